From an optimization exercise on the open Yosys and OpenROAD flow, aimed at small area; shortcuts taken in it are not production practice.
In this exercise RTL edits were held to simulation tests only and were not proved equivalent to the original.
Order is by start time. A run may have started before the one above it ended, and the first run may already hold edits.
The series may have gaps, and a smaller design here may also do less where the tests do not look.

[design.v]
package uarch_pkg;
  localparam int unsigned PIPE_WIDTH = 2;
  localparam int unsigned TAG_WIDTH  = 4;
  localparam int unsigned ROB_DEPTH  = 1 << TAG_WIDTH;
  localparam int unsigned CDB_PORTS  = 2;
  localparam int unsigned AREG_W     = 5;
  localparam int unsigned XLEN       = 32;
  localparam int unsigned CWP_W      = 1 + AREG_W + TAG_WIDTH + XLEN;
  typedef struct packed {
    logic                 we;
    logic [AREG_W-1:0]    addr;
    logic [TAG_WIDTH-1:0] tag;
    logic [XLEN-1:0]      data;
  } prf_commit_write_port_t;
  typedef struct packed {
    logic              valid;
    logic              done;
    logic              has_rd;
    logic [AREG_W-1:0] rd;
    logic [XLEN-1:0]   data;
  } rob_entry_t;
  function automatic logic [1:0] popcount2(input logic [1:0] v);
    popcount2 = {1'b0, v[0]} + {1'b0, v[1]};
  endfunction
endpackage
import uarch_pkg::*;
module rob (
  input  logic                                   clk,
  input  logic                                   rst,
  input  logic                                   flush,
  input  logic [PIPE_WIDTH-1:0]                  rob_alloc_req,
  input  logic [PIPE_WIDTH-1:0][AREG_W-1:0]      rob_alloc_rd,
  input  logic [PIPE_WIDTH-1:0]                  rob_alloc_has_rd,
  input  logic                                   rob_alloc_fire,
  output logic [PIPE_WIDTH-1:0]                  rob_alloc_gnt,
  output logic [PIPE_WIDTH-1:0][TAG_WIDTH-1:0]   rob_alloc_tags,
  input  logic [CDB_PORTS-1:0]                   cdb_valid,
  input  logic [CDB_PORTS-1:0][TAG_WIDTH-1:0]    cdb_tag,
  input  logic [CDB_PORTS-1:0][XLEN-1:0]         cdb_data,
  output logic [PIPE_WIDTH-1:0][CWP_W-1:0]       commit_write_ports,
  output logic                                   rob_empty,
  output logic                                   rob_full
);
  localparam int unsigned CNT_W = TAG_WIDTH + 1;
  logic [ROB_DEPTH-1:0]             valid_q;
  logic [ROB_DEPTH-1:0]             done_q;
  logic [ROB_DEPTH-1:0]             has_rd_q;
  logic [ROB_DEPTH-1:0][AREG_W-1:0] rd_q;
  logic [ROB_DEPTH-1:0][XLEN-1:0]   data_q;
  logic [ROB_DEPTH-1:0]             valid_d;
  logic [ROB_DEPTH-1:0]             done_d;
  logic [ROB_DEPTH-1:0]             has_rd_d;
  logic [ROB_DEPTH-1:0][AREG_W-1:0] rd_d;
  logic [ROB_DEPTH-1:0][XLEN-1:0]   data_d;
  logic [TAG_WIDTH-1:0] head_q, head_d, tail_q, tail_d;
  logic [CNT_W-1:0]     count_q, count_d;
  logic                 kill;
  logic [CNT_W-1:0]     free_slots;
  logic [1:0]           n_req, n_alloc, n_commit;
  logic [TAG_WIDTH-1:0] head_p1;
  logic                 c0, c1;
  logic                 cwp0_we, cwp1_we;
  logic [AREG_W-1:0]    cwp0_addr, cwp1_addr;
  logic [TAG_WIDTH-1:0] cwp0_tag, cwp1_tag;
  logic [XLEN-1:0]      cwp0_data, cwp1_data;
  assign commit_write_ports[0] = {cwp0_we, cwp0_addr, cwp0_tag, cwp0_data};
  assign commit_write_ports[1] = {cwp1_we, cwp1_addr, cwp1_tag, cwp1_data};
  assign kill       = rst | flush;
  assign free_slots = CNT_W'(ROB_DEPTH) - count_q;
  assign n_req      = {1'b0, rob_alloc_req[0]} + {1'b0, rob_alloc_req[1]};
  assign head_p1    = head_q + TAG_WIDTH'(1);
  assign rob_empty  = (count_q == '0);
  assign rob_full   = (count_q == CNT_W'(ROB_DEPTH));
  always_comb begin
    rob_alloc_gnt     = '0;
    rob_alloc_tags[0] = tail_q;
    rob_alloc_tags[1] = rob_alloc_req[0] ? tail_q + TAG_WIDTH'(1) : tail_q;
    if (!kill && (free_slots >= CNT_W'(n_req))) rob_alloc_gnt = rob_alloc_req;
  end
  always_comb begin
    c0 = valid_q[head_q] && done_q[head_q];
    c1 = c0 && valid_q[head_p1] && done_q[head_p1];
    cwp0_we   = c0 && has_rd_q[head_q] && !kill;
    cwp0_addr = rd_q[head_q];
    cwp0_tag  = head_q;
    cwp0_data = data_q[head_q];
    cwp1_we   = c1 && has_rd_q[head_p1] && !kill;
    cwp1_addr = rd_q[head_p1];
    cwp1_tag  = head_p1;
    cwp1_data = data_q[head_p1];
    n_commit = {1'b0, c0} + {1'b0, c1};
  end
  always_comb begin
    for (int i = 0; i < ROB_DEPTH; i++) begin
      valid_d[i]  = valid_q[i];
      done_d[i]   = done_q[i];
      has_rd_d[i] = has_rd_q[i];
      rd_d[i]     = rd_q[i];
      data_d[i]   = data_q[i];
    end
    n_alloc   = rob_alloc_fire ? ({1'b0, rob_alloc_gnt[0]} + {1'b0, rob_alloc_gnt[1]}) : 2'd0;
    for (int p = CDB_PORTS - 1; p >= 0; p--) begin
      if (cdb_valid[p] && valid_q[cdb_tag[p]]) begin
        done_d[cdb_tag[p]] = 1'b1;
        data_d[cdb_tag[p]] = cdb_data[p];
      end
    end
    if (c0) valid_d[head_q]  = 1'b0;
    if (c1) valid_d[head_p1] = 1'b0;
    for (int i = 0; i < PIPE_WIDTH; i++) begin
      if (rob_alloc_fire && rob_alloc_gnt[i]) begin
        valid_d[rob_alloc_tags[i]]  = 1'b1;
        done_d[rob_alloc_tags[i]]   = 1'b0;
        has_rd_d[rob_alloc_tags[i]] = rob_alloc_has_rd[i];
        rd_d[rob_alloc_tags[i]]     = rob_alloc_rd[i];
        data_d[rob_alloc_tags[i]]   = '0;
      end
    end
    head_d  = head_q + TAG_WIDTH'(n_commit);
    tail_d  = tail_q + TAG_WIDTH'(n_alloc);
    count_d = count_q + CNT_W'(n_alloc) - CNT_W'(n_commit);
    if (flush) begin
      for (int i = 0; i < ROB_DEPTH; i++) begin
        valid_d[i] = 1'b0;
        done_d[i]  = 1'b0;
      end
      head_d  = '0;
      tail_d  = '0;
      count_d = '0;
    end
  end
  always_ff @(posedge clk) begin
    if (rst) begin
      head_q  <= '0;
      tail_q  <= '0;
      count_q <= '0;
      for (int i = 0; i < ROB_DEPTH; i++) begin
        valid_q[i]  <= 1'b0;
        done_q[i]   <= 1'b0;
        has_rd_q[i] <= 1'b0;
        rd_q[i]     <= '0;
        data_q[i]   <= '0;
      end
    end else begin
      head_q  <= head_d;
      tail_q  <= tail_d;
      count_q <= count_d;
      for (int i = 0; i < ROB_DEPTH; i++) begin
        valid_q[i]  <= valid_d[i];
        done_q[i]   <= done_d[i];
        has_rd_q[i] <= has_rd_d[i];
        rd_q[i]     <= rd_d[i];
        data_q[i]   <= data_d[i];
      end
    end
  end
endmodule
[run.sh]
#!/bin/bash
# synth_recipe.tcl (not shown) runs the flow's synth.tcl, then flattens the netlist and writes it again
# the make line also repeats each setting of config.mk as NAME=value (left out here)
make -C /OpenROAD-flow-scripts/flow DESIGN_CONFIG=/design/flow/config.mk WORK_HOME=/design/flow/orfs CLKGATE_MAP_FILE= SYNTH_SCRIPT=/design/flow/synth_recipe.tcl finish
[config.mk]
export PLATFORM = sky130hd
export DESIGN_NAME = rob
export DESIGN_NICKNAME = rob
export VERILOG_FILES = /design/flow/design.v
export SDC_FILE = /design/flow/constraint.sdc
export NUM_CORES = 4
export LEC_CHECK = 0
export CAP_MARGIN = 20
export CORE_MARGIN = 2
export CORE_UTILIZATION = 40
export SLEW_MARGIN = 20
[constraint.sdc]
create_clock -name core_clock -period 6.0 [get_ports {clk}]
set_input_delay 1.2000 -clock core_clock [delete_from_list [all_inputs] [get_ports {clk}]]
set_output_delay 1.2000 -clock core_clock [all_outputs]
set_load 0.01 [all_outputs]
==> results of run 1 <==
Yosys cell counts, drive strengths merged, types with 40 or more instances:
library cell	number
nor2	593
nor3	97
inv	40
mux4	360
a211oi	565
dfxtp	653
a31oi	43
a21oi	44
clkbuf	341
nand3	90
mux2i	549
buf	174
a311oi	44
o21ai	56
nand2	308
and3	61
logic make-up after synthesis:
logic type               after synthesis  share of synthesized area (%)
buffers and inverters                556                           5.23
AO/OA/AOI/OAI                        867                           15.5
adder cells (fa/ha/maj)               40                           1.31
flip-flops                           653                           31.6
AND/OR/NAND/NOR                     1256                           13.1
XOR/XNOR                              13                          0.275
multiplexers                         911                           32.9
state kept, by name, summed over array words and instances, names as in the netlist:
signal    flops
data_q      512
rd_q         80
done_q       16
has_rd_q     16
valid_q      16
count_q       5
head_q        4
tail_q        4
metal layers:
| layer | vias up | wire [um] | track usage [%] |
|---|---|---|---|
| li1 | 16007 | - | - |
| met1 | 18379 | 66200 | 41.7 |
| met2 | 2244 | 72000 | 44.8 |
| met3 | 442 | 17500 | 5.84 |
| met4 | 10 | 7170 | 12.5 |
| met5 | - | 51 | 0 |
through the flow:
step                      area [sq um]  cells  setup WS [ps]  hold WS [ps]  util [%]
after floorplan                  41400   4296           1490           467         -
after global routing             46600   5560            180           514      45.6
after CTS                        46600   5556            294           501      45.6
after detailed placement         44000   5413            396           487      43.0
final                            46600   5562            281           502      45.6
after global placement           44000   5413            450           481      43.0
worst max-delay path, stage by stage (launching register included):
cell and delay (ps):
dfxtp_4 630, buf_4 710, buf_4 760, mux4_2 600
mux4_2 580, clkdlybuf4s50_1 530
worst paths after layout:
path,start,endpoint,slack [ps]
setup / recovery,head_q[1],commit_write_ports[3],280
hold / removal,rd_q[9],rd_q[9],500
setup reg to reg,head_q[0],count_q[4],1040
hold reg to reg,rd_q[9],rd_q[9],500
layout make-up:
type	count	share of cell area [%]
multi-input cells	3087	56.8
flip-flops and latches	653	28.1
repair buffers	264	5.44
clock buffers	127	5.13
well taps	1368	3.67
clock inverters	16	0.518
inverters	41	0.344
diodes	6	0.0322
==> results.py, run 1 <==
metrics = {
    "outcome": {
        "outcome": "finished clean",
    },
    "synth": {
        "async_flop_share_pct": 0,
        "yosys_most_used_dff": "dfxtp_1",
        "synth-edff-count": 0,
        "ys_ff_latch": 653,
        "ys_warn_count": 1,
        "yosysUniqueCellTypes": 75,
        "synth-seq-area-share_pct": 31.6,
        "synth.net_count": 4427,
        "ys_top_cells_by_area": "dfxtp_1, mux4_2, mux2i_1",
        "syn_area_sq_um": 41400,
        "avgSynthCellArea_sq_um": 9.63,
        "synth_top_area_cell": "dfxtp_1",
        "netlist_instances": 4296,
        "synth_top_area_share_pct": 31.6,
    },
    "detailed_routing": {
        "postRouteAntennaNets": 0,
        "drt_iter0_markers": 4712,
        "drc": 0,
        "drt_wl_total_mm": 163,
        "viasPerCell": 6.67,
        "first_pass_iters": 6,
        "via_count": 37082,
        "wl_per_cell_um": 29.3,
    },
    "die": {
        "coreArea_sq_um": 102000,
        "die_y_um": 326,
        "fp-row-count": 117,
        "die_w_um": 326,
        "ios": 188,
        "initial_core_util_pct": 40.5,
        "dieArea_sq_um": 106000,
    },
    "cells_and_area": {
        "nets": 4257,
        "seqCellArea_sq_um": 13100,
        "fillers": 9647,
        "area_growth_pct": 12.7,
        "drive_gt1_share_pct": 14.9,
        "final_cell_mix": "dfxtp_1, nor2_1, a211oi_1",
        "multi_input_area_sq_um": 26500,
        "final_common_cell": "dfxtp_1",
    },
    "critical_path": {
        "crit_fanout": 44,
        "end_kind": "primary output",
        "critPathRequiredTime_ps": 4800,
        "critical_path_class": "reg2out",
        "start_kind": "flop",
        "r2r_cells": 16,
        "critPathArrivalTime_ps": 4520,
    },
    "clocking": {
        "cts_hold_buf": 0,
        "cts_made_buffers": 79,
        "cts.sinks": 653,
        "cts_htree_levels": 3,
        "cts_tree": "done",
        "cts_resized": 0,
        "clk_root_buffer_cell": "clkbuf_16",
        "worstSkewPairLatency_ps": 670,
        "cts_setup_buffers": 0,
        "path_clk_slew_ps": 60,
        "cts_max_path_buffers": 3,
    },
    "global_routing": {
        "grt_max_degree": 137,
        "grt_overflow_total": 0,
        "antenna_found_initial": 13,
        "grt_pass1_vias": 34754,
        "grt_use_total_pct": 29.8,
        "grt_pass1_wl_mm": 240,
    },
    "timing": {
        "period_minus_slack_ps": 5720,
        "worstMarginPinSlew_ps": 1160,
        "setup_viol": 0,
        "finClkSkew_ps": 32.1,
        "fin_setup_tns_ps": 0,
        "rsz0062_at_grt": "false",
        "fmax_ghz": 0.175,
        "slew_violations": 0,
        "slew_headroom_pct": 22.3,
        "min_period_over_period_pct": 95.3,
        "finalHoldViolations": 0,
    },
    "min_path": {
        "hold_depth": 2,
        "hp-class": "reg2reg",
    },
    "place": {
        "gp_congestion": 0.921,
        "port_buffers": 187,
        "place_hpwl_mm": 94.8,
    },
    "flow_run": {
        "drv_cap": 0,
    },
}
Power of run 1 is not shown: the default activity estimate is doubtful for this run.
==> inputs of run 2 (changes only) <==
==> design.v (replaced) <==
package uarch_pkg;
  localparam int unsigned PIPE_WIDTH = 2;
  localparam int unsigned TAG_WIDTH  = 4;
  localparam int unsigned ROB_DEPTH  = 1 << TAG_WIDTH;
  localparam int unsigned CDB_PORTS  = 2;
  localparam int unsigned AREG_W     = 5;
  localparam int unsigned XLEN       = 32;
  localparam int unsigned CWP_W      = 1 + AREG_W + TAG_WIDTH + XLEN;
  typedef struct packed {
    logic                 we;
    logic [AREG_W-1:0]    addr;
    logic [TAG_WIDTH-1:0] tag;
    logic [XLEN-1:0]      data;
  } prf_commit_write_port_t;
  typedef struct packed {
    logic              valid;
    logic              done;
    logic              has_rd;
    logic [AREG_W-1:0] rd;
    logic [XLEN-1:0]   data;
  } rob_entry_t;
  function automatic logic [1:0] popcount2(input logic [1:0] v);
    popcount2 = {1'b0, v[0]} + {1'b0, v[1]};
  endfunction
endpackage
import uarch_pkg::*;
module rob (
  input  logic                                   clk,
  input  logic                                   rst,
  input  logic                                   flush,
  input  logic [PIPE_WIDTH-1:0]                  rob_alloc_req,
  input  logic [PIPE_WIDTH-1:0][AREG_W-1:0]      rob_alloc_rd,
  input  logic [PIPE_WIDTH-1:0]                  rob_alloc_has_rd,
  input  logic                                   rob_alloc_fire,
  output logic [PIPE_WIDTH-1:0]                  rob_alloc_gnt,
  output logic [PIPE_WIDTH-1:0][TAG_WIDTH-1:0]   rob_alloc_tags,
  input  logic [CDB_PORTS-1:0]                   cdb_valid,
  input  logic [CDB_PORTS-1:0][TAG_WIDTH-1:0]    cdb_tag,
  input  logic [CDB_PORTS-1:0][XLEN-1:0]         cdb_data,
  output logic [PIPE_WIDTH-1:0][CWP_W-1:0]       commit_write_ports,
  output logic                                   rob_empty,
  output logic                                   rob_full
);
  localparam int unsigned CNT_W  = TAG_WIDTH + 1;
  localparam int unsigned HALF   = ROB_DEPTH / 2;
  localparam int unsigned PAY_W  = 1 + AREG_W + XLEN;
  logic [ROB_DEPTH-1:0]             done_q;
  logic [ROB_DEPTH-1:0]             has_rd_q;
  logic [ROB_DEPTH-1:0][AREG_W-1:0] rd_q;
  logic [ROB_DEPTH-1:0][XLEN-1:0]   data_q;
  logic [TAG_WIDTH-1:0]             head_q, tail_q;
  logic [CNT_W-1:0]                 count_q;
  logic                 kill;
  logic                 ok1, ok2;
  logic [TAG_WIDTH-1:0] head_p1, tag1;
  logic [1:0]           n_alloc, n_commit;
  logic                 c0, c1;
  assign kill      = rst | flush;
  assign head_p1   = head_q + TAG_WIDTH'(1);
  assign rob_empty = (count_q == '0);
  assign rob_full  = count_q[TAG_WIDTH];
  assign ok1  = !count_q[TAG_WIDTH];
  assign ok2  = ok1 && !(&count_q[TAG_WIDTH-1:0]);
  assign tag1 = rob_alloc_req[0] ? tail_q + TAG_WIDTH'(1) : tail_q;
  always_comb begin
    rob_alloc_gnt     = '0;
    rob_alloc_tags[0] = tail_q;
    rob_alloc_tags[1] = tag1;
    if (!kill && ((&rob_alloc_req) ? ok2 : ok1)) rob_alloc_gnt = rob_alloc_req;
  end
  logic [HALF-1:0]  sel_e, sel_o;
  logic [PAY_W-1:0] pay_e, pay_o, pay0, pay1;
  logic             done_e, done_o, done0, done1;
  logic [PAY_W:0]   col_e [HALF], col_o [HALF];
  always_comb begin
    for (int j = 0; j < HALF; j++) begin
      sel_e[j] = (head_p1[TAG_WIDTH-1:1] == (TAG_WIDTH-1)'(j));
      sel_o[j] = (head_q[TAG_WIDTH-1:1]  == (TAG_WIDTH-1)'(j));
      col_e[j] = {done_q[2*j],   has_rd_q[2*j],   rd_q[2*j],   data_q[2*j]};
      col_o[j] = {done_q[2*j+1], has_rd_q[2*j+1], rd_q[2*j+1], data_q[2*j+1]};
    end
  end
  for (genvar b = 0; b <= PAY_W; b++) begin : g_rd
    logic [HALF-1:0] qe, qo;
    logic            ye, yo;
    for (genvar j = 0; j < HALF; j++) begin : g_j
      assign qe[j] = col_e[j][b];
      assign qo[j] = col_o[j][b];
    end
    rob_rmux8 u_e (.sel(sel_e), .q(qe), .y(ye));
    rob_rmux8 u_o (.sel(sel_o), .q(qo), .y(yo));
    if (b == PAY_W) begin : g_done
      assign done0 = head_q[0] ? yo : ye;
      assign done1 = head_q[0] ? ye : yo;
    end else begin : g_pay
      assign pay0[b] = head_q[0] ? yo : ye;
      assign pay1[b] = head_q[0] ? ye : yo;
    end
  end
  assign c0 = (count_q != '0) && done0;
  assign c1 = c0 && (count_q[TAG_WIDTH:1] != '0) && done1;
  assign n_commit = {1'b0, c0} + {1'b0, c1};
  assign commit_write_ports[0] = {c0 && pay0[PAY_W-1] && !kill, pay0[PAY_W-2:XLEN], head_q,  pay0[XLEN-1:0]};
  assign commit_write_ports[1] = {c1 && pay1[PAY_W-1] && !kill, pay1[PAY_W-2:XLEN], head_p1, pay1[XLEN-1:0]};
  logic [ROB_DEPTH-1:0] w0, w1, wh, a0, a1, ah;
  always_comb begin
    for (int i = 0; i < ROB_DEPTH; i++) begin
      w0[i] = cdb_valid[0] && (cdb_tag[0] == TAG_WIDTH'(i));
      w1[i] = cdb_valid[1] && (cdb_tag[1] == TAG_WIDTH'(i)) && !w0[i];
      wh[i] = !(w0[i] || w1[i]);
      a0[i] = rob_alloc_fire && rob_alloc_gnt[0] && (tail_q == TAG_WIDTH'(i));
      a1[i] = rob_alloc_fire && rob_alloc_gnt[1] && (tag1   == TAG_WIDTH'(i));
      ah[i] = !(a0[i] || a1[i]);
    end
  end
  logic [ROB_DEPTH-1:0][XLEN-1:0]   data_n;
  logic [ROB_DEPTH-1:0][AREG_W-1:0] rd_n;
  logic [ROB_DEPTH-1:0]             has_rd_n;
  logic [XLEN-1:0]                  cdb_data_n0, cdb_data_n1;
  logic [AREG_W:0]                  alloc_n0, alloc_n1;
  assign cdb_data_n0 = ~cdb_data[0];
  assign cdb_data_n1 = ~cdb_data[1];
  assign alloc_n0    = ~{rob_alloc_has_rd[0], rob_alloc_rd[0]};
  assign alloc_n1    = ~{rob_alloc_has_rd[1], rob_alloc_rd[1]};
  for (genvar i = 0; i < ROB_DEPTH; i++) begin : g_ent
    for (genvar b = 0; b < XLEN; b++) begin : g_d
      rob_wbit u_w (.ne0(!w0[i]), .nd0(cdb_data_n0[b]), .ne1(!w1[i]), .nd1(cdb_data_n1[b]),
                    .h(wh[i]), .q(data_q[i][b]), .y(data_n[i][b]));
    end
    for (genvar b = 0; b <= AREG_W; b++) begin : g_a
      if (b == AREG_W) begin : g_h
        rob_wbit u_w (.ne0(!a0[i]), .nd0(alloc_n0[b]), .ne1(!a1[i]), .nd1(alloc_n1[b]),
                      .h(ah[i]), .q(has_rd_q[i]), .y(has_rd_n[i]));
      end else begin : g_r
        rob_wbit u_w (.ne0(!a0[i]), .nd0(alloc_n0[b]), .ne1(!a1[i]), .nd1(alloc_n1[b]),
                      .h(ah[i]), .q(rd_q[i][b]), .y(rd_n[i][b]));
      end
    end
  end
  always_ff @(posedge clk) begin
    data_q   <= data_n;
    rd_q     <= rd_n;
    has_rd_q <= has_rd_n;
    for (int i = 0; i < ROB_DEPTH; i++) done_q[i] <= ah[i] & (done_q[i] | !wh[i]);
  end
  assign n_alloc = rob_alloc_fire ? ({1'b0, rob_alloc_gnt[0]} + {1'b0, rob_alloc_gnt[1]}) : 2'd0;
  always_ff @(posedge clk) begin
    if (kill) begin
      head_q  <= '0;
      tail_q  <= '0;
      count_q <= '0;
    end else begin
      head_q  <= head_q + TAG_WIDTH'(n_commit);
      tail_q  <= tail_q + TAG_WIDTH'(n_alloc);
      count_q <= count_q + CNT_W'(n_alloc) - CNT_W'(n_commit);
    end
  end
endmodule
module rob_wbit (
  input  logic ne0, nd0, ne1, nd1, h, q,
  output logic y
);
  assign y = !((ne0 | nd0) & (ne1 | nd1) & !(h & q));
endmodule
module rob_rmux8 (
  input  logic [7:0] sel,
  input  logic [7:0] q,
  output logic       y
);
  assign y = |(sel & q);
endmodule
==> flow/run.sh (new file) <==
#!/bin/bash
# Own layout flow: the standard ORFS layout, with one change in synthesis: the technology
# mapping runs an area-oriented ABC script (flow/abc_area.script) in place of ORFS's, through
# flow/synth.tcl, which is synth_recipe.tcl with the abc command wrapped.  Registers, their names
# and cell types are those of the standard synthesis; every later step is the standard one.
set -euo pipefail
W=$(pwd)
bash standard.sh \
  SYNTH_SCRIPT="$W/flow/synth.tcl" \
  MY_ABC_SCRIPT="$W/flow/abc_area.script" \
  finish > "$W/flow_make.log" 2>&1
==> flow/abc_area.script (new file) <==
strash
&get -n
&st
&dch
&nf -R 1000
&put
==> flow/synth.tcl (new file) <==
# synth_recipe.tcl (the standard synthesis) with ORFS's abc call given this flow's ABC script.
proc synth {args} { yosys synth -nofsm -noshare {*}$args }
proc abc {args} {
  set i [lsearch -exact $args -script]
  if { $i >= 0 } { set args [lreplace $args $i [expr {$i + 1}] -script $::env(MY_ABC_SCRIPT)] }
  yosys abc {*}$args
}
source $::env(SCRIPTS_DIR)/synth.tcl
# left out here: clear keep_hierarchy, flatten, clean up, hide names made inside functions, write 1_2_yosys.v
==> standard.sh (new file) <==
#!/bin/bash
# synth_recipe.tcl (not shown) runs the flow's synth.tcl, then flattens the netlist and writes it again
# the make line also repeats each setting of config.mk as NAME=value (left out here)
make -C /OpenROAD-flow-scripts/flow DESIGN_CONFIG=/design/flow/config.mk WORK_HOME=/design/flow/orfs CLKGATE_MAP_FILE= SYNTH_SCRIPT=/design/flow/synth_recipe.tcl "${@:-finish}"
--- a/config.mk
+++ b/config.mk
@@ -9,3 +9,4 @@
 export CORE_MARGIN = 2
 export CORE_UTILIZATION = 40
 export SLEW_MARGIN = 20
+export SYNTH_HIERARCHICAL = 1
removed: run.sh
==> run 2 against run 1 <==
Effect of this change: sequential cell count shrank 16; clock skew shrank 11 ps; area after synthesis shrank 37%; highest routed layer is now met4.
==> results.py, run 2 <==
metrics = {
    "outcome": {
        "outcome": "finished clean",
    },
    "critical_path": {
        "crit_fanout": 17,
        "path_buf_inv": 4,
        "critPathArrivalTime_ps": 4590,
        "critPathMaxStageDelay_ps": 480,
        "slowest_stage": "clkdlybuf4s50_1",
        "cp_cell_sequence": "ha_1 -> xnor2_2 -> clkinv_1 -> nand2_1 -> nor2_4 -> buf_12 -> buf_4 -> a22o_1 -> a221oi_1 -> nand3_1 -> mux2_1 -> clkdlybuf4s50_1",
        "critical_path_class": "reg2out",
        "start_kind": "flop",
        "cp_top_family": "buffers and inverters",
        "critPathRequiredTime_ps": 4800,
        "end_kind": "primary output",
    },
    "cells_and_area": {
        "reg_top3": "data_q x512, rd_q x80",
        "nets": 3139,
        "largest_register_ffs": 512,
        "drive_gt1_share_pct": 7.31,
        "final_cell_mix": "nand2_1, dfxtp_1, o221ai_1",
        "diodes": 0,
        "final_common_cell": "nand2_1",
        "regMostFlops": "data_q",
        "area_growth_pct": 24.1,
    },
    "detailed_routing": {
        "drt_wl_total_mm": 110,
        "first_pass_iters": 6,
        "via_count": 27116,
        "drc": 0,
        "wl_per_cell_um": 27.8,
        "postRouteAntennaNets": 0,
        "drt_iter0_markers": 3226,
        "viasPerCell": 6.89,
    },
    "synth": {
        "ys_top_cells_by_area": "dfxtp_1, o221ai_1, nand2_1",
        "avgSynthCellArea_sq_um": 9.72,
        "ys_ff_latch": 637,
        "synth_top_area_cell": "dfxtp_1",
        "synth.net_count": 2806,
        "yosys-top-cells-count": "nand2_1, dfxtp_1, o221ai_1",
        "synth-edff-count": 0,
        "synth_top_area_share_pct": 48.7,
        "synth-seq-area-share_pct": 48.7,
        "yosysUniqueCellTypes": 34,
        "async_flop_share_pct": 0,
        "netlist_instances": 2691,
        "ys_warn_count": 9,
        "synth.most_common_cell": "nand2_1",
        "yosys_most_used_dff": "dfxtp_1",
        "syn_area_sq_um": 26200,
    },
    "timing": {
        "worstMarginPinSlew_ps": 1190,
        "finalHoldViolations": 0,
        "slew_headroom_pct": 20.3,
        "setup_viol": 0,
        "hold_slack_ps": 457,
        "fmax_ghz": 0.173,
        "period_minus_slack_ps": 5790,
        "fin_setup_tns_ps": 0,
        "slew_violations": 0,
        "finClkSkew_ps": 20.8,
        "rsz0062_at_grt": "false",
        "min_period_over_period_pct": 96.6,
    },
    "flow_run": {
        "drv_cap": 0,
    },
    "die": {
        "die_y_um": 260,
        "die_w_um": 260,
        "initial_core_util_pct": 40.5,
        "ios": 188,
        "dieArea_sq_um": 67500,
        "coreArea_sq_um": 64600,
        "fp-row-count": 93,
    },
    "global_routing": {
        "grt_pass1_wl_mm": 164,
        "grt_use_total_pct": 31.6,
        "antenna_found_initial": 0,
        "grt_pass1_vias": 26514,
        "grt_overflow_total": 0,
        "grt_max_degree": 46,
    },
    "place": {
        "place_hpwl_mm": 64.9,
        "gp_congestion": 0.912,
        "port_buffers": 187,
    },
    "clocking": {
        "cts_made_buffers": 71,
        "cts_max_path_buffers": 3,
        "worstSkewPairLatency_ps": 620,
        "clk_root_buffer_cell": "clkbuf_16",
        "cts_tree": "done",
        "cts.sinks": 637,
        "cts_hold_buf": 0,
        "cts_htree_levels": 3,
        "path_clk_slew_ps": 60,
    },
    "min_path": {
        "hp-class": "reg2reg",
    },
}
## run 2: cell types whose count changed after synthesis, moves of 75 or more
| cell | before | now |
|---|---|---|
| o221ai_1 | 3 | 608 |
| clkbuf_1 | 341 | 0 |
| nand2_1 | 308 | 640 |
| a211oi_1 | 563 | 1 |
| mux4_2 | 360 | 0 |
| nor2_1 | 593 | 38 |
| a221oi_1 | 1 | 78 |
| nor3_1 | 97 | 8 |
| mux2_1 | 0 | 75 |
| buf_1 | 116 | 0 |
| mux2i_1 | 549 | 2 |
| clkinv_1 | 0 | 116 |
| a22oi_1 | 3 | 156 |
## run 2: area by class of cell
cell class                 instances  area [sq um]
timing repair buffer             259          2550
tap                              855          1070
clock buffer                     109          2170
sequential                       637         12800
fill                            5852         32100
inverter                         116           439
clock inverter                    19           193
multi-input combinational       1939         13300
## run 2: path summary, 6_finish.rpt
path             start                endpoint  slack (ps)  cells after the start
max          head_q[1]  commit_write_ports[57]         210                     12
min          done_q[9]               done_q[9]         460                      2
max reg2reg  head_q[1]              count_q[4]         790                     21
min reg2reg  done_q[9]               done_q[9]         460                      2
## run 2: timing repair
action,in CTS,in global routing
gates cloned,1,0
pin swaps,2,0
setup buffers,4,0
gates resized for setup,1,4
setup endpoints to repair,1,2
## run 2: kinds of logic after synthesis
kind of cell    after synthesis  synth area share, %
compound gates              958                 31.0
simple gates                872                 13.8
flops                       637                 48.7
buf+inv                     116                 1.66
mux                          77                 3.30
fa+ha+maj                    23                 1.21
xor+xnor                      8                0.268
## run 2: worst reg2reg max path: cells and delay by family (launching register included)
family | cells | cell delay [ps]
AOI/OAI and AO/OA | 7 | 1120
xor gates and xnor gates | 1 | 370
adders and majority gates | 4 | 1540
buffers and inverters | 3 | 610
DFF | 1 | 430
and+or+nand+nor | 6 | 1090
## run 2: stage by stage
stage	setup slack (ps)	util, %	instances	cell area, sq um
2_1_floorplan	189	-	2691	26200
3_5_place_dp	497	46.4	3798	30000
6_report	205	50.3	3934	32500
3_3_place_gp	568	46.3	3797	29900
4_1_cts	52.4	50.1	3931	32400
5_1_grt	55.9	50.3	3934	32500
## run 2: modules after synthesis, one instance, submodules excluded
| module | cells | times used |
|---|---|---|
| rob_rmux8 | 5 | 78 |
| rob_wbit | 2 | 608 |
| rob | 1085 | 1 |
## run 2: layer usage
metal,global-route usage (%),part of all wire (%)
met5,0,0
met4,14.9,5.0
met3,6.66,9.8
met2,49.6,44
met1,41.5,41
Power of run 2 is not shown: the default activity estimate is doubtful for this run.
==> inputs of run 3 (changes only) <==
--- a/design.v
+++ b/design.v
@@ -167,5 +167,21 @@
   input  logic [7:0] q,
   output logic       y
 );
-  assign y = |(sel & q);
+  logic [2:0] g;
+  rob_aoi222 u_g0 (.a1(sel[0]), .a2(q[0]), .b1(sel[1]), .b2(q[1]), .c1(sel[2]), .c2(q[2]), .y(g[0]));
+  rob_aoi222 u_g1 (.a1(sel[3]), .a2(q[3]), .b1(sel[4]), .b2(q[4]), .c1(sel[5]), .c2(q[5]), .y(g[1]));
+  rob_aoi22  u_g2 (.a1(sel[6]), .a2(q[6]), .b1(sel[7]), .b2(q[7]), .y(g[2]));
+  assign y = !(&g);
 endmodule
+module rob_aoi222 (
+  input  logic a1, a2, b1, b2, c1, c2,
+  output logic y
+);
+  assign y = !((a1 & a2) | (b1 & b2) | (c1 & c2));
+endmodule
+module rob_aoi22 (
+  input  logic a1, a2, b1, b2,
+  output logic y
+);
+  assign y = !((a1 & a2) | (b1 & b2));
+endmodule
==> flow/run.sh (replaced) <==
#!/bin/bash
# Own layout flow: the standard ORFS layout (standard.sh) with these changes, all aimed at
# cell area:
# - synthesis: flow/synth.tcl is synth_recipe.tcl with ORFS's abc call given an area-oriented ABC
#   script (flow/abc_area.script), and the full-adder extraction turned off (ADDER_MAP_FILE empty)
#   so ABC maps the few small adders itself.  Registers, their names and cell types are those of
#   the standard synthesis.
# - port buffers: every input and output still gets its own buffer, a buf_1 in place of
#   clkdlybuf4s50_1.
# - clock tree: small clock buffers and no dummy loads.
set -euo pipefail
W=$(pwd)
bash standard.sh \
  SYNTH_SCRIPT="$W/flow/synth.tcl" \
  MY_ABC_SCRIPT="$W/flow/abc_area.script" \
  ADDER_MAP_FILE= \
  BUFFER_PORTS_ARGS="-buffer_cell sky130_fd_sc_hd__buf_1" \
  CTS_ARGS="-sink_clustering_enable -repair_clock_nets -dont_use_dummy_load -buf_list {sky130_fd_sc_hd__clkbuf_4 sky130_fd_sc_hd__clkbuf_8}" \
  finish > "$W/flow_make.log" 2>&1
==> flow/abc_area.script (replaced) <==
strash
dch
amap
==> run 3 against run 2 <==
Effect of this change: core utilization shrank 3.3 points; routed wire length grew 5.3%; first-iteration DRC count grew 26%; sequential share of layout area grew 3.9 points; final cell count grew 0.36%; still clean on timing, DRC and antenna; area after synthesis shrank 2.6%; final area shrank 9.0%; global-route usage grew 1.8 points; worst hold slack lost 9.5 ps; non-clock buffer count shrank 6; critical path type unchanged; critical path depth shrank 2; worst setup slack gained 67 ps.
==> results.py, run 3 <==
metrics = {
    "outcome": {
        "outcome": "finished clean",
    },
    "timing": {
        "period_minus_slack_ps": 5730,
        "finalHoldViolations": 0,
        "worstMarginPinSlew_ps": 1210,
        "min_period_over_period_pct": 95.5,
        "rsz0062_at_grt": "false",
        "finClkSkew_ps": 66.5,
        "fmax_ghz": 0.175,
        "slew_headroom_pct": 19.1,
        "slew_violations": 0,
        "hold_slack_ps": 448,
        "setup_viol": 0,
        "fin_setup_tns_ps": 0,
    },
    "critical_path": {
        "critPathRequiredTime_ps": 4800,
        "r2r_end": "count_q[4]",
        "cp_cell_sequence": "clkinv_1 -> o22ai_1 -> clkinv_1 -> nor2_4 -> buf_4 -> a222oi_1 -> nand3_1 -> o22ai_1 -> nor3_1 -> buf_1",
        "crit_path_end": "commit_write_ports[83]",
        "r2r_cells": 21,
        "r2r_start": "head_q[1]",
        "crit_fanout": 38,
        "end_kind": "primary output",
        "slowest_stage": "dfxtp_1",
        "critical_path_class": "reg2out",
        "start_kind": "flop",
        "regToRegSetupSlack_ps": 1110,
        "critPathArrivalTime_ps": 4530,
        "crit_start": "head_q[3]",
        "critPathMaxStageDelay_ps": 710,
    },
    "die": {
        "die_w_um": 256,
        "coreArea_sq_um": 63000,
        "fp-row-count": 92,
        "dieArea_sq_um": 65700,
        "die_y_um": 256,
        "ios": 188,
        "initial_core_util_pct": 40.4,
    },
    "place": {
        "dpl.cell_count": 3835,
        "port_buffers": 187,
        "place_hpwl_mm": 65.2,
        "placed_area_sq_um": 28000,
        "gp_congestion": 0.987,
    },
    "global_routing": {
        "grt_max_degree": 80,
        "grt_overflow_total": 0,
        "grt_use_total_pct": 33.4,
        "antenna_found_initial": 3,
        "grt_pass1_vias": 27056,
        "grt_pass1_wl_mm": 168,
    },
    "flow_run": {
        "drv_cap": 0,
    },
    "synth": {
        "ys_top_cells_by_area": "dfxtp_1, o221ai_1, nand2_1",
        "async_flop_share_pct": 0,
        "avgSynthCellArea_sq_um": 9.30,
        "synth-edff-count": 0,
        "synth_top_area_share_pct": 50.1,
        "synth.net_count": 2830,
        "ys_ff_latch": 637,
        "synth-seq-area-share_pct": 50.1,
        "ys_warn_count": 9,
        "synth.most_common_cell": "nand2_1",
        "yosys_most_used_dff": "dfxtp_1",
        "synth_top_area_cell": "dfxtp_1",
        "syn_area_sq_um": 25500,
        "yosys-top-cells-count": "nand2_1, dfxtp_1, o221ai_1",
        "yosysUniqueCellTypes": 23,
        "netlist_instances": 2738,
    },
    "clocking": {
        "cts_setup_buffers": 0,
        "cts_max_path_buffers": 3,
        "path_clk_slew_ps": 50,
        "clk_root_buffer_cell": "clkbuf_8",
        "cts_tree": "done",
        "cts.sinks": 637,
        "cts_resized": 0,
        "worstSkewPairLatency_ps": 710,
        "cts_made_buffers": 108,
        "cts_htree_levels": 3,
        "cts_hold_buf": 0,
    },
    "cells_and_area": {
        "largest_register_ffs": 512,
        "final_cell_mix": "nand2_1, dfxtp_1, o221ai_1",
        "drive_gt1_share_pct": 6.71,
        "area_growth_pct": 16.0,
        "nets": 3193,
        "regMostFlops": "data_q",
        "final_common_cell": "nand2_1",
        "fin_cells": 3948,
        "final_area_sq_um": 29500,
        "reg_top3": "data_q x512, rd_q x80",
    },
    "detailed_routing": {
        "first_pass_iters": 11,
        "viasPerCell": 7.07,
        "drt_iter0_markers": 4059,
        "drt_wl_total_mm": 115,
        "postRouteAntennaNets": 0,
        "drc": 0,
        "via_count": 27919,
        "wl_per_cell_um": 29.2,
    },
    "min_path": {
        "hp-class": "reg2reg",
    },
}
-- run 3: worst max-delay path: cells and delay by family, from the launching register on --
| kind | cells | cell delay [ps] |
|---|---|---|
| flops | 1 | 710 |
| simple gates | 3 | 630 |
| compound gates | 3 | 920 |
| buf+inv | 4 | 1560 |
-- run 3: worst min path at each step --
| stage | from | slack (ps) | to | cells past startpoint |
|---|---|---|---|---|
| 2_1_floorplan | done_q[15] | 420 | done_q[15] | 2 |
| 3_3_place_gp | done_q[15] | 440 | done_q[15] | 2 |
| 5_1_grt | done_q[15] | 470 | done_q[15] | 2 |
| 3_5_place_dp | done_q[15] | 440 | done_q[15] | 2 |
| 6_report | done_q[15] | 450 | done_q[15] | 2 |
| 4_1_cts | done_q[15] | 450 | done_q[15] | 2 |
-- run 3: per-module statistics from Yosys (local to each module, per instance) --
module,cell area [sq um],copies in the design,cells
rob_rmux8,5.00,78,1
rob_aoi222,10.0,156,1
rob,15300,1,1210
rob_aoi22,7.51,78,1
rob_wbit,12.5,608,2
-- run 3: layout make-up --
type	count	area (sq um)
multi-input cells	1866	12100
diodes	3	7.51
clock buffers	108	1490
flip-flops and latches	637	12800
fillers	6056	33400
repair buffers	253	1290
well taps	846	1060
inverters	235	887
-- run 3: cell families after synthesis --
| logic type | share of synthesized area (%) |
|---|---|
| AO/OA/AOI/OAI | 32.5 |
| buffers and inverters | 3.46 |
| flip-flops | 50.1 |
| AND/OR/NAND/NOR | 13.9 |
-- run 3: metal layers --
layer  GRT usage, %  wire, um  share of wire [%]
met4           19.1      6670                5.8
met1           42.2     43300                 38
met2           51.1     50300                 44
met5         0.0731         0                  0
met3           9.52     15000                 13
-- run 3: per-stage QoR --
| step | util, % | worst slack, ps |
|---|---|---|
| floorplan | - | 146 |
| global placement | 44.3 | 1030 |
| detailed placement | 44.5 | 954 |
| CTS | 46.8 | 237 |
| global route | 46.9 | 28.6 |
| finish | 46.9 | 273 |
Power of run 3 is not shown: the default activity estimate is doubtful for this run.
==> inputs of run 4 (changes only) <==
--- a/design.v
+++ b/design.v
@@ -73,9 +73,10 @@
   logic             done_e, done_o, done0, done1;
   logic [PAY_W:0]   col_e [HALF], col_o [HALF];
   always_comb begin
+    for (int j = 0; j < HALF; j++)
+      sel_o[j] = (head_q[TAG_WIDTH-1:1] == (TAG_WIDTH-1)'(j));
+    sel_e = head_q[0] ? {sel_o[HALF-2:0], sel_o[HALF-1]} : sel_o;
     for (int j = 0; j < HALF; j++) begin
-      sel_e[j] = (head_p1[TAG_WIDTH-1:1] == (TAG_WIDTH-1)'(j));
-      sel_o[j] = (head_q[TAG_WIDTH-1:1]  == (TAG_WIDTH-1)'(j));
       col_e[j] = {done_q[2*j],   has_rd_q[2*j],   rd_q[2*j],   data_q[2*j]};
       col_o[j] = {done_q[2*j+1], has_rd_q[2*j+1], rd_q[2*j+1], data_q[2*j+1]};
     end
--- a/config.mk
+++ b/config.mk
@@ -7,6 +7,6 @@
 export LEC_CHECK = 0
 export CAP_MARGIN = 20
 export CORE_MARGIN = 2
-export CORE_UTILIZATION = 40
+export CORE_UTILIZATION = 65
 export SLEW_MARGIN = 20
 export SYNTH_HIERARCHICAL = 1
==> run 4 against run 3 <==
Effect of this change: still clean; worst hold slack got worse by 2.1 ps; register-to-register slack got worse by 130 ps; area after synthesis barely moved; core utilization rose by 28 points; final cell count fell by 8.8%; die area fell by 38%; sequential share of layout area rose by 0.72 points; clock skew fell by 22 ps; clock-buffer cell count fell by 9; global-route usage rose by 17 points; synthesized cell count fell by 0.15%; first-iteration DRC count rose by 16%; largest cell class unchanged.
==> results.py, run 4 <==
metrics = {
    "outcome": {
        "outcome": "finished clean",
    },
    "detailed_routing": {
        "wl_per_cell_um": 29.3,
        "via_count": 28631,
        "drt_iter0_markers": 4725,
        "drt_wl_total_mm": 105,
        "drc": 0,
        "postRouteAntennaNets": 0,
        "first_pass_iters": 14,
        "viasPerCell": 7.95,
    },
    "clocking": {
        "cts_tree": "done",
        "cts_made_buffers": 99,
        "path_clk_slew_ps": 60,
        "cts.sinks": 637,
        "cts_hold_buf": 0,
        "cts_max_path_buffers": 3,
        "clk_root_buffer_cell": "clkbuf_8",
        "cts_htree_levels": 3,
        "worstSkewPairLatency_ps": 700,
        "cts_resized": 0,
        "cts_setup_buffers": 0,
    },
    "place": {
        "place_hpwl_mm": 60.4,
        "gp_congestion": 0.969,
        "port_buffers": 187,
        "placed_area_sq_um": 27500,
    },
    "critical_path": {
        "end_kind": "primary output",
        "cp_common_cell": "clkinv_1",
        "critPathArrivalTime_ps": 4590,
        "critPathMaxStageDelay_ps": 910,
        "critical_path_class": "reg2out",
        "start_kind": "flop",
        "crit_fanout": 22,
        "critPathRequiredTime_ps": 4800,
        "cp_top_family": "buffers and inverters",
        "regToRegSetupSlack_ps": 980,
        "path_buf_inv": 5,
        "cp_cell_sequence": "clkinv_1 -> nor2_1 -> clkinv_1 -> o22ai_4 -> buf_4 -> a22oi_1 -> nand3_1 -> clkinv_1 -> o22ai_1 -> buf_1",
        "slowest_stage": "o22ai_4",
    },
    "synth": {
        "yosys-top-cells-count": "nand2_1, dfxtp_1, o221ai_1",
        "avgSynthCellArea_sq_um": 9.31,
        "synth-edff-count": 0,
        "ys_warn_count": 9,
        "ys_ff_latch": 637,
        "ys_top_cells_by_area": "dfxtp_1, o221ai_1, nand2_1",
        "yosys_most_used_dff": "dfxtp_1",
        "async_flop_share_pct": 0,
        "syn_area_sq_um": 25500,
        "yosysUniqueCellTypes": 24,
        "synth.most_common_cell": "nand2_1",
        "synth-seq-area-share_pct": 50.1,
        "synth_top_area_cell": "dfxtp_1",
        "netlist_instances": 2734,
        "synth_top_area_share_pct": 50.1,
        "synth.net_count": 2826,
    },
    "flow_run": {
        "drv_cap": 0,
    },
    "cells_and_area": {
        "fin_util_pct": 75.2,
        "seqCellArea_sq_um": 12800,
        "nets": 3175,
        "regMostFlops": "data_q",
        "final_cell_mix": "nand2_1, dfxtp_1, o221ai_1",
        "fillers": 2823,
        "drive_gt1_share_pct": 6.36,
        "largest_register_ffs": 512,
        "multi_input_area_sq_um": 12100,
        "area_growth_pct": 14.2,
        "final_area_sq_um": 29100,
        "final_common_cell": "nand2_1",
        "reg_top3": "data_q x512, rd_q x80",
    },
    "die": {
        "initial_core_util_pct": 65.9,
        "die_y_um": 202,
        "die_w_um": 202,
        "ios": 188,
        "dieArea_sq_um": 40800,
        "fp-row-count": 72,
        "coreArea_sq_um": 38600,
    },
    "global_routing": {
        "grt_overflow_total": 0,
        "grt_max_degree": 81,
        "grt_pass1_wl_mm": 159,
        "antenna_found_initial": 1,
        "grt_use_total_pct": 50.0,
        "grt_pass1_vias": 27581,
    },
    "timing": {
        "finClkSkew_ps": 44.8,
        "fmax_ghz": 0.173,
        "period_minus_slack_ps": 5790,
        "min_period_over_period_pct": 96.5,
        "rsz0062_at_grt": "false",
        "finalHoldViolations": 0,
        "worstMarginPinSlew_ps": 1320,
        "setup_viol": 0,
        "fin_setup_tns_ps": 0,
        "slew_violations": 0,
        "slew_headroom_pct": 11.7,
    },
    "min_path": {
        "hp-class": "reg2reg",
    },
}
[run 4: worst paths after layout]
check / start / to / cells after the start
worst max-delay path: head_q[1] / commit_write_ports[54] / 10
worst min-delay path: done_q[15] / done_q[15] / 2
worst max register to register: head_q[1] / count_q[3] / 22
worst min register to register: done_q[15] / done_q[15] / 2
[run 4: area by class of cell]
cell class | count | share of cell area, %
multi-input combinational | 1864 | 41.6
timing repair buffer | 248 | 4.54
antenna | 1 | 0.00861
clock buffer | 99 | 4.69
tap | 518 | 2.23
inverter | 233 | 3.01
sequential | 637 | 43.9
[run 4: worst reg2reg max path: cells and delay by family (launching register included)]
kind | cells | cell delay, ps
compound gates | 4 | 960
simple gates | 12 | 1790
buf+inv | 6 | 1510
flops | 1 | 650
[run 4: kinds of logic after synthesis]
kind of cell    share of synthesized area, %
compound gates                          32.5
simple gates                            13.9
flops                                   50.1
buf+inv                                 3.44
[run 4: per-module statistics from Yosys, one instance, submodules excluded]
module	cells inside	copies in the design
rob	1206	1
rob_wbit	2	608
rob_aoi222	1	156
rob_aoi22	1	78
rob_rmux8	1	78
[run 4: per-layer routing]
| layer | vias up | global-route usage (%) | part of all wire, % |
|---|---|---|---|
| li1 | 11757 | - | - |
| met1 | 13285 | 59.4 | 33 |
| met2 | 2850 | 75.0 | 43 |
| met3 | 737 | 17.8 | 16 |
| met4 | 2 | 36.1 | 7.8 |
| met5 | - | 0 | 0.011 |
[run 4: per-stage QoR]
step           setup slack, ps  hold WS [ps]  std cells
2_1_floorplan              455           417       2734
4_1_cts                    360           445       3592
3_3_place_gp              1160           430       3489
6_report                   207           446       3600
3_5_place_dp              1070           440       3493
5_1_grt                   92.6           460       3599
Power of run 4 is not shown: the default activity estimate is doubtful for this run.
==> inputs of run 5 (changes only) <==
--- a/flow/run.sh
+++ b/flow/run.sh
@@ -7,7 +7,8 @@
 #   the standard synthesis.
 # - port buffers: every input and output still gets its own buffer, a buf_1 in place of
 #   clkdlybuf4s50_1.
-# - clock tree: small clock buffers and no dummy loads.
+# - clock tree: clkbuf_8 buffers, each driving a cluster of at most 16 registers, and no dummy
+#   loads.
 set -euo pipefail
 W=$(pwd)
 bash standard.sh \
@@ -15,5 +16,5 @@
   MY_ABC_SCRIPT="$W/flow/abc_area.script" \
   ADDER_MAP_FILE= \
   BUFFER_PORTS_ARGS="-buffer_cell sky130_fd_sc_hd__buf_1" \
-  CTS_ARGS="-sink_clustering_enable -repair_clock_nets -dont_use_dummy_load -buf_list {sky130_fd_sc_hd__clkbuf_4 sky130_fd_sc_hd__clkbuf_8}" \
+  CTS_ARGS="-sink_clustering_enable -repair_clock_nets -dont_use_dummy_load -buf_list sky130_fd_sc_hd__clkbuf_8 -sink_clustering_size 16 -sink_clustering_max_diameter 80" \
   finish > "$W/flow_make.log" 2>&1
==> run 5 against run 4 <==
Effect of this change: worst setup slack lost 28 ps; core utilization shrank 2.0 points; routed wire length shrank 1.6%; clock-buffer cell count shrank 53; register-to-register slack barely moved; clock skew down 7.1 ps; sequential cell count is the same; sequential share of layout area up 1.2 points; via count fell by 2.0%; area after synthesis is the same; synthesized cell count stayed put; critical path depth stayed put; critical path type unchanged.
==> results.py, run 5 <==
metrics = {
    "min_path": {
        "hp-class": "reg2reg",
        "hold_depth": 2,
    },
    "timing": {
        "period_minus_slack_ps": 5820,
        "finClkSkew_ps": 37.7,
        "fin_setup_tns_ps": 0,
        "slew_headroom_pct": 15.9,
        "min_period_over_period_pct": 97.0,
        "worstMarginPinSlew_ps": 1260,
        "fmax_ghz": 0.172,
        "rsz0062_at_grt": "false",
        "finalHoldViolations": 0,
        "slew_violations": 0,
        "setup_viol": 0,
        "fin_ws_ps": 180,
    },
    "global_routing": {
        "grt_overflow_total": 0,
        "grt_max_degree": 81,
        "grt_pass1_vias": 27070,
        "antenna_found_initial": 2,
        "grt_pass1_wl_mm": 157,
        "grt_use_total_pct": 49.4,
    },
    "clocking": {
        "cts_tree": "done",
        "cts_htree_levels": 2,
        "path_clk_slew_ps": 110,
        "clk_root_buffer_cell": "clkbuf_8",
        "worstSkewPairLatency_ps": 690,
        "cts_made_buffers": 46,
        "cts_setup_buffers": 0,
        "cts.sinks": 637,
        "cts_resized": 0,
        "cts_max_path_buffers": 3,
        "cts_hold_buf": 0,
    },
    "cells_and_area": {
        "fin_cells": 3545,
        "largest_register_ffs": 512,
        "area_growth_pct": 11.2,
        "drive_gt1_share_pct": 4.66,
        "final_cell_mix": "nand2_1, dfxtp_1, o221ai_1",
        "fin_util_pct": 73.2,
        "nets": 3121,
        "reg_top3": "data_q x512, rd_q x80",
        "regMostFlops": "data_q",
        "diodes": 0,
        "final_common_cell": "nand2_1",
    },
    "outcome": {
        "outcome": "finished clean",
    },
    "detailed_routing": {
        "drc": 0,
        "postRouteAntennaNets": 0,
        "viasPerCell": 7.91,
        "drt_iter0_markers": 4638,
        "first_pass_iters": 10,
        "wl_per_cell_um": 29.3,
        "drt_wl_total_mm": 104,
        "via_count": 28048,
    },
    "synth": {
        "synthSimpleGateAreaFrac_pct": 13.9,
        "async_flop_share_pct": 0,
        "muxShareOfSynthArea_pct": 0,
        "avgSynthCellArea_sq_um": 9.31,
        "synthXorXnorAreaFrac_pct": 0,
        "ys_warn_count": 9,
        "synth_top_area_cell": "dfxtp_1",
        "ys_ff_latch": 637,
        "syn_area_sq_um": 25500,
        "ys_top_cells_by_area": "dfxtp_1, o221ai_1, nand2_1",
        "synth_comb_area_leader": "compound AO/OA/AOI/OAI gates",
        "synth_top_area_share_pct": 50.1,
        "yosysUniqueCellTypes": 24,
        "yosys-top-cells-count": "nand2_1, dfxtp_1, o221ai_1",
        "synth_compound_area_share_pct": 32.5,
        "synth-seq-area-share_pct": 50.1,
        "yosys_most_used_dff": "dfxtp_1",
        "synth.net_count": 2826,
        "synth_fa_ha_area_share_pct": 0,
        "synth-edff-count": 0,
        "synth.most_common_cell": "nand2_1",
        "netlist_instances": 2734,
    },
    "critical_path": {
        "critPathRequiredTime_ps": 4800,
        "r2r_cells": 19,
        "end_kind": "primary output",
        "start_kind": "flop",
        "critPathArrivalTime_ps": 4620,
        "critical_path_class": "reg2out",
        "crit_fanout": 22,
    },
    "die": {
        "die_w_um": 202,
        "ios": 188,
        "fp-row-count": 72,
        "initial_core_util_pct": 65.9,
        "dieArea_sq_um": 40800,
        "coreArea_sq_um": 38600,
        "die_y_um": 202,
    },
    "place": {
        "preCtsSetupSlack_ps": 1070,
        "port_buffers": 187,
        "gp_congestion": 0.969,
        "place_hpwl_mm": 60.4,
        "dpl.cell_count": 3493,
    },
    "flow_run": {
        "drv_cap": 0,
    },
}
==> run 5: cell count changes in the layout (fill, tap and decap cells not counted), sizes merged <==
cell    before  now
clkbuf      99   46
buf        248  247
diode        1    0
==> run 5: final cells by class <==
cell class / count / area [sq um]
clock buffer: 46 / 633
fill: 2943 / 10300
inverter: 233 / 876
multi-input combinational: 1864 / 12100
sequential: 637 / 12800
tap: 518 / 648
timing repair buffer: 247 / 1300
==> run 5: worst paths after layout <==
kind / from / to / slack [ps]
setup / recovery: head_q[1] / commit_write_ports[54] / 180
hold / removal: done_q[15] / done_q[15] / 450
setup reg to reg: head_q[1] / count_q[3] / 990
hold reg to reg: done_q[15] / done_q[15] / 450
==> run 5: cell families after synthesis <==
family | Yosys count
AND/OR/NAND/NOR | 900
flip-flops | 637
AO/OA/AOI/OAI | 964
buffers and inverters | 233
==> run 5: per-stage QoR <==
step           instance area (sq um)  hold WS (ps)
5_1_grt                        28300           466
4_1_cts                        28200           451
6_report                       28300           451
2_1_floorplan                  25500           417
3_3_place_gp                   27500           430
3_5_place_dp                   27500           440
==> run 5: critical path, cell delays in order (launching register included) <==
cell	delay, ps
dfxtp_1	670
clkinv_1	440
nor2_1	250
clkinv_1	360
o22ai_4	910
buf_4	470
a22oi_1	150
nand3_1	220
clkinv_1	110
o22ai_1	160
buf_1	180
==> run 5: modules after synthesis, one instance, submodules excluded <==
module | times used | flip-flops and latches
rob | 1 | 637
rob_aoi22 | 78 | 0
rob_aoi222 | 156 | 0
rob_rmux8 | 78 | 0
rob_wbit | 608 | 0
==> run 5: metal layers <==
| layer | vias up | part of all wire (%) | global-route usage [%] |
|---|---|---|---|
| li1 | 11620 | - | - |
| met1 | 13094 | 33 | 59.4 |
| met2 | 2656 | 43 | 74.4 |
| met3 | 674 | 16 | 16.5 |
| met4 | 4 | 7.9 | 35.4 |
| met5 | - | 0.021 | 0.357 |
Power of run 5 is not shown: the default activity estimate is doubtful for this run.
==> inputs of run 6 (changes only) <==
--- a/design.v
+++ b/design.v
@@ -68,18 +68,22 @@
     rob_alloc_tags[1] = tag1;
     if (!kill && ((&rob_alloc_req) ? ok2 : ok1)) rob_alloc_gnt = rob_alloc_req;
   end
-  logic [HALF-1:0]  sel_e, sel_o;
+  logic [HALF-1:0]  sel_e, sel_o, nsel_e, nsel_o;
   logic [PAY_W-1:0] pay_e, pay_o, pay0, pay1;
   logic             done_e, done_o, done0, done1;
   logic [PAY_W:0]   col_e [HALF], col_o [HALF];
   always_comb begin
     for (int j = 0; j < HALF; j++)
-      sel_o[j] = (head_q[TAG_WIDTH-1:1] == (TAG_WIDTH-1)'(j));
-    sel_e = head_q[0] ? {sel_o[HALF-2:0], sel_o[HALF-1]} : sel_o;
+      nsel_o[j] = (head_q[TAG_WIDTH-1:1] != (TAG_WIDTH-1)'(j));
+    nsel_e = head_q[0] ? {nsel_o[HALF-2:0], nsel_o[HALF-1]} : nsel_o;
     for (int j = 0; j < HALF; j++) begin
       col_e[j] = {done_q[2*j],   has_rd_q[2*j],   rd_q[2*j],   data_q[2*j]};
       col_o[j] = {done_q[2*j+1], has_rd_q[2*j+1], rd_q[2*j+1], data_q[2*j+1]};
     end
+  end
+  for (genvar j = 0; j < HALF; j++) begin : g_sel
+    rob_inv u_e (.a(nsel_e[j]), .y(sel_e[j]));
+    rob_inv u_o (.a(nsel_o[j]), .y(sel_o[j]));
   end
   for (genvar b = 0; b <= PAY_W; b++) begin : g_rd
     logic [HALF-1:0] qe, qo;
@@ -124,9 +128,13 @@
   assign alloc_n0    = ~{rob_alloc_has_rd[0], rob_alloc_rd[0]};
   assign alloc_n1    = ~{rob_alloc_has_rd[1], rob_alloc_rd[1]};
   for (genvar i = 0; i < ROB_DEPTH; i++) begin : g_ent
+    logic ne0, ne1, h;
+    rob_inv u_ne0 (.a(w0[i]), .y(ne0));
+    rob_inv u_ne1 (.a(w1[i]), .y(ne1));
+    rob_inv u_h   (.a(!wh[i]), .y(h));
     for (genvar b = 0; b < XLEN; b++) begin : g_d
-      rob_wbit u_w (.ne0(!w0[i]), .nd0(cdb_data_n0[b]), .ne1(!w1[i]), .nd1(cdb_data_n1[b]),
-                    .h(wh[i]), .q(data_q[i][b]), .y(data_n[i][b]));
+      rob_wbit u_w (.ne0(ne0), .nd0(cdb_data_n0[b]), .ne1(ne1), .nd1(cdb_data_n1[b]),
+                    .h(h), .q(data_q[i][b]), .y(data_n[i][b]));
     end
     for (genvar b = 0; b <= AREG_W; b++) begin : g_a
       if (b == AREG_W) begin : g_h
@@ -186,3 +194,9 @@
 );
   assign y = !((a1 & a2) | (b1 & b2));
 endmodule
+module rob_inv (
+  input  logic a,
+  output logic y
+);
+  assign y = !a;
+endmodule
==> run 6 against run 5 <==
Effect of this change: synthesized cell count is 1.7% higher; routed wire length is 2.2% higher; via count is 1.6% higher; worst hold slack better by 21 ps; final cell count is 1.3% higher; first-iteration DRC count is 16% higher; non-clock buffer count is 7 lower; final area is 0.82% lower; die area is 0.90% higher; highest routed layer is now met4.
==> results.py, run 6 <==
metrics = {
    "critical_path": {
        "cp_cell_sequence": "inv_4 -> nor2_1 -> a21oi_1 -> nand3_1 -> clkinv_1 -> buf_4 -> a22oi_1 -> nand3_1 -> o221ai_1 -> a31oi_1 -> o221ai_1 -> nor3_1 -> buf_1",
        "critPathMaxStageDelay_ps": 540,
        "slowest_stage": "buf_4",
        "critPathArrivalTime_ps": 4360,
        "start_kind": "flop",
        "crit_start": "head_q[0]",
        "r2r_start": "head_q[0]",
        "critical_path_class": "reg2out",
        "end_kind": "primary output",
        "path_buf_inv": 4,
        "cp_top_family": "buffers and inverters",
        "regToRegSetupSlack_ps": 1010,
        "crit_fanout": 45,
        "critPathRequiredTime_ps": 4800,
    },
    "detailed_routing": {
        "wl_per_cell_um": 29.6,
        "drt_iter0_markers": 5401,
        "via_count": 28507,
        "postRouteAntennaNets": 0,
        "viasPerCell": 7.94,
        "drc": 0,
        "first_pass_iters": 9,
        "drt_wl_total_mm": 106,
    },
    "synth": {
        "synth.most_common_cell": "dfxtp_1",
        "synth-seq-area-share_pct": 49.6,
        "synth-edff-count": 0,
        "syn_area_sq_um": 25700,
        "synth_top_area_cell": "dfxtp_1",
        "ys_top_cells_by_area": "dfxtp_1, o221ai_1, nand2_1",
        "yosys-top-cells-count": "dfxtp_1, nand2_1, o221ai_1",
        "yosys_most_used_dff": "dfxtp_1",
        "yosysUniqueCellTypes": 26,
        "ys_ff_latch": 637,
        "ys_warn_count": 9,
        "async_flop_share_pct": 0,
        "synth_top_area_share_pct": 49.6,
        "synth.net_count": 2873,
        "avgSynthCellArea_sq_um": 9.24,
        "netlist_instances": 2781,
    },
    "outcome": {
        "outcome": "finished clean",
    },
    "die": {
        "fp-row-count": 72,
        "coreArea_sq_um": 38800,
        "dieArea_sq_um": 41100,
        "die_w_um": 203,
        "ios": 188,
        "die_y_um": 203,
        "initial_core_util_pct": 66.2,
    },
    "timing": {
        "finalHoldViolations": 0,
        "setup_viol": 0,
        "hold_slack_ps": 472,
        "finClkSkew_ps": 41.8,
        "fin_setup_tns_ps": 0,
        "period_minus_slack_ps": 5560,
        "min_period_over_period_pct": 92.7,
        "slew_headroom_pct": 16.2,
        "rsz0062_at_grt": "false",
        "slew_violations": 0,
        "fmax_ghz": 0.180,
        "worstMarginPinSlew_ps": 1260,
    },
    "clocking": {
        "clk_root_buffer_cell": "clkbuf_8",
        "cts_made_buffers": 45,
        "cts_max_path_buffers": 3,
        "cts_tree": "done",
        "worstSkewPairLatency_ps": 680,
        "cts_htree_levels": 2,
        "cts_setup_buffers": 0,
        "path_clk_slew_ps": 100,
        "cts.sinks": 637,
        "cts_hold_buf": 0,
    },
    "min_path": {
        "hold_start": "data_q[457]",
        "hp-class": "reg2reg",
    },
    "cells_and_area": {
        "drive_gt1_share_pct": 3.69,
        "fillers": 2999,
        "nets": 3160,
        "largest_register_ffs": 512,
        "final_area_sq_um": 28100,
        "multi_input_area_sq_um": 11900,
        "regMostFlops": "data_q",
        "final_cell_mix": "dfxtp_1, nand2_1, o221ai_1",
        "reg_top3": "data_q x512, rd_q x80",
        "area_growth_pct": 9.30,
        "seqCellArea_sq_um": 12800,
        "final_common_cell": "dfxtp_1",
    },
    "global_routing": {
        "grt_use_total_pct": 49.8,
        "antenna_found_initial": 5,
        "use_met1_pct": 63.2,
        "grt_pass1_wl_mm": 158,
        "grt_max_degree": 46,
        "grt_pass1_vias": 27150,
        "met3_usage_pct": 17.0,
        "grt_use_met2_pct": 72.3,
        "grt-busiest-layer": "met2",
        "grt_overflow_total": 0,
    },
    "place": {
        "place_hpwl_mm": 59.2,
        "port_buffers": 187,
        "placed_area_sq_um": 27400,
        "gp_congestion": 0.983,
    },
    "flow_run": {
        "drv_cap": 0,
    },
}
[run 6: cell count changes in the layout (fill, tap and decap cells not counted), moves of 16 or more]
cell | before | now
o21a_1 | 0 | 16
nand2_1 | 652 | 635
or3_1 | 2 | 18
nor2_4 | 28 | 0
clkinv_1 | 232 | 265
o21ai_0 | 6 | 25
[run 6: modules after synthesis (local to each module, per instance)]
module	times used	cell area [sq um]	flip-flops and latches	cells
rob_aoi222	156	10.0	0	1
rob_aoi22	78	7.51	0	1
rob_inv	64	3.75	0	1
rob	1	15300	637	1189
rob_wbit	608	12.5	0	2
rob_rmux8	78	5.00	0	1
[run 6: cells by family (layout without fill, tap and decap cells)]
| group | count (synthesis) | count (layout) | share of synthesized area, % |
|---|---|---|---|
| AOI/OAI and AO/OA | 985 | 985 | 32.6 |
| and+or+nand+nor | 880 | 880 | 13.7 |
| DFF | 637 | 637 | 49.6 |
| buffers and inverters | 279 | 564 | 4.08 |
| other | 0 | 6 | 0 |
[run 6: area by class of cell]
type / instances / area share (%)
Antenna cell: 6 / 0.0535
Clock buffer: 45 / 2.21
Inverter: 279 / 3.74
Multi-Input combinational cell: 1865 / 42.3
Sequential cell: 637 / 45.4
Tap cell: 518 / 2.31
Timing Repair Buffer: 240 / 3.92
[run 6: worst min-delay path, stage by stage, from the launching register on]
cell	delay, ps
dfxtp_1	340
nand2_1	50
o221ai_1	50
[run 6: routing by layer]
metal	vias to the layer above	part of all wire [%]
li1	11725	-
met1	13299	34
met2	2806	41
met3	677	17
met4	0	7.2
met5	-	0
[run 6: final timing paths]
check,endpoint,cells after the start
max,commit_write_ports[83],13
min,data_q[457],2
max reg2reg,count_q[4],23
min reg2reg,data_q[457],2
[run 6: repair_timing]
item	CTS	global route
setup endpoints to repair	0	1
resized for setup	0	1
endpoints found under the hold margin	0	0
[run 6: stage by stage]
step / worst slack (ps) / utilization (%) / cells
after CTS: 177 / 72.3 / 3584
after floorplan: 122 / - / 2781
final: 435 / 72.3 / 3590
after global routing: 338 / 72.3 / 3586
after global placement: 1040 / 70.7 / 3539
after detailed placement: 848 / 70.7 / 3539
Power of run 6 is not shown: the default activity estimate is doubtful for this run.
==> inputs of run 7 (changes only) <==
--- a/design.v
+++ b/design.v
@@ -48,7 +48,7 @@
   logic [ROB_DEPTH-1:0]             has_rd_q;
   logic [ROB_DEPTH-1:0][AREG_W-1:0] rd_q;
   logic [ROB_DEPTH-1:0][XLEN-1:0]   data_q;
-  logic [TAG_WIDTH-1:0]             head_q, tail_q;
+  logic [TAG_WIDTH-1:0]             head_q, tail_q;   
   logic [CNT_W-1:0]                 count_q;
   logic                 kill;
   logic                 ok1, ok2;
@@ -61,6 +61,7 @@
   assign rob_full  = count_q[TAG_WIDTH];
   assign ok1  = !count_q[TAG_WIDTH];
   assign ok2  = ok1 && !(&count_q[TAG_WIDTH-1:0]);
+  assign tail_q = head_q + count_q[TAG_WIDTH-1:0];
   assign tag1 = rob_alloc_req[0] ? tail_q + TAG_WIDTH'(1) : tail_q;
   always_comb begin
     rob_alloc_gnt     = '0;
@@ -87,19 +88,19 @@
   end
   for (genvar b = 0; b <= PAY_W; b++) begin : g_rd
     logic [HALF-1:0] qe, qo;
-    logic            ye, yo;
+    logic            ye_n, yo_n;
     for (genvar j = 0; j < HALF; j++) begin : g_j
       assign qe[j] = col_e[j][b];
       assign qo[j] = col_o[j][b];
     end
-    rob_rmux8 u_e (.sel(sel_e), .q(qe), .y(ye));
-    rob_rmux8 u_o (.sel(sel_o), .q(qo), .y(yo));
+    rob_rmux8n u_e (.sel(sel_e), .q(qe), .y_n(ye_n));
+    rob_rmux8n u_o (.sel(sel_o), .q(qo), .y_n(yo_n));
     if (b == PAY_W) begin : g_done
-      assign done0 = head_q[0] ? yo : ye;
-      assign done1 = head_q[0] ? ye : yo;
+      assign done0 = !(head_q[0] ? yo_n : ye_n);
+      assign done1 = !(head_q[0] ? ye_n : yo_n);
     end else begin : g_pay
-      assign pay0[b] = head_q[0] ? yo : ye;
-      assign pay1[b] = head_q[0] ? ye : yo;
+      assign pay0[b] = !(head_q[0] ? yo_n : ye_n);
+      assign pay1[b] = !(head_q[0] ? ye_n : yo_n);
     end
   end
   assign c0 = (count_q != '0) && done0;
@@ -156,11 +157,9 @@
   always_ff @(posedge clk) begin
     if (kill) begin
       head_q  <= '0;
-      tail_q  <= '0;
       count_q <= '0;
     end else begin
       head_q  <= head_q + TAG_WIDTH'(n_commit);
-      tail_q  <= tail_q + TAG_WIDTH'(n_alloc);
       count_q <= count_q + CNT_W'(n_alloc) - CNT_W'(n_commit);
     end
   end
@@ -171,16 +170,16 @@
 );
   assign y = !((ne0 | nd0) & (ne1 | nd1) & !(h & q));
 endmodule
-module rob_rmux8 (
+module rob_rmux8n (
   input  logic [7:0] sel,
   input  logic [7:0] q,
-  output logic       y
+  output logic       y_n
 );
   logic [2:0] g;
   rob_aoi222 u_g0 (.a1(sel[0]), .a2(q[0]), .b1(sel[1]), .b2(q[1]), .c1(sel[2]), .c2(q[2]), .y(g[0]));
   rob_aoi222 u_g1 (.a1(sel[3]), .a2(q[3]), .b1(sel[4]), .b2(q[4]), .c1(sel[5]), .c2(q[5]), .y(g[1]));
   rob_aoi22  u_g2 (.a1(sel[6]), .a2(q[6]), .b1(sel[7]), .b2(q[7]), .y(g[2]));
-  assign y = !(&g);
+  assign y_n = &g;
 endmodule
 module rob_aoi222 (
   input  logic a1, a2, b1, b2, c1, c2,
--- a/config.mk
+++ b/config.mk
@@ -7,6 +7,6 @@
 export LEC_CHECK = 0
 export CAP_MARGIN = 20
 export CORE_MARGIN = 2
-export CORE_UTILIZATION = 65
+export CORE_UTILIZATION = 50
 export SLEW_MARGIN = 20
 export SYNTH_HIERARCHICAL = 1
==> run 7 against run 6 <==
Effect of this change: maximum frequency decreased by 2.4%; first-iteration DRC count decreased by 21%; via count decreased by 3.6%; sequential cell count decreased by 4; highest routed layer is now met5; final cell count increased by 2.5%; worst hold slack got worse by 2.2 ps.
==> results.py, run 7 <==
metrics = {
    "detailed_routing": {
        "viasPerCell": 7.47,
        "drc": 0,
        "drt_wl_total_mm": 113,
        "drt_iter0_markers": 4271,
        "via_count": 27488,
        "postRouteAntennaNets": 0,
        "wl_per_cell_um": 30.6,
        "first_pass_iters": 8,
    },
    "clocking": {
        "cts_resized": 0,
        "cts_made_buffers": 45,
        "worstSkewPairLatency_ps": 680,
        "cts_max_path_buffers": 3,
        "clk_root_buffer_cell": "clkbuf_8",
        "cts_htree_levels": 2,
        "cts_tree": "done",
        "cts.sinks": 633,
        "cts_setup_buffers": 0,
        "cts_hold_buf": 0,
        "path_clk_slew_ps": 120,
    },
    "cells_and_area": {
        "largest_register_ffs": 512,
        "fillers": 4605,
        "nets": 3103,
        "final_cell_mix": "nand2_1, dfxtp_1, o221ai_1",
        "drive_gt1_share_pct": 4.22,
        "diodes": 0,
        "regMostFlops": "data_q",
        "final_common_cell": "nand2_1",
        "reg_top3": "data_q x512, rd_q x80",
        "area_growth_pct": 10.4,
    },
    "flow_run": {
        "drv_cap": 0,
    },
    "synth": {
        "yosys-top-cells-count": "nand2_1, dfxtp_1, o221ai_1",
        "synth.net_count": 2804,
        "syn_area_sq_um": 25500,
        "synth-seq-area-share_pct": 49.8,
        "yosys_most_used_dff": "dfxtp_1",
        "netlist_instances": 2712,
        "ys_top_cells_by_area": "dfxtp_1, o221ai_1, nand2_1",
        "avgSynthCellArea_sq_um": 9.39,
        "async_flop_share_pct": 0,
        "synth.most_common_cell": "nand2_1",
        "yosysUniqueCellTypes": 26,
        "ys_ff_latch": 633,
        "synth-edff-count": 0,
        "synth_top_area_cell": "dfxtp_1",
        "synth_top_area_share_pct": 49.8,
        "ys_warn_count": 9,
    },
    "die": {
        "die_w_um": 230,
        "die_y_um": 230,
        "initial_core_util_pct": 50.7,
        "coreArea_sq_um": 50200,
        "dieArea_sq_um": 52700,
        "ios": 188,
        "fp-row-count": 82,
    },
    "timing": {
        "rsz0062_at_grt": "false",
        "finClkSkew_ps": 41.9,
        "fmax_ghz": 0.175,
        "setup_viol": 0,
        "fin_setup_tns_ps": 0,
        "worstMarginPinSlew_ps": 1050,
        "period_minus_slack_ps": 5700,
        "min_period_over_period_pct": 95.0,
        "finalHoldViolations": 0,
        "slew_headroom_pct": 30.0,
        "slew_violations": 0,
    },
    "place": {
        "place_hpwl_mm": 60.7,
        "port_buffers": 187,
        "gp_congestion": 0.930,
    },
    "critical_path": {
        "crit_fanout": 39,
        "r2r_cells": 15,
        "r2r_end": "count_q[3]",
        "critical_path_class": "reg2out",
        "start_kind": "flop",
        "crit_path_end": "commit_write_ports[83]",
        "critPathRequiredTime_ps": 4800,
        "crit_start": "head_q[1]",
        "r2r_start": "head_q[1]",
        "end_kind": "primary output",
        "critPathArrivalTime_ps": 4500,
        "regToRegSetupSlack_ps": 930,
    },
    "global_routing": {
        "grt_use_total_pct": 41.1,
        "grt_max_degree": 83,
        "grt_pass1_vias": 26242,
        "antenna_found_initial": 0,
        "grt_pass1_wl_mm": 166,
        "grt_overflow_total": 0,
    },
    "outcome": {
        "outcome": "finished clean",
    },
    "min_path": {
        "hp-class": "reg2reg",
    },
}
[run 7: cell types whose count changed in the layout (fill, tap and decap cells not counted), moves of 4 or more]
cell	change
and3_1	+76
diode_2	-6
dfxtp_1	-4
buf_4	+12
clkinv_1	-68
nand3_1	-85
a211oi_1	-4
o21ai_0	+12
[run 7: worst min path at each step]
stage	start	end	slack (ps)	cells after the start
floorplan	data_q[0]	data_q[0]	430	2
global placement	data_q[208]	data_q[208]	440	2
detailed placement	data_q[308]	data_q[308]	450	2
CTS	data_q[164]	data_q[164]	470	2
global route	data_q[125]	data_q[125]	490	2
finish	data_q[339]	data_q[339]	470	2
[run 7: logic make-up after synthesis]
logic type | count (synthesis) | share of synthesized area (%)
AO/OA/AOI/OAI | 996 | 33.1
AND/OR/NAND/NOR | 870 | 13.9
flip-flops | 633 | 49.8
buffers and inverters | 213 | 3.14
[run 7: per-module statistics from Yosys (local to each module, per instance)]
| module | copies in the design | flops+latches | area [sq um] |
|---|---|---|---|
| rob_inv | 64 | 0 | 3.75 |
| rob | 1 | 633 | 15000 |
| rob_aoi222 | 156 | 0 | 10.0 |
| rob_rmux8n | 78 | 0 | 6.26 |
| rob_aoi22 | 78 | 0 | 7.51 |
| rob_wbit | 608 | 0 | 12.5 |
[run 7: cell type report]
| type | instances | area [sq um] | share of cell area [%] |
|---|---|---|---|
| Sequential cell | 633 | 12700 | 45.1 |
| Multi-Input combinational cell | 1866 | 12000 | 42.6 |
| Timing Repair Buffer | 252 | 1190 | 4.23 |
| Tap cell | 672 | 841 | 2.99 |
| Inverter | 213 | 801 | 2.85 |
| Clock buffer | 45 | 619 | 2.20 |
[run 7: metrics by stage]
step	setup WS [ps]	hold slack, ps	area [sq um]	cells	utilization, %
after floorplan	60.3	431	25500	2712	-
final	301	470	28100	3681	56.0
after detailed placement	1100	446	27500	3636	54.8
after global placement	1260	440	27500	3636	54.8
after CTS	366	471	28100	3681	56.0
after global routing	64.7	489	28100	3681	56.0
[run 7: metal layers]
metal  vias to the layer above  GRT usage, %  wire (um)  share of wire (%)
li1                      11592             -          -                  -
met1                     13388          55.7      43500                 39
met2                      2140          60.4      47700                 42
met3                       366          12.3      16100                 14
met4                         2          17.9       5280                4.7
met5                         -         0.551         45              0.040
[run 7: worst max-delay path, stage by stage, from the launching register on]
cell and delay, ps:
dfxtp_1 590, nand3_1 150, inv_2 770, a222oi_1 310
and3_1 240, a221o_1 400, a311oi_1 700, clkinv_1 210
nor3_1 280, buf_1 180
Power of run 7 is not shown: the default activity estimate is doubtful for this run.
==> inputs of run 8 (changes only) <==
--- a/design.v
+++ b/design.v
@@ -69,7 +69,8 @@
     rob_alloc_tags[1] = tag1;
     if (!kill && ((&rob_alloc_req) ? ok2 : ok1)) rob_alloc_gnt = rob_alloc_req;
   end
-  logic [HALF-1:0]  sel_e, sel_o, nsel_e, nsel_o;
+  logic [HALF-1:0]  nsel_e, nsel_o;
+  logic [HALF-1:0]  sel_e [2], sel_o [2];
   logic [PAY_W-1:0] pay_e, pay_o, pay0, pay1;
   logic             done_e, done_o, done0, done1;
   logic [PAY_W:0]   col_e [HALF], col_o [HALF];
@@ -82,9 +83,11 @@
       col_o[j] = {done_q[2*j+1], has_rd_q[2*j+1], rd_q[2*j+1], data_q[2*j+1]};
     end
   end
-  for (genvar j = 0; j < HALF; j++) begin : g_sel
-    rob_inv u_e (.a(nsel_e[j]), .y(sel_e[j]));
-    rob_inv u_o (.a(nsel_o[j]), .y(sel_o[j]));
+  for (genvar k = 0; k < 2; k++) begin : g_selk
+    for (genvar j = 0; j < HALF; j++) begin : g_sel
+      rob_inv u_e (.a(nsel_e[j]), .y(sel_e[k][j]));
+      rob_inv u_o (.a(nsel_o[j]), .y(sel_o[k][j]));
+    end
   end
   for (genvar b = 0; b <= PAY_W; b++) begin : g_rd
     logic [HALF-1:0] qe, qo;
@@ -93,8 +96,8 @@
       assign qe[j] = col_e[j][b];
       assign qo[j] = col_o[j][b];
     end
-    rob_rmux8n u_e (.sel(sel_e), .q(qe), .y_n(ye_n));
-    rob_rmux8n u_o (.sel(sel_o), .q(qo), .y_n(yo_n));
+    rob_rmux8n u_e (.sel(sel_e[b % 2]), .q(qe), .y_n(ye_n));
+    rob_rmux8n u_o (.sel(sel_o[b % 2]), .q(qo), .y_n(yo_n));
     if (b == PAY_W) begin : g_done
       assign done0 = !(head_q[0] ? yo_n : ye_n);
       assign done1 = !(head_q[0] ? ye_n : yo_n);
@@ -129,13 +132,15 @@
   assign alloc_n0    = ~{rob_alloc_has_rd[0], rob_alloc_rd[0]};
   assign alloc_n1    = ~{rob_alloc_has_rd[1], rob_alloc_rd[1]};
   for (genvar i = 0; i < ROB_DEPTH; i++) begin : g_ent
-    logic ne0, ne1, h;
-    rob_inv u_ne0 (.a(w0[i]), .y(ne0));
-    rob_inv u_ne1 (.a(w1[i]), .y(ne1));
-    rob_inv u_h   (.a(!wh[i]), .y(h));
+    logic [1:0] ne0, ne1, h;
+    for (genvar k = 0; k < 2; k++) begin : g_k
+      rob_inv u_ne0 (.a(w0[i]), .y(ne0[k]));
+      rob_inv u_ne1 (.a(w1[i]), .y(ne1[k]));
+      rob_inv u_h   (.a(!wh[i]), .y(h[k]));
+    end
     for (genvar b = 0; b < XLEN; b++) begin : g_d
-      rob_wbit u_w (.ne0(ne0), .nd0(cdb_data_n0[b]), .ne1(ne1), .nd1(cdb_data_n1[b]),
-                    .h(h), .q(data_q[i][b]), .y(data_n[i][b]));
+      rob_wbit u_w (.ne0(ne0[b / 16]), .nd0(cdb_data_n0[b]), .ne1(ne1[b / 16]), .nd1(cdb_data_n1[b]),
+                    .h(h[b / 16]), .q(data_q[i][b]), .y(data_n[i][b]));
     end
     for (genvar b = 0; b <= AREG_W; b++) begin : g_a
       if (b == AREG_W) begin : g_h
--- a/config.mk
+++ b/config.mk
@@ -5,8 +5,8 @@
 export SDC_FILE = /design/flow/constraint.sdc
 export NUM_CORES = 4
 export LEC_CHECK = 0
-export CAP_MARGIN = 20
+export CAP_MARGIN = 10
 export CORE_MARGIN = 2
 export CORE_UTILIZATION = 50
-export SLEW_MARGIN = 20
+export SLEW_MARGIN = 10
 export SYNTH_HIERARCHICAL = 1
==> run 8 against run 7 <==
Effect of this change: global-route usage shrank 0.95 points; die area grew 0.94%; critical endpoint unchanged; maximum frequency grew 1.3%; clock-buffer cell count is the same; non-clock buffer count shrank 43; still clean; final area shrank 0.24%; register-to-register slack gained 50 ps; clock skew shrank 13 ps; final cell count grew 0.84%; routed wire length shrank 1.3%; synthesized cell count grew 2.4%; first-iteration DRC count shrank 20%.
==> results.py, run 8 <==
metrics = {
    "outcome": {
        "outcome": "finished clean",
    },
    "clocking": {
        "clk_root_buffer_cell": "clkbuf_8",
        "cts_hold_buf": 0,
        "path_clk_slew_ps": 100,
        "cts_made_buffers": 45,
        "cts_htree_levels": 2,
        "cts_tree": "done",
        "cts.sinks": 633,
        "cts_resized": 0,
        "cts_max_path_buffers": 3,
        "worstSkewPairLatency_ps": 690,
        "cts_setup_buffers": 0,
    },
    "synth": {
        "synth-seq-area-share_pct": 49.3,
        "async_flop_share_pct": 0,
        "netlist_instances": 2777,
        "synth.net_count": 2869,
        "synth_top_area_share_pct": 49.3,
        "yosys_most_used_dff": "dfxtp_1",
        "avgSynthCellArea_sq_um": 9.25,
        "syn_area_sq_um": 25700,
        "synth.most_common_cell": "nand2_1",
        "synth-edff-count": 0,
        "ys_top_cells_by_area": "dfxtp_1, o221ai_1, nand2_1",
        "ys_warn_count": 13,
        "yosys-top-cells-count": "nand2_1, dfxtp_1, o221ai_1",
        "yosysUniqueCellTypes": 26,
        "synth_top_area_cell": "dfxtp_1",
        "ys_ff_latch": 633,
    },
    "die": {
        "ios": 188,
        "die_y_um": 231,
        "fp-row-count": 83,
        "dieArea_sq_um": 53200,
        "die_w_um": 231,
        "coreArea_sq_um": 51100,
        "initial_core_util_pct": 50.3,
    },
    "cells_and_area": {
        "largest_register_ffs": 512,
        "drive_gt1_share_pct": 2.28,
        "regMostFlops": "data_q",
        "multi_input_area_sq_um": 12000,
        "nets": 3125,
        "area_growth_pct": 9.12,
        "fillers": 4803,
        "final_cell_mix": "nand2_1, dfxtp_1, o221ai_1",
        "seqCellArea_sq_um": 12700,
        "reg_top3": "data_q x512, rd_q x80",
        "final_common_cell": "nand2_1",
    },
    "global_routing": {
        "grt_use_total_pct": 40.2,
        "grt_pass1_vias": 25770,
        "antenna_found_initial": 4,
        "met3_usage_pct": 8.37,
        "grt_max_degree": 81,
        "grt_pass1_wl_mm": 163,
        "grt_use_met2_pct": 64.1,
        "grt_overflow_total": 0,
        "use_met1_pct": 51.2,
        "grt-busiest-layer": "met2",
    },
    "detailed_routing": {
        "via_count": 27235,
        "drt_iter0_markers": 3405,
        "viasPerCell": 7.34,
        "drc": 0,
        "first_pass_iters": 10,
        "wl_per_cell_um": 29.9,
        "postRouteAntennaNets": 0,
        "drt_wl_total_mm": 111,
    },
    "critical_path": {
        "critical_path_class": "reg2out",
        "crit_fanout": 20,
        "critPathArrivalTime_ps": 4430,
        "end_kind": "primary output",
        "critPathRequiredTime_ps": 4800,
        "start_kind": "flop",
    },
    "flow_run": {
        "drv_cap": 0,
    },
    "timing": {
        "min_period_over_period_pct": 93.8,
        "finalHoldViolations": 0,
        "worstMarginPinSlew_ps": 1200,
        "slew_headroom_pct": 19.2,
        "rsz0062_at_grt": "false",
        "setup_viol": 0,
        "period_minus_slack_ps": 5630,
        "slew_violations": 0,
        "finClkSkew_ps": 28.6,
        "fmax_ghz": 0.178,
        "fin_setup_tns_ps": 0,
    },
    "min_path": {
        "hp-class": "reg2reg",
    },
    "place": {
        "port_buffers": 187,
        "gp_congestion": 0.942,
        "place_hpwl_mm": 70.7,
    },
}
run 8: cell families (layout without fill, tap and decap cells):
| group | count (synthesis) | count (layout) | share of synthesized area [%] |
|---|---|---|---|
| AOI/OAI and AO/OA | 993 | 993 | 32.7 |
| and+or+nand+nor | 874 | 874 | 13.9 |
| other | 0 | 1 | 0 |
| DFF | 633 | 633 | 49.3 |
| buffers and inverters | 277 | 531 | 4.05 |
run 8: layout make-up:
type | instances | area share [%]
sequential | 633 | 45.2
multi-input combinational | 1867 | 42.7
inverter | 277 | 3.71
timing repair buffer | 209 | 3.09
tap | 680 | 3.03
clock buffer | 45 | 2.21
antenna | 1 | 0.00892
run 8: modules after synthesis, one instance, submodules excluded:
module,flip-flops and latches,times used,area [sq um]
rob_aoi222,0,156,10.0
rob_wbit,0,608,12.5
rob,633,1,15000
rob_aoi22,0,78,7.51
rob_rmux8n,0,78,6.26
rob_inv,0,128,3.75
run 8: metal layers:
metal / vias up / routed length [um]
met4: 6 / 6240
met3: 393 / 12400
met1: 13226 / 42500
li1: 11660 / -
met2: 1950 / 49900
met5: - / 40
run 8: critical path: stages (launching register included):
cell      delay (ps)
dfxtp_1          520
clkinv_1         320
nor3_1           340
clkinv_1         140
clkinv_1          60
buf_4            320
a22oi_1          150
and3_1           220
a221o_1          400
a311oi_1         660
clkinv_1         210
nor3_1           240
buf_1            170
run 8: worst paths after layout:
path              depth (start not counted)  slack (ps)   startpoint                      to
setup / recovery                         12         370    head_q[2]  commit_write_ports[83]
hold / removal                            2         470  data_q[131]             data_q[131]
setup reg to reg                         19         980    head_q[2]              count_q[4]
hold reg to reg                           2         470  data_q[131]             data_q[131]
run 8: per-stage QoR:
step / std cells / util (%) / setup WS [ps] / hold slack [ps] / instance area (sq um)
floorplan: 2777 / - / 328 / 431 / 25700
global placement: 3666 / 53.7 / 1240 / 440 / 27400
detailed placement: 3666 / 53.7 / 1040 / 446 / 27400
CTS: 3711 / 54.9 / 370 / 472 / 28000
global route: 3711 / 54.9 / 35.4 / 489 / 28000
finish: 3712 / 54.9 / 375 / 472 / 28000
Power of run 8 is not shown: the default activity estimate is doubtful for this run.
==> inputs of run 9 (changes only) <==
==> design.v: back to that of run 7 <==
==> flow/run.sh (replaced) <==
#!/bin/bash
# Own layout flow: the standard ORFS layout (standard.sh) with these changes, all aimed at
# cell area:
# - synthesis: flow/synth.tcl is synth_recipe.tcl with ORFS's abc call given an area-oriented ABC
#   script (flow/abc_area.script), and the full-adder extraction turned off (ADDER_MAP_FILE empty)
#   so ABC maps the few small adders itself.  Inverters are mapped as inv_2, which has the area
#   of inv_1 and twice its drive.  Registers, their names and cell types are those of the
#   standard synthesis.
# - port buffers: every input and output still gets its own buffer, a buf_1 in place of
#   clkdlybuf4s50_1.
# - clock tree: clkbuf_8 buffers, each driving a cluster of at most 15 registers, and no dummy
#   loads.
set -euo pipefail
W=$(pwd)
bash standard.sh \
  SYNTH_SCRIPT="$W/flow/synth.tcl" \
  MY_ABC_SCRIPT="$W/flow/abc_area.script" \
  ADDER_MAP_FILE= \
  BUFFER_PORTS_ARGS="-buffer_cell sky130_fd_sc_hd__buf_1" \
  CTS_ARGS="-sink_clustering_enable -repair_clock_nets -dont_use_dummy_load -buf_list sky130_fd_sc_hd__clkbuf_8 -sink_clustering_size 15 -sink_clustering_max_diameter 70" \
  finish > "$W/flow_make.log" 2>&1
==> flow/synth.tcl (replaced) <==
# synth_recipe.tcl (the standard synthesis) with ORFS's abc call given this flow's ABC script, and
# inv_1 / clkinv_1 kept out of the mapping: inv_2 has the same area and twice the drive.
proc synth {args} { yosys synth -nofsm -noshare {*}$args }
proc abc {args} {
  set i [lsearch -exact $args -script]
  if { $i >= 0 } { set args [lreplace $args $i [expr {$i + 1}] -script $::env(MY_ABC_SCRIPT)] }
  lappend args -dont_use sky130_fd_sc_hd__inv_1 -dont_use sky130_fd_sc_hd__clkinv_1
  yosys abc {*}$args
}
source $::env(SCRIPTS_DIR)/synth.tcl
# left out here: clear keep_hierarchy, flatten, clean up, hide names made inside functions, write 1_2_yosys.v
==> run 9 against run 8 <==
Effect of this change: largest cell class unchanged; first-iteration DRC count up 28%; synthesized cell count down 2.3%; still clean on timing, DRC and antenna; area after synthesis down 0.95%; critical path depth down 1; global-route usage up 0.58 points.
==> results.py, run 9 <==
metrics = {
    "synth": {
        "avgSynthCellArea_sq_um": 9.39,
        "synth.net_count": 2804,
        "synth-edff-count": 0,
        "yosys-top-cells-count": "nand2_1, dfxtp_1, o221ai_1",
        "synth-seq-area-share_pct": 49.8,
        "synth_top_area_cell": "dfxtp_1",
        "synth_top_area_share_pct": 49.8,
        "ys_ff_latch": 633,
        "yosysUniqueCellTypes": 26,
        "ys_warn_count": 9,
        "syn_area_sq_um": 25500,
        "synth.most_common_cell": "nand2_1",
        "yosys_most_used_dff": "dfxtp_1",
        "async_flop_share_pct": 0,
        "netlist_instances": 2712,
        "ys_top_cells_by_area": "dfxtp_1, o221ai_1, nand2_1",
    },
    "cells_and_area": {
        "final_common_cell": "nand2_1",
        "drive_gt1_share_pct": 9.47,
        "final_cell_mix": "nand2_1, dfxtp_1, o221ai_1",
        "regMostFlops": "data_q",
        "largest_register_ffs": 512,
        "reg_top3": "data_q x512, rd_q x80",
        "final_area_sq_um": 27800,
        "nets": 3060,
        "area_growth_pct": 9.26,
        "diodes": 0,
    },
    "timing": {
        "period_minus_slack_ps": 4980,
        "min_period_over_period_pct": 83.0,
        "finClkSkew_ps": 36.2,
        "slew_violations": 0,
        "fmax_ghz": 0.201,
        "fin_setup_tns_ps": 0,
        "finalHoldViolations": 0,
        "rsz0062_at_grt": "false",
        "setup_viol": 0,
        "worstMarginPinSlew_ps": 1190,
        "slew_headroom_pct": 20.6,
    },
    "detailed_routing": {
        "first_pass_iters": 11,
        "drt_wl_total_mm": 112,
        "drt_iter0_markers": 4372,
        "postRouteAntennaNets": 0,
        "wl_per_cell_um": 30.7,
        "via_count": 27415,
        "drc": 0,
        "viasPerCell": 7.54,
    },
    "critical_path": {
        "critPathArrivalTime_ps": 3780,
        "critical_path_class": "reg2out",
        "critPathMaxStageDelay_ps": 700,
        "crit_fanout": 11,
        "critPathRequiredTime_ps": 4800,
        "start_kind": "flop",
        "cp_top_family": "compound AO/OA/AOI/OAI gates",
        "path_buf_inv": 4,
        "cp_cell_sequence": "inv_2 -> nor3_1 -> o21ai_0 -> inv_2 -> a222oi_1 -> and3_1 -> a221o_1 -> a311oi_1 -> inv_2 -> nor3_1 -> buf_1",
        "slowest_stage": "a311oi_1",
        "end_kind": "primary output",
        "cp_common_cell": "inv_2",
    },
    "die": {
        "dieArea_sq_um": 52700,
        "fp-row-count": 82,
        "die_y_um": 230,
        "die_w_um": 230,
        "ios": 188,
        "initial_core_util_pct": 50.7,
        "coreArea_sq_um": 50200,
    },
    "clocking": {
        "cts.sinks": 633,
        "cts_max_path_buffers": 3,
        "path_clk_slew_ps": 100,
        "cts_setup_buffers": 0,
        "worstSkewPairLatency_ps": 680,
        "cts_hold_buf": 0,
        "cts_tree": "done",
        "clk_root_buffer_cell": "clkbuf_8",
        "cts_htree_levels": 2,
        "cts_resized": 0,
        "cts_made_buffers": 49,
    },
    "global_routing": {
        "grt_pass1_vias": 26193,
        "grt_max_degree": 81,
        "grt_overflow_total": 0,
        "antenna_found_initial": 0,
        "grt_use_total_pct": 40.7,
        "grt_pass1_wl_mm": 164,
    },
    "place": {
        "place_hpwl_mm": 59.6,
        "placed_area_sq_um": 27100,
        "port_buffers": 187,
        "gp_congestion": 0.933,
    },
    "flow_run": {
        "drv_cap": 0,
    },
    "min_path": {
        "hp-class": "reg2reg",
    },
    "outcome": {
        "outcome": "finished clean",
    },
}
-- run 9: cell count changes after synthesis, sizes merged --
cell and change:
clkinv -277, inv +213, o21ai +3, a21oi -1, nor2 -1, nor3 -1
nor3b -1, o21a +1, o22ai -1, o31ai +1, or2 -1
-- run 9: kinds of logic (layout without fill, tap and decap cells) --
kind of cell | count (synthesis) | count (layout) | synth area share (%)
buffers and inverters | 213 | 467 | 3.14
flip-flops | 633 | 633 | 49.8
AND/OR/NAND/NOR | 870 | 870 | 13.9
AO/OA/AOI/OAI | 996 | 996 | 33.1
-- run 9: cell type report --
type | count | area (sq um)
inverter | 213 | 801
timing repair buffer | 205 | 837
tap | 672 | 841
sequential | 633 | 12700
fill | 4681 | 22400
clock buffer | 49 | 674
multi-input combinational | 1866 | 12000
-- run 9: tightest hold or removal path, stage by stage (launching register included) --
cell and delay, ps:
dfxtp_1 330, nand2_1 50, o221ai_1 50
-- run 9: per-stage QoR --
| step | setup WS, ps | util [%] | hold slack, ps | instances |
|---|---|---|---|---|
| global route | 710 | 55.4 | 485 | 3638 |
| detailed placement | 1780 | 54.1 | 446 | 3589 |
| global placement | 1830 | 54.1 | 440 | 3589 |
| floorplan | 579 | - | 431 | 2712 |
| CTS | 1040 | 55.4 | 470 | 3638 |
| finish | 1020 | 55.4 | 465 | 3638 |
-- run 9: worst paths after layout --
| kind | start | to | slack (ps) | cells past startpoint |
|---|---|---|---|---|
| setup / recovery | head_q[2] | commit_write_ports[83] | 1020 | 11 |
| hold / removal | data_q[382] | data_q[382] | 460 | 2 |
| setup reg to reg | head_q[2] | count_q[3] | 1670 | 17 |
| hold reg to reg | data_q[382] | data_q[382] | 460 | 2 |
-- run 9: Yosys stat by module (local to each module, per instance) --
| module | cells | area, sq um | flip-flops and latches | times used |
|---|---|---|---|---|
| rob_aoi22 | 1 | 7.51 | 0 | 78 |
| rob_inv | 1 | 3.75 | 0 | 64 |
| rob_wbit | 2 | 12.5 | 0 | 608 |
| rob_rmux8n | 1 | 6.26 | 0 | 78 |
| rob | 1120 | 15000 | 633 | 1 |
| rob_aoi222 | 1 | 10.0 | 0 | 156 |
-- run 9: metal layers --
layer	share of wire [%]	GRT usage [%]	vias to the layer above	wire, um
met5	0.047	0.735	-	52
met4	4.7	16.9	2	5220
met3	14	11.6	403	16000
met2	43	61.3	2200	47800
met1	38	54.7	13310	42600
li1	-	-	11500	-
Power of run 9 is not shown: the default activity estimate is doubtful for this run.
==> inputs of run 10 (changes only) <==
==> design.v: back to that of run 8 <==
==> run 10 against run 9 <==
Effect of this change: final area is 0.45% higher; synthesized cell count is 2.4% higher; register-to-register slack worse by 580 ps; via count is 0.19% lower; sequential share of layout area is 0.20 points lower; maximum frequency is 11% lower; global-route usage is 0.11 points higher; final cell count is 1.6% higher; largest cell class unchanged; highest routed layer is now met4.
==> results.py, run 10 <==
metrics = {
    "cells_and_area": {
        "largest_register_ffs": 512,
        "area_growth_pct": 8.71,
        "fin_cells": 3696,
        "reg_top3": "data_q x512, rd_q x80",
        "regMostFlops": "data_q",
        "nets": 3108,
        "final_cell_mix": "nand2_1, dfxtp_1, o221ai_1",
        "fin_util_pct": 54.7,
        "final_common_cell": "nand2_1",
        "drive_gt1_share_pct": 10.9,
    },
    "die": {
        "die_w_um": 231,
        "dieArea_sq_um": 53200,
        "fp-row-count": 83,
        "die_y_um": 231,
        "initial_core_util_pct": 50.3,
        "coreArea_sq_um": 51100,
        "ios": 188,
    },
    "timing": {
        "worstMarginPinSlew_ps": 1130,
        "setup_viol": 0,
        "min_period_over_period_pct": 93.3,
        "finClkSkew_ps": 38.7,
        "fin_setup_tns_ps": 0,
        "slew_headroom_pct": 24.1,
        "finalHoldViolations": 0,
        "rsz0062_at_grt": "false",
        "period_minus_slack_ps": 5600,
        "fmax_ghz": 0.179,
        "slew_violations": 0,
    },
    "clocking": {
        "cts_hold_buf": 0,
        "cts_setup_buffers": 0,
        "cts_htree_levels": 2,
        "cts_max_path_buffers": 3,
        "cts_resized": 0,
        "worstSkewPairLatency_ps": 700,
        "path_clk_slew_ps": 100,
        "clk_root_buffer_cell": "clkbuf_8",
        "cts_made_buffers": 48,
        "cts.sinks": 633,
        "cts_tree": "done",
    },
    "detailed_routing": {
        "via_count": 27363,
        "drt_iter0_markers": 3961,
        "first_pass_iters": 10,
        "highest_layer": "met4",
        "met1_length_mm": 42.6,
        "met3WireLength_mm": 13.9,
        "viasPerCell": 7.40,
        "drc": 0,
        "wl_per_cell_um": 30.5,
        "postRouteAntennaNets": 0,
        "drt_wl_total_mm": 113,
        "wl_met2_mm": 49.9,
    },
    "critical_path": {
        "critical_path_class": "reg2out",
        "regToRegSetupSlack_ps": 1090,
        "cp_cell_sequence": "nand2_1 -> o21ai_0 -> o21ai_0 -> inv_2 -> a222oi_1 -> and3_1 -> a221o_1 -> a311oi_1 -> inv_2 -> nor3_1 -> buf_1",
        "crit_path_end": "commit_write_ports[83]",
        "start_kind": "flop",
        "critPathArrivalTime_ps": 4400,
        "r2r_cells": 18,
        "r2r_start": "head_q[0]",
        "critPathRequiredTime_ps": 4800,
        "slowest_stage": "a311oi_1",
        "crit_start": "head_q[0]",
        "critPathMaxStageDelay_ps": 690,
        "r2r_end": "count_q[4]",
        "crit_fanout": 42,
        "end_kind": "primary output",
    },
    "flow_run": {
        "drv_cap": 0,
    },
    "synth": {
        "synth_top_area_share_pct": 49.3,
        "yosys-top-cells-count": "nand2_1, dfxtp_1, o221ai_1",
        "async_flop_share_pct": 0,
        "ys_top_cells_by_area": "dfxtp_1, o221ai_1, nand2_1",
        "netlist_instances": 2777,
        "synth.most_common_cell": "nand2_1",
        "ys_ff_latch": 633,
        "yosysUniqueCellTypes": 26,
        "synth-edff-count": 0,
        "synth_top_area_cell": "dfxtp_1",
        "avgSynthCellArea_sq_um": 9.25,
        "ys_warn_count": 13,
        "yosys_most_used_dff": "dfxtp_1",
        "syn_area_sq_um": 25700,
        "synth.net_count": 2869,
        "synth-seq-area-share_pct": 49.3,
    },
    "place": {
        "dpl.cell_count": 3646,
        "port_buffers": 187,
        "place_hpwl_mm": 72.6,
        "gp_congestion": 0.960,
    },
    "global_routing": {
        "grt_pass1_wl_mm": 165,
        "grt_pass1_vias": 25509,
        "grt_max_degree": 81,
        "grt_use_total_pct": 40.8,
        "antenna_found_initial": 3,
        "grt_overflow_total": 0,
    },
    "outcome": {
        "outcome": "finished clean",
    },
    "min_path": {
        "hold_start": "has_rd_q[4]",
        "hold_depth": 2,
        "hp-class": "reg2reg",
    },
}
-- run 10: cell families after synthesis --
kind of cell | count (synthesis) | share of synthesized area, %
compound gates | 993 | 32.7
simple gates | 874 | 13.9
flops | 633 | 49.3
buf+inv | 277 | 4.05
-- run 10: worst min-delay path by stage --
stage | slack, ps | end
6_report | 470 | has_rd_q[4]
5_1_grt | 480 | data_q[281]
4_1_cts | 470 | data_q[156]
3_5_place_dp | 450 | data_q[247]
3_3_place_gp | 440 | rd_q[36]
2_1_floorplan | 430 | data_q[0]
-- run 10: metal layers --
metal / vias up / track usage [%]
li1: 11599 / -
met1: 13373 / 52.8
met2: 2003 / 63.0
met3: 388 / 10.3
met4: 0 / 21.4
met5: - / 0
-- run 10: worst max-delay path: cells and delay by family (launching register included) --
kind | cells | cell delay, ps
AO/OA/AOI/OAI | 5 | 1720
AND/OR/NAND/NOR | 3 | 640
buffers and inverters | 3 | 670
flip-flops | 1 | 680
-- run 10: stage by stage --
| step | worst slack (ps) | area [sq um] | hold slack [ps] |
|---|---|---|---|
| after floorplan | 802 | 25700 | 431 |
| after detailed placement | 1230 | 27300 | 446 |
| after global routing | 112 | 27900 | 482 |
| final | 405 | 27900 | 468 |
| after global placement | 1240 | 27300 | 440 |
| after CTS | 500 | 27900 | 471 |
-- run 10: layout make-up --
cell class | instances | area, sq um
diodes | 2 | 5.00
clock buffers | 48 | 661
fillers | 4813 | 23200
inverters | 277 | 1040
multi-input cells | 1867 | 12000
flip-flops and latches | 633 | 12700
well taps | 680 | 851
repair buffers | 189 | 717
-- run 10: per-module statistics from Yosys (local to each module, per instance) --
module	cell area, sq um	times used
rob_aoi222	10.0	156
rob	15000	1
rob_inv	3.75	128
rob_wbit	12.5	608
rob_rmux8n	6.26	78
rob_aoi22	7.51	78
Power of run 10 is not shown: the default activity estimate is doubtful for this run.
==> inputs of run 11 (changes only) <==
--- a/design.v
+++ b/design.v
@@ -132,15 +132,13 @@
   assign alloc_n0    = ~{rob_alloc_has_rd[0], rob_alloc_rd[0]};
   assign alloc_n1    = ~{rob_alloc_has_rd[1], rob_alloc_rd[1]};
   for (genvar i = 0; i < ROB_DEPTH; i++) begin : g_ent
-    logic [1:0] ne0, ne1, h;
-    for (genvar k = 0; k < 2; k++) begin : g_k
-      rob_inv u_ne0 (.a(w0[i]), .y(ne0[k]));
-      rob_inv u_ne1 (.a(w1[i]), .y(ne1[k]));
-      rob_inv u_h   (.a(!wh[i]), .y(h[k]));
-    end
+    logic ne0, ne1, h;
+    rob_inv u_ne0 (.a(w0[i]), .y(ne0));
+    rob_inv u_ne1 (.a(w1[i]), .y(ne1));
+    rob_inv u_h   (.a(!wh[i]), .y(h));
     for (genvar b = 0; b < XLEN; b++) begin : g_d
-      rob_wbit u_w (.ne0(ne0[b / 16]), .nd0(cdb_data_n0[b]), .ne1(ne1[b / 16]), .nd1(cdb_data_n1[b]),
-                    .h(h[b / 16]), .q(data_q[i][b]), .y(data_n[i][b]));
+      rob_wbit u_w (.ne0(ne0), .nd0(cdb_data_n0[b]), .ne1(ne1), .nd1(cdb_data_n1[b]),
+                    .h(h), .q(data_q[i][b]), .y(data_n[i][b]));
     end
     for (genvar b = 0; b <= AREG_W; b++) begin : g_a
       if (b == AREG_W) begin : g_h
--- a/flow/run.sh
+++ b/flow/run.sh
@@ -8,7 +8,7 @@
 #   standard synthesis.
 # - port buffers: every input and output still gets its own buffer, a buf_1 in place of
 #   clkdlybuf4s50_1.
-# - clock tree: clkbuf_8 buffers, each driving a cluster of at most 15 registers, and no dummy
+# - clock tree: clkbuf_8 buffers, each driving a cluster of at most 16 registers, and no dummy
 #   loads.
 set -euo pipefail
 W=$(pwd)
@@ -17,5 +17,5 @@
   MY_ABC_SCRIPT="$W/flow/abc_area.script" \
   ADDER_MAP_FILE= \
   BUFFER_PORTS_ARGS="-buffer_cell sky130_fd_sc_hd__buf_1" \
-  CTS_ARGS="-sink_clustering_enable -repair_clock_nets -dont_use_dummy_load -buf_list sky130_fd_sc_hd__clkbuf_8 -sink_clustering_size 15 -sink_clustering_max_diameter 70" \
+  CTS_ARGS="-sink_clustering_enable -repair_clock_nets -dont_use_dummy_load -buf_list sky130_fd_sc_hd__clkbuf_8 -sink_clustering_size 16 -sink_clustering_max_diameter 80" \
   finish > "$W/flow_make.log" 2>&1
==> run 11 against run 10 <==
Effect of this change: still clean; first-iteration DRC count rose by 15%; maximum frequency rose by 1.5%; sequential share of layout area rose by 0.37 points; clock skew barely moved; clock-buffer cell count fell by 3; via count rose by 1.4%; routed wire length rose by 1.7%; core utilization rose by 0.45 points; worst setup slack improved by 81 ps.
==> results.py, run 11 <==
metrics = {
    "synth": {
        "muxShareOfSynthArea_pct": 0,
        "ys_ff_latch": 633,
        "synthXorXnorAreaFrac_pct": 0,
        "yosysUniqueCellTypes": 26,
        "synth_compound_area_share_pct": 33.0,
        "ys_warn_count": 13,
        "yosys-top-cells-count": "nand2_1, dfxtp_1, o221ai_1",
        "synth.most_common_cell": "nand2_1",
        "avgSynthCellArea_sq_um": 9.35,
        "synth-seq-area-share_pct": 49.7,
        "synth_comb_area_leader": "compound AO/OA/AOI/OAI gates",
        "syn_area_sq_um": 25500,
        "synth_fa_ha_area_share_pct": 0,
        "synth.net_count": 2821,
        "netlist_instances": 2729,
        "synth_top_area_share_pct": 49.7,
        "async_flop_share_pct": 0,
        "synth-edff-count": 0,
        "ys_top_cells_by_area": "dfxtp_1, o221ai_1, nand2_1",
        "synthSimpleGateAreaFrac_pct": 13.9,
        "yosys_most_used_dff": "dfxtp_1",
        "synth_top_area_cell": "dfxtp_1",
    },
    "detailed_routing": {
        "drc": 0,
        "postRouteAntennaNets": 0,
        "first_pass_iters": 9,
        "drt_wl_total_mm": 115,
        "drt_iter0_markers": 4564,
        "wl_per_cell_um": 31.6,
        "via_count": 27737,
        "viasPerCell": 7.63,
    },
    "global_routing": {
        "grt_pass1_wl_mm": 168,
        "grt_max_degree": 83,
        "grt_use_met2_pct": 62.0,
        "met3_usage_pct": 11.4,
        "grt_pass1_vias": 26227,
        "use_met1_pct": 56.4,
        "grt_overflow_total": 0,
        "grt-busiest-layer": "met2",
        "grt_use_total_pct": 41.9,
        "antenna_found_initial": 0,
    },
    "clocking": {
        "worstSkewPairLatency_ps": 680,
        "cts_tree": "done",
        "cts_htree_levels": 2,
        "clk_root_buffer_cell": "clkbuf_8",
        "cts.sinks": 633,
        "cts_made_buffers": 45,
        "cts_resized": 0,
        "cts_hold_buf": 0,
        "path_clk_slew_ps": 100,
        "cts_setup_buffers": 0,
        "cts_max_path_buffers": 3,
    },
    "die": {
        "dieArea_sq_um": 52800,
        "fp-row-count": 82,
        "die_y_um": 230,
        "coreArea_sq_um": 50300,
        "ios": 188,
        "die_w_um": 230,
        "initial_core_util_pct": 50.7,
    },
    "critical_path": {
        "r2r_end": "count_q[3]",
        "regToRegSetupSlack_ps": 1080,
        "critPathArrivalTime_ps": 4310,
        "r2r_cells": 18,
        "critPathRequiredTime_ps": 4800,
        "end_kind": "primary output",
        "critical_path_class": "reg2out",
        "start_kind": "flop",
        "r2r_start": "head_q[1]",
        "crit_fanout": 20,
    },
    "timing": {
        "rsz0062_at_grt": "false",
        "finalHoldViolations": 0,
        "fin_setup_tns_ps": 0,
        "fmax_ghz": 0.181,
        "worstMarginPinSlew_ps": 1290,
        "setup_viol": 0,
        "min_period_over_period_pct": 91.9,
        "period_minus_slack_ps": 5510,
        "slew_headroom_pct": 13.9,
        "finClkSkew_ps": 39.0,
        "slew_violations": 0,
    },
    "min_path": {
        "hold_depth": 2,
        "hp-class": "reg2reg",
        "hold_start": "data_q[382]",
        "min_to": "data_q[382]",
    },
    "place": {
        "port_buffers": 187,
        "place_hpwl_mm": 63.0,
        "gp_congestion": 0.949,
    },
    "cells_and_area": {
        "largest_register_ffs": 512,
        "fillers": 4750,
        "diodes": 0,
        "area_growth_pct": 8.61,
        "final_common_cell": "nand2_1",
        "reg_top3": "data_q x512, rd_q x80",
        "drive_gt1_share_pct": 9.41,
        "regMostFlops": "data_q",
        "nets": 3059,
        "final_cell_mix": "nand2_1, dfxtp_1, o221ai_1",
    },
    "flow_run": {
        "drv_cap": 0,
    },
    "outcome": {
        "outcome": "finished clean",
    },
}
## run 11: worst max-delay path by stage
stage	startpoint	slack, ps	endpoint	cells after the start
2_1_floorplan	head_q[0]	800	commit_write_ports[83]	10
3_3_place_gp	head_q[1]	1350	commit_write_ports[83]	12
3_5_place_dp	head_q[1]	1340	count_q[3]	18
4_1_cts	head_q[1]	650	commit_write_ports[83]	12
5_1_grt	head_q[1]	240	commit_write_ports[83]	12
6_report	head_q[1]	490	commit_write_ports[83]	12
## run 11: per-stage QoR
| stage | instances | instance area (sq um) | util [%] | setup WS [ps] | hold WS, ps |
|---|---|---|---|---|---|
| 2_1_floorplan | 2729 | 25500 | - | 802 | 431 |
| 3_3_place_gp | 3592 | 27100 | 53.9 | 1350 | 440 |
| 3_5_place_dp | 3592 | 27100 | 53.9 | 1340 | 445 |
| 4_1_cts | 3637 | 27700 | 55.1 | 647 | 473 |
| 5_1_grt | 3637 | 27700 | 55.1 | 236 | 489 |
| 6_report | 3637 | 27700 | 55.1 | 486 | 472 |
## run 11: Yosys stat by module (local to each module, per instance)
module / flip-flops and latches / times used
rob: 633 / 1
rob_inv: 0 / 80
rob_aoi222: 0 / 156
rob_wbit: 0 / 608
rob_aoi22: 0 / 78
rob_rmux8n: 0 / 78
## run 11: worst max-delay path: stages, from the launching register on
cell	delay, ps
dfxtp_1	620
nand2_1	170
o21ai_0	250
o21ai_0	310
inv_2	520
a222oi_1	160
and3_1	320
a221o_1	410
a311oi_1	280
buf_4	200
inv_2	40
nor3_1	190
buf_1	170
## run 11: cells by family after synthesis
| kind of cell | count (synthesis) |
|---|---|
| AO/OA/AOI/OAI | 996 |
| buffers and inverters | 229 |
| flip-flops | 633 |
| AND/OR/NAND/NOR | 871 |
## run 11: layout make-up
cell class / count / area [sq um] / share of cell area (%)
clock buffers: 45 / 619 / 2.24
repair buffers: 191 / 732 / 2.64
inverters: 229 / 861 / 3.11
multi-input cells: 1867 / 12000 / 43.2
well taps: 672 / 841 / 3.03
flip-flops and latches: 633 / 12700 / 45.7
## run 11: per-layer routing
metal / vias up / share of wire, %
met5: - / 0
met4: 0 / 5.8
met3: 424 / 14
met2: 2211 / 42
met1: 13620 / 39
li1: 11482 / -
Power of run 11 is not shown: the default activity estimate is doubtful for this run.

==> afterwards: timing with drivers on the ports <==
In the flow no input, the clock included, has a driving cell. The finished layouts below were timed again as built, in two steps. Step 1 assumes that a clkbuf_16 drives the clock port and a buf_2 every other input. Step 2 moves the port delays by t, midway between the first and last clock arrival at a register: inputs arrive t later, outputs are due t later. That takes back most of the time a late clock gives input paths. Three values: ideal ports, drivers, drivers and shift; two values: the first two.
run	shift t [ns]	slack for setup (ns)	worst hold slack (ns)	worst setup path at the end	pins driven straight from the clock port
run 1	0.723	0.281 / 0.212 / 0.282	0.502 / 0.502 / 0.502	input to register	1
run 2	0.676	0.205 / 0.143 / 0.787	0.457 / 0.457 / 0.457	register to register	1
run 3	0.752	0.273 / 0.211 / 0.963	0.448 / 0.448 / 0.448	register to output	1
run 4	0.733	0.207 / 0.151 / 0.884	0.446 / 0.446 / 0.446	register to output	1
run 5	0.718	0.180 / 0.123 / 0.840	0.451 / 0.451 / 0.451	register to output	1
run 6	0.721	0.435 / 0.380 / 1.009	0.472 / 0.472 / 0.472	register to register	1
run 7	0.719	0.301 / 0.242 / 0.933	0.470 / 0.470 / 0.470	register to register	1
run 8	0.726	0.375 / 0.316 / 0.981	0.472 / 0.472 / 0.472	register to register	1
run 9	0.736	1.022 / 0.962 / 1.669	0.465 / 0.465 / 0.465	register to register	1
run 10	0.746	0.405 / 0.342 / 1.088	0.468 / 0.468 / 0.468	register to output	1
run 11	0.718	0.486 / 0.427 / 1.076	0.472 / 0.472 / 0.472	register to register	1
After both steps setup and hold are still met in every run listed.
